Context: an optimization exercise on an open-source flow, tuned for small area, a short achievable clock period and few clock cycles. The choices shown serve that exercise and are no tape-out recipe.
Only simulation tests tie the RTL to the original design; equivalence was not proved.
Order is by start time. A run may have started before the one above it ended, and the first run may already hold edits.
Not every run is shown, and edits may drop behaviour that the tests do not exercise.

==> flow/config.mk <==
export PLATFORM = sky130hd
export DESIGN_NAME = qsim_top
export DESIGN_NICKNAME = qsim_top
export VERILOG_FILES = /design/flow/design.v
export SDC_FILE = /design/flow/constraint.sdc
export NUM_CORES = 4
export LEC_CHECK = 0
export CAP_MARGIN = 20
export CORE_MARGIN = 2
export CORE_UTILIZATION = 40
export SLEW_MARGIN = 20
==> flow/constraint.sdc <==
create_clock -name core_clock -period 10.0 [get_ports {clk}]
set_input_delay 2.0000 -clock core_clock [delete_from_list [all_inputs] [get_ports {clk}]]
set_output_delay 2.0000 -clock core_clock [all_outputs]
set_load 0.01 [all_outputs]
==> flow/design.v <==
package qsim_pkg;
  localparam int HALF_W       = 32;
  localparam int FRAC_BITS    = 16;
  localparam int MAX_QUBITS   = 4;
  localparam int MAX_GATES    = 31;
  localparam int STATE_ADDR_W = 5;
  localparam int GATE_ADDR_W  = 13;
  localparam int QCNT_W = $clog2(MAX_QUBITS + 1);
  localparam int GCNT_W = $clog2(MAX_GATES + 1);
  typedef logic [STATE_ADDR_W-1:0] state_addr_t;
  typedef logic [GATE_ADDR_W-1:0]  gate_addr_t;
  typedef struct packed {
    logic signed [HALF_W-1:0] re;
    logic signed [HALF_W-1:0] im;
  } cplx_t;
  typedef struct packed {
    logic        en;
    state_addr_t addr;
    cplx_t       data;
  } state_wr_t;
  typedef struct packed {
    logic       en;
    gate_addr_t addr;
    cplx_t      data;
  } scratch_wr_t;
  typedef struct packed {
    logic load_header;
    logic fetch_next;
    logic row_restart;
    logic gate_done;
    logic store_out;
    logic store_scratch;
    logic clear;
  } mem_cmd_t;
  typedef enum logic [2:0] {
    MAC_IDLE,
    MAC_CLEAR,
    MAC_RR,
    MAC_II,
    MAC_RI,
    MAC_IR
  } mac_op_t;
endpackage
`timescale 1ns/1ps
module qsim_ctrl (
  input  logic               clk,
  input  logic               reset_n,
  input  logic               dut_valid,
  input  qsim_pkg::cplx_t    header,
  output logic               dut_ready,
  output qsim_pkg::mem_cmd_t mem_cmd,
  output qsim_pkg::mac_op_t  mac_op,
  output logic               from_scratch
);
  typedef enum logic [3:0] {
    S_IDLE,
    S_HDR_WAIT,
    S_HDR,
    S_FETCH,
    S_RR,
    S_II,
    S_RI,
    S_IR,
    S_DRAIN,
    S_STORE,
    S_CLEAR,
    S_DONE
  } state_t;
  state_t state;
  state_t next_state;
  logic [qsim_pkg::MAX_QUBITS:0]   n_dim;
  logic [qsim_pkg::GCNT_W-1:0]     num_gates;
  logic [qsim_pkg::MAX_QUBITS-1:0] col_cnt;
  logic [qsim_pkg::MAX_QUBITS-1:0] row_cnt;
  logic [qsim_pkg::GCNT_W-1:0]     gate_cnt;
  logic last_col;
  logic last_row;
  logic last_gate;
  assign last_col  = ({1'b0, col_cnt} == n_dim - 1'b1);
  assign last_row  = ({1'b0, row_cnt} == n_dim - 1'b1);
  assign last_gate = (gate_cnt == num_gates - 1'b1);
  assign dut_ready    = (state == S_IDLE) || (state == S_DONE);
  assign from_scratch = (gate_cnt != '0);
  always_ff @(posedge clk or negedge reset_n) begin
    if (!reset_n) begin
      state <= S_IDLE;
    end else begin
      state <= next_state;
    end
  end
  always_comb begin
    next_state = state;
    mem_cmd    = '0;
    mac_op     = qsim_pkg::MAC_IDLE;
    case (state)
      S_IDLE: begin
        if (dut_valid) begin
          mem_cmd.load_header = 1'b1;
          next_state          = S_HDR_WAIT;
        end
      end
      S_HDR_WAIT: next_state = S_HDR;
      S_HDR: begin
        mem_cmd.clear = 1'b1;
        mac_op        = qsim_pkg::MAC_CLEAR;
        next_state    = S_FETCH;
      end
      S_FETCH: next_state = S_RR;
      S_RR: begin
        mac_op     = qsim_pkg::MAC_RR;
        next_state = S_II;
      end
      S_II: begin
        mac_op     = qsim_pkg::MAC_II;
        next_state = S_RI;
      end
      S_RI: begin
        mac_op     = qsim_pkg::MAC_RI;
        next_state = S_IR;
      end
      S_IR: begin
        mac_op             = qsim_pkg::MAC_IR;
        mem_cmd.fetch_next = 1'b1;
        if (last_col) begin
          mem_cmd.row_restart = 1'b1;
          next_state          = S_DRAIN;
        end else begin
          next_state = S_FETCH;
        end
      end
      S_DRAIN: next_state = S_STORE;
      S_STORE: begin
        mem_cmd.store_out     = last_gate;
        mem_cmd.store_scratch = !last_gate;
        next_state            = S_CLEAR;
      end
      S_CLEAR: begin
        mac_op = qsim_pkg::MAC_CLEAR;
        if (last_row && last_gate) begin
          next_state = S_DONE;
        end else begin
          mem_cmd.gate_done = last_row;
          next_state        = S_FETCH;
        end
      end
      S_DONE: begin
        if (dut_valid) begin
          mem_cmd.load_header = 1'b1;
          next_state          = S_HDR_WAIT;
        end else begin
          next_state = S_IDLE;
        end
      end
      default: next_state = S_IDLE;
    endcase
  end
  always_ff @(posedge clk or negedge reset_n) begin
    if (!reset_n) begin
      n_dim     <= '0;
      num_gates <= '0;
      col_cnt   <= '0;
      row_cnt   <= '0;
      gate_cnt  <= '0;
    end else begin
      case (state)
        S_HDR: begin
          n_dim     <= {{qsim_pkg::MAX_QUBITS{1'b0}}, 1'b1} << header.re[qsim_pkg::QCNT_W-1:0];
          num_gates <= header.im[qsim_pkg::GCNT_W-1:0];
          col_cnt   <= '0;
          row_cnt   <= '0;
          gate_cnt  <= '0;
        end
        S_IR: begin
          col_cnt <= last_col ? '0 : col_cnt + 1'b1;
        end
        S_CLEAR: begin
          if (last_row) begin
            row_cnt  <= '0;
            gate_cnt <= gate_cnt + 1'b1;
          end else begin
            row_cnt <= row_cnt + 1'b1;
          end
        end
        default: ;
      endcase
    end
  end
endmodule
`timescale 1ns/1ps
module qsim_mem_seq (
  input  logic                  clk,
  input  logic                  reset_n,
  input  qsim_pkg::mem_cmd_t    mem_cmd,
  input  logic                  from_scratch,
  input  qsim_pkg::cplx_t       acc,
  output qsim_pkg::state_addr_t in_rd_addr,
  output qsim_pkg::gate_addr_t  gate_rd_addr,
  output qsim_pkg::gate_addr_t  scratch_rd_addr,
  output qsim_pkg::state_wr_t   out_wr,
  output qsim_pkg::scratch_wr_t scratch_wr
);
  qsim_pkg::gate_addr_t  scratch_base;
  qsim_pkg::gate_addr_t  scratch_wr_base;
  qsim_pkg::gate_addr_t  scratch_wr_addr;
  qsim_pkg::state_addr_t out_wr_addr;
  always_ff @(posedge clk or negedge reset_n) begin
    if (!reset_n) begin
      in_rd_addr      <= '0;
      gate_rd_addr    <= '0;
      scratch_base    <= '0;
      scratch_rd_addr <= '0;
    end else if (mem_cmd.clear) begin
      in_rd_addr      <= qsim_pkg::state_addr_t'(1);
      gate_rd_addr    <= '0;
      scratch_base    <= '0;
      scratch_rd_addr <= '0;
    end else if (mem_cmd.load_header) begin
      in_rd_addr <= '0;
    end else begin
      if (mem_cmd.fetch_next) begin
        gate_rd_addr <= gate_rd_addr + 1'b1;
      end
      if (mem_cmd.row_restart) begin
        if (from_scratch) begin
          scratch_rd_addr <= scratch_base;
        end else begin
          in_rd_addr <= qsim_pkg::state_addr_t'(1);
        end
      end else if (mem_cmd.fetch_next) begin
        if (from_scratch) begin
          scratch_rd_addr <= scratch_rd_addr + 1'b1;
        end else begin
          in_rd_addr <= in_rd_addr + 1'b1;
        end
      end
      if (mem_cmd.gate_done) begin
        scratch_base    <= scratch_wr_base;
        scratch_rd_addr <= scratch_wr_base;
      end
    end
  end
  always_ff @(posedge clk or negedge reset_n) begin
    if (!reset_n) begin
      scratch_wr_base <= '0;
      scratch_wr_addr <= '0;
      out_wr_addr     <= '0;
      out_wr          <= '0;
      scratch_wr      <= '0;
    end else begin
      out_wr.en     <= mem_cmd.store_out;
      scratch_wr.en <= mem_cmd.store_scratch;
      if (mem_cmd.clear) begin
        scratch_wr_base <= '0;
        scratch_wr_addr <= '0;
        out_wr_addr     <= '0;
      end
      if (mem_cmd.store_out) begin
        out_wr.addr <= out_wr_addr;
        out_wr.data <= acc;
        out_wr_addr <= out_wr_addr + 1'b1;
      end
      if (mem_cmd.store_scratch) begin
        scratch_wr.addr <= scratch_wr_addr;
        scratch_wr.data <= acc;
        scratch_wr_addr <= scratch_wr_addr + 1'b1;
      end
      if (mem_cmd.gate_done) begin
        scratch_wr_base <= scratch_wr_addr;
      end
    end
  end
endmodule
`timescale 1ns/1ps
module qsim_cmac (
  input  logic              clk,
  input  logic              reset_n,
  input  qsim_pkg::mac_op_t mac_op,
  input  logic              from_scratch,
  input  qsim_pkg::cplx_t   gate_data,
  input  qsim_pkg::cplx_t   state_data,
  input  qsim_pkg::cplx_t   scratch_data,
  output qsim_pkg::cplx_t   acc
);
  qsim_pkg::cplx_t src;
  logic signed [qsim_pkg::HALF_W-1:0]   op_a;
  logic signed [qsim_pkg::HALF_W-1:0]   op_b;
  logic signed [2*qsim_pkg::HALF_W-1:0] prod_full;
  logic signed [2*qsim_pkg::HALF_W-1:0] prod_shift;
  logic signed [qsim_pkg::HALF_W-1:0]   prod_q;
  qsim_pkg::mac_op_t                    pend_op;
  assign src = from_scratch ? scratch_data : state_data;
  always_comb begin
    case (mac_op)
      qsim_pkg::MAC_RR: begin
        op_a = gate_data.re;
        op_b = src.re;
      end
      qsim_pkg::MAC_II: begin
        op_a = gate_data.im;
        op_b = src.im;
      end
      qsim_pkg::MAC_RI: begin
        op_a = gate_data.re;
        op_b = src.im;
      end
      qsim_pkg::MAC_IR: begin
        op_a = gate_data.im;
        op_b = src.re;
      end
      default: begin
        op_a = '0;
        op_b = '0;
      end
    endcase
  end
  assign prod_full  = op_a * op_b;
  assign prod_shift = prod_full >>> qsim_pkg::FRAC_BITS;
  always_ff @(posedge clk) begin
    prod_q <= prod_shift[qsim_pkg::HALF_W-1:0];
  end
  always_ff @(posedge clk or negedge reset_n) begin
    if (!reset_n) begin
      pend_op <= qsim_pkg::MAC_IDLE;
      acc     <= '0;
    end else begin
      pend_op <= mac_op;
      if (mac_op == qsim_pkg::MAC_CLEAR) begin
        acc <= '0;
      end else begin
        case (pend_op)
          qsim_pkg::MAC_RR: acc.re <= acc.re + prod_q;
          qsim_pkg::MAC_II: acc.re <= acc.re - prod_q;
          qsim_pkg::MAC_RI,
          qsim_pkg::MAC_IR: acc.im <= acc.im + prod_q;
          default: ;
        endcase
      end
    end
  end
endmodule
`timescale 1ns/1ps
module qsim_top (
  input  logic        clk,
  input  logic        reset_n,
  input  logic        dut_valid,
  output logic        dut_ready,
  output logic [4:0]  q_state_input_sram_read_address,
  input  logic [63:0] q_state_input_sram_read_data,
  output logic [12:0] q_gates_sram_read_address,
  input  logic [63:0] q_gates_sram_read_data,
  output logic [12:0] scratchpad_sram_read_address,
  input  logic [63:0] scratchpad_sram_read_data,
  output logic        q_state_output_sram_write_enable,
  output logic [4:0]  q_state_output_sram_write_address,
  output logic [63:0] q_state_output_sram_write_data,
  output logic        scratchpad_sram_write_enable,
  output logic [12:0] scratchpad_sram_write_address,
  output logic [63:0] scratchpad_sram_write_data
);
  qsim_pkg::mem_cmd_t    mem_cmd;
  qsim_pkg::mac_op_t     mac_op;
  qsim_pkg::cplx_t       acc;
  logic                  from_scratch;
  qsim_pkg::state_wr_t   out_wr;
  qsim_pkg::scratch_wr_t scratch_wr;
  assign q_state_output_sram_write_enable  = out_wr.en;
  assign q_state_output_sram_write_address = out_wr.addr;
  assign q_state_output_sram_write_data    = out_wr.data;
  assign scratchpad_sram_write_enable      = scratch_wr.en;
  assign scratchpad_sram_write_address     = scratch_wr.addr;
  assign scratchpad_sram_write_data        = scratch_wr.data;
  qsim_ctrl ctrl_i (
    .clk          (clk),
    .reset_n      (reset_n),
    .dut_valid    (dut_valid),
    .header       (q_state_input_sram_read_data),
    .dut_ready    (dut_ready),
    .mem_cmd      (mem_cmd),
    .mac_op       (mac_op),
    .from_scratch (from_scratch)
  );
  qsim_mem_seq mem_seq_i (
    .clk             (clk),
    .reset_n         (reset_n),
    .mem_cmd         (mem_cmd),
    .from_scratch    (from_scratch),
    .acc             (acc),
    .in_rd_addr      (q_state_input_sram_read_address),
    .gate_rd_addr    (q_gates_sram_read_address),
    .scratch_rd_addr (scratchpad_sram_read_address),
    .out_wr          (out_wr),
    .scratch_wr      (scratch_wr)
  );
  qsim_cmac cmac_i (
    .clk          (clk),
    .reset_n      (reset_n),
    .mac_op       (mac_op),
    .from_scratch (from_scratch),
    .gate_data    (q_gates_sram_read_data),
    .state_data   (q_state_input_sram_read_data),
    .scratch_data (scratchpad_sram_read_data),
    .acc          (acc)
  );
endmodule
==> flow/run.sh <==
#!/bin/bash
# synth_recipe.tcl (not shown) runs the flow's synth.tcl, then flattens the netlist and writes it again
# the make line also repeats each setting of config.mk as NAME=value (left out here)
make -C /OpenROAD-flow-scripts/flow DESIGN_CONFIG=/design/flow/config.mk WORK_HOME=/design/flow/orfs CLKGATE_MAP_FILE= SYNTH_SCRIPT=/design/flow/synth_recipe.tcl finish
==> metrics list, run 1 <==
- Summing the areas of all fa, ha and maj instances in the mapped netlist gives 42.5% of the synthesized area.
- Antenna violations before repair: 2
- Unique cell type count in the Yosys netlist: 77
- 0 antenna diodes ended up in the layout.
- Via count: 37000
* Final nets: 6823
* Post-CTS Hold Fix Bufs: 0
- The largest single stage delay on the critical path is 0.53 ns.
- In the synthesized netlist the dominant register cell turns out to be dfrtp_1.
- The initial utilization of the core area, before any placement, comes to between 40% and 50%.
* Number of DRC violations after detailed-routing iteration 0: 2706
- Summing the areas of all xor and xnor instances in the mapped netlist gives 3.74% of the synthesized area.
- During synthesis, Yosys emitted a total of 3 warnings.
* Number of placed I/O pins: approximately 380
- After detailed routing, the wire length on met1 is 61900 microns.
* Met2 layer wire length in the routed design: 70000 microns
- Amount of wire on met3 after detailed routing: between 10000 and 15000 microns
* Clock Sink Count: 349
- Max FO, Critical Path: 13
* First-pass iteration count of the detailed router: 5
* Vias per std cell: between 5 and 6
- Cell type of the slowest stage on the worst timing path: fa_1
- The flow ran to the end and the layout has no timing, DRC or antenna violations.
- The die covers approximately 0.12 sq mm.
- The smallest clock period supported by the final layout is computed as around 9.3 ns.
* Sequential share of the synthesized area: 18.4%
- Max Buffers Root-to-Sink: 3
- Share of the cycle needed by the critical path after routing: 93.3%
- Clock-pin slew was measured on the worst setup and hold paths at 0.07 ns.
* Unrepaired setup endpoints after global routing: no
- The synthesized netlist devotes under 10% of its cell area to compound gates.
- By instance count, the leading cell after synthesis is nand2_1.
* Master cell of the clock root buffer: clkbuf_16
- The count of nets left with antenna violations once routing finished came out at 0.
- Die H: 345 microns
- During placement, the flow inserted port buffers numbering 374.
- Entering global routing, the biggest net connects 151 pins.
- Area of the core: 0.116 sq mm
- Gates resized during post-CTS repair numbered 0.
- At the later pin of the worst-skew pair, clock insertion delay measures approximately 0.54 ns.
- Slew @ Worst Pin: 0.995 ns
- Startpoint class of the critical path: primary input
- Synthesis-to-layout area growth: 17.5%
* Tightest Hold Check Type: register to register
- Post-CTS setup buffer count: 0
* Average cell area after synthesis: 9.09 sq um
- Path type of the worst setup path: primary input to register
- Measured against the total synthesized area, the mux share comes to 4.21%.
* Final standard cell utilization of the core: 47.3%
- Cells with a size suffix above 1 make up 8.56% of the layout.
- Hold Vio Cnt, Final: 0
* Synthesized area: 0.0465 sq mm
- Wire length per cell after detailed routing: 21.4 microns
* Clock skew: between 0.015 and 0.02 ns
* Total number of placement rows: 125
- Dominant cell type by area after synthesis: fa_1
- Once detailed placement completed, the half-perimeter wirelength came to 126000 microns.
* Horizontal die dimension: 345 microns
- Summed over all layers, the routed wires come to 152000 microns.
* Async set-or-reset flop fraction in the synthesized netlist: 90.8%
* Total negative slack: 0 ns
- Number of enable flip-flop cells after synthesis: 0
- Data required time of the critical path: 10.47 ns
* Total global routing track utilization: 25.7%
- CP endpoint kind: register
- The number of global-route vias before repair came to 38600.
- TritonCTS clock tree: built
- Most frequent cells after synthesis: 908 x nand2_1, 840 x fa_1, 802 x inv_1
* Data arrival time of the critical path: 9.80 ns
- Max-cap violations in this run came to 0.
- The first global-routing pass estimated 234000 microns of wire.
* Relative slew slack: 33.7%
* Clock buffers created by TritonCTS: 35
- Timing would allow up to ~110 MHz.
* Highest metal used: met4
* Number of failing setup endpoints in the final timing report: 0
* Post-route DRC violation count: 0
* Combinational family with the most area after synthesis: adder cells
- Simple logic cell fraction of the synthesized area: 15.5%
* Number of max-slew violations in the final report: 0
- For this run the aggregate overflow at the end of global routing stands at 0.
* H-tree depth reported by CTS: 2
- Weighted congestion at the end of routability-driven global placement: 0.989
- In the post-synthesis netlist, the biggest area contributors are fa_1 36%, dfrtp_1 17%, nand2_1 7.3%.
* Seq cells post-synth: 349
- Post-synthesis cell count: 5120
* Share of the synthesized area in the top cell type: 36.1%
layer usage:
layer	vias to the layer above	global-route usage, %
li1	16600	-
met4	0	9.46
met1	18500	33.9
met2	1575	41.7
met3	304	5.18
met5	-	0
sequential cells by signal, indices dropped and copies added, names as in the netlist, 13 cells and up:
register,flops
mem_seq_i.scratch_wr,78
mem_seq_i.scratch_wr_base,13
cmac_i.acc,64
mem_seq_i.scratch_base,13
mem_seq_i.out_wr,70
mem_seq_i.scratch_wr_addr,13
mem_seq_i.gate_rd_addr,13
cmac_i.prod_q,32
mem_seq_i.scratch_rd_addr,13
stage by stage:
| step | cells | setup slack, ns | cell area [sq um] | hold slack [ns] |
|---|---|---|---|---|
| 2_1_floorplan | 5120 | 0.756 | 46500 | 0.451 |
| 3_3_place_gp | 7038 | 0.0938 | 53500 | 0.458 |
| 3_5_place_dp | 7038 | 0.0649 | 53500 | 0.462 |
| 4_1_cts | 7099 | 0.650 | 54700 | 0.478 |
| 5_1_grt | 7099 | 0.282 | 54700 | 0.495 |
| 6_report | 7099 | 0.668 | 54700 | 0.473 |
cell type report:
type                            count  area (sq um)
Clock inverter                     15           201
Clock buffer                       46           990
Tap cell                         1524          1910
Multi-Input combinational cell   3719         34000
Sequential cell                   349          8570
Fill cell                       11200         61000
Timing Repair Buffer              642          6000
Inverter                          804          3020
critical path: cells and delay by family:
family / cells / cell delay (ns)
AOI/OAI and AO/OA: 6 / 1.69
and+or+nand+nor: 2 / 0.30
adders and majority gates: 9 / 4.26
muxes: 1 / 0.15
buffers and inverters: 9 / 1.25
xor gates and xnor gates: 1 / 0.13
layout by cell type, fill, tap and decap left out, types with 67 or more instances in the layout:
cell type and instances:
nand2_1 907, fa_1 840, inv_1 802, nor2_1 560, clkdlybuf4s50_1 373, dfrtp_1 316, buf_4 249, ha_1 237
a21oi_1 143, o21ai_0 136, xnor2_1 123, mux2_2 112, xor2_1 72, nand3_1 69, mux2i_1 67
cell families after synthesis:
group | after synthesis
simple gates | 1749
buf+inv | 1052
xor+xnor | 197
mux | 180
flops | 349
compound gates | 516
fa+ha+maj | 1077
path summary, 6_finish.rpt:
kind	startpoint	to	slack [ns]	cells after the start
max	q_state_input_sram_read_data[32]	cmac_i.prod_q[27]	0.67	28
min	mem_seq_i.scratch_wr[3]	mem_seq_i.scratch_wr[3]	0.47	2
max reg2reg	ctrl_i.state[1]	cmac_i.prod_q[27]	0.88	25
min reg2reg	mem_seq_i.scratch_wr[3]	mem_seq_i.scratch_wr[3]	0.47	2
max in group asynchronous	reset_n	ctrl_i.state[0]	7.02	2
min in group asynchronous	reset_n	mem_seq_i.out_wr[38]	1.54	1
Testbench counts, summed over its fixed seeds: cycles 644,250.
Power of run 1 is left out: the tool's default activity adds up to more than one toggle a clock period on the data nets, which glitch-free logic cannot reach.
--- run 2: outline of the changes from run 1 ---
flow/design.v: 404 -> 15151 lines; modules unchanged: 0
  qsim_ctrl: edited, 144 -> 114 lines
  qsim_mem_seq: edited, 83 -> 58 lines
  qsim_cmac: edited, 67 -> 14893 lines, shown in part
  qsim_top: edited, 63 -> 75 lines
  code outside the modules changed too, not shown
==> module qsim_ctrl as of run 2 <==
module qsim_ctrl (
  input  logic        clk,
  input  logic        reset_n,
  input  logic        dut_valid,
  input  logic [63:0] header,
  input  logic        run_done,
  output logic        dut_ready,
  output logic [4:0]  in_rd_addr,
  output logic [12:0] gate_rd_addr,
  output logic [12:0] scratch_rd_addr,
  output logic        iss_valid,
  output logic        iss_first,
  output logic        iss_last,
  output logic        iss_last_gate,
  output logic        iss_final,
  output logic [3:0]  iss_row,
  output logic        iss_wbuf,
  output logic        iss_scratch
);
  logic       hdr;
  logic       busy;
  logic [3:0] nm;       
  logic [4:0] mlast;    
  logic [3:0] col;
  logic [3:0] row;
  logic [4:0] gate;
  logic [2:0] stall;
  logic last_col, last_row, last_gate;
  assign last_col  = (col == nm);
  assign last_row  = (row == nm);
  assign last_gate = (gate == mlast);
  assign scratch_rd_addr = {8'd0, gate[0], col};
  assign iss_first     = (col == 4'd0);
  assign iss_last      = last_col;
  assign iss_last_gate = last_gate;
  assign iss_final     = last_col && last_row && last_gate;
  assign iss_row       = row;
  assign iss_wbuf      = ~gate[0];
  assign iss_scratch   = (gate != 5'd0);
  logic [2:0] gap;
  always_comb begin
    case (nm)
      4'd0:    gap = 3'(qsim_pkg::PIPE_LAT - 1);
      4'd1:    gap = 3'(qsim_pkg::PIPE_LAT - 2);
      4'd3:    gap = 3'(qsim_pkg::PIPE_LAT - 4);
      default: gap = 3'd0;
    endcase
  end
  always_ff @(posedge clk or negedge reset_n) begin
    if (!reset_n) begin
      dut_ready    <= 1'b1;
      hdr          <= 1'b0;
      busy         <= 1'b0;
      iss_valid    <= 1'b0;
      nm           <= '0;
      mlast        <= '0;
      col          <= '0;
      row          <= '0;
      gate         <= '0;
      stall        <= '0;
      in_rd_addr   <= '0;
      gate_rd_addr <= '0;
    end else if (dut_ready) begin
      if (dut_valid) begin
        dut_ready    <= 1'b0;
        hdr          <= 1'b1;
        in_rd_addr   <= 5'd1;
        gate_rd_addr <= '0;
        col          <= '0;
        row          <= '0;
        gate         <= '0;
      end
    end else if (hdr) begin
      hdr       <= 1'b0;
      nm        <= 4'((5'd1 << header[34:32]) - 5'd1);
      mlast     <= header[4:0] - 5'd1;
      busy      <= 1'b1;
      iss_valid <= 1'b1;
    end else if (busy) begin
      if (iss_valid) begin
        gate_rd_addr <= gate_rd_addr + 13'd1;
        if (!last_col) begin
          col        <= col + 4'd1;
          in_rd_addr <= in_rd_addr + 5'd1;
        end else begin
          col        <= '0;
          in_rd_addr <= 5'd1;
          if (!last_row) begin
            row <= row + 4'd1;
          end else begin
            row <= '0;
            if (last_gate) begin
              busy       <= 1'b0;
              iss_valid  <= 1'b0;
              in_rd_addr <= '0;
            end else begin
              gate <= gate + 5'd1;
              if (gap != 3'd0) begin
                iss_valid <= 1'b0;
                stall     <= gap - 3'd1;
              end
            end
          end
        end
      end else if (stall == 3'd0) begin
        iss_valid <= 1'b1;
      end else begin
        stall <= stall - 3'd1;
      end
    end else if (run_done) begin
      dut_ready <= 1'b1;
    end
  end
endmodule
==> module qsim_mem_seq as of run 2 <==
module qsim_mem_seq (
  input  logic        clk,
  input  logic        reset_n,
  input  logic        iss_valid,
  input  logic        iss_first,
  input  logic        iss_last,
  input  logic        iss_last_gate,
  input  logic        iss_final,
  input  logic [3:0]  iss_row,
  input  logic        iss_wbuf,
  input  logic        iss_scratch,
  output logic        from_scratch,
  output logic        first,
  output logic        run_done,
  output logic        out_we,
  output logic        scratch_we,
  output logic [4:0]  wr_addr
);
  localparam int D = qsim_pkg::WRITE_AT;
  logic [D:1] wr;
  logic [D:1] fin;
  logic [D:1] last_gate;
  logic [D:1] wbuf;
  logic [D:1] first_t;
  logic [3:0] row [1:D];
  always_ff @(posedge clk or negedge reset_n) begin
    if (!reset_n) begin
      wr  <= '0;
      fin <= '0;
    end else begin
      wr  <= {wr[D-1:1], iss_valid && iss_last};
      fin <= {fin[D-1:1], iss_valid && iss_final};
    end
  end
  always_ff @(posedge clk) begin
    last_gate <= {last_gate[D-1:1], iss_last_gate};
    wbuf      <= {wbuf[D-1:1], iss_wbuf};
    first_t   <= {first_t[D-1:1], iss_first};
    row[1]    <= iss_row;
    for (int k = 2; k <= D; k++) row[k] <= row[k-1];
    from_scratch <= iss_scratch;
  end
  assign first = first_t[qsim_pkg::FIRST_AT];
  always_ff @(posedge clk or negedge reset_n) begin
    if (!reset_n) begin
      out_we     <= 1'b0;
      scratch_we <= 1'b0;
      run_done   <= 1'b0;
    end else begin
      out_we     <= wr[D] && last_gate[D];
      scratch_we <= wr[D] && !last_gate[D];
      run_done   <= fin[D];
    end
  end
  always_ff @(posedge clk) begin
    wr_addr <= {wbuf[D], row[D]};
  end
endmodule
==> module qsim_cmac, changes in run 2, first 55 of 14954 lines <==
@@ -1,67 +1,14893 @@
 module qsim_cmac (
-  input  logic              clk,
-  input  logic              reset_n,
-  input  qsim_pkg::mac_op_t mac_op,
-  input  logic              from_scratch,
-  input  qsim_pkg::cplx_t   gate_data,
-  input  qsim_pkg::cplx_t   state_data,
-  input  qsim_pkg::cplx_t   scratch_data,
-  output qsim_pkg::cplx_t   acc
+  input  logic        clk,
+  input  logic [63:0] gate_data,
+  input  logic [63:0] state_data,
+  input  logic [63:0] scratch_data,
+  input  logic        from_scratch,
+  input  logic        first,
+  output logic [63:0] acc
 );
-  qsim_pkg::cplx_t src;
-  logic signed [qsim_pkg::HALF_W-1:0]   op_a;
-  logic signed [qsim_pkg::HALF_W-1:0]   op_b;
-  logic signed [2*qsim_pkg::HALF_W-1:0] prod_full;
-  logic signed [2*qsim_pkg::HALF_W-1:0] prod_shift;
-  logic signed [qsim_pkg::HALF_W-1:0]   prod_q;
-  qsim_pkg::mac_op_t                    pend_op;
-  assign src = from_scratch ? scratch_data : state_data;
-  always_comb begin
-    case (mac_op)
-      qsim_pkg::MAC_RR: begin
-        op_a = gate_data.re;
-        op_b = src.re;
-      end
-      qsim_pkg::MAC_II: begin
-        op_a = gate_data.im;
-        op_b = src.im;
-      end
-      qsim_pkg::MAC_RI: begin
-        op_a = gate_data.re;
-        op_b = src.im;
-      end
-      qsim_pkg::MAC_IR: begin
-        op_a = gate_data.im;
-        op_b = src.re;
-      end
-      default: begin
-        op_a = '0;
-        op_b = '0;
-      end
-    endcase
+  logic [31:0] vc_1, vd_2, vd_3, vc_4;
+  logic [15:0] gb;
+  logic [15:0] ga_1_one, ga_1_two, ga_1_neg, gb_2_one, gb_2_two, gb_2_neg;
+  logic [15:0] ga_3_one, ga_3_two, ga_3_neg, gb_4_one, gb_4_two, gb_4_neg;
+  function automatic logic [47:0] booth_enc(input logic [31:0] x);
+    logic [32:0] xe;
==> module qsim_top as of run 2 <==
module qsim_top (
  input  logic        clk,
  input  logic        reset_n,
  input  logic        dut_valid,
  output logic        dut_ready,
  output logic [4:0]  q_state_input_sram_read_address,
  input  logic [63:0] q_state_input_sram_read_data,
  output logic [12:0] q_gates_sram_read_address,
  input  logic [63:0] q_gates_sram_read_data,
  output logic [12:0] scratchpad_sram_read_address,
  input  logic [63:0] scratchpad_sram_read_data,
  output logic        q_state_output_sram_write_enable,
  output logic [4:0]  q_state_output_sram_write_address,
  output logic [63:0] q_state_output_sram_write_data,
  output logic        scratchpad_sram_write_enable,
  output logic [12:0] scratchpad_sram_write_address,
  output logic [63:0] scratchpad_sram_write_data
);
  logic        iss_valid, iss_first, iss_last, iss_last_gate, iss_final;
  logic [3:0]  iss_row;
  logic        iss_wbuf, iss_scratch;
  logic        from_scratch, first, run_done;
  logic [4:0]  wr_addr;
  logic [63:0] acc;
  qsim_ctrl ctrl_i (
    .clk             (clk),
    .reset_n         (reset_n),
    .dut_valid       (dut_valid),
    .header          (q_state_input_sram_read_data),
    .run_done        (run_done),
    .dut_ready       (dut_ready),
    .in_rd_addr      (q_state_input_sram_read_address),
    .gate_rd_addr    (q_gates_sram_read_address),
    .scratch_rd_addr (scratchpad_sram_read_address),
    .iss_valid       (iss_valid),
    .iss_first       (iss_first),
    .iss_last        (iss_last),
    .iss_last_gate   (iss_last_gate),
    .iss_final       (iss_final),
    .iss_row         (iss_row),
    .iss_wbuf        (iss_wbuf),
    .iss_scratch     (iss_scratch)
  );
  qsim_mem_seq mem_seq_i (
    .clk           (clk),
    .reset_n       (reset_n),
    .iss_valid     (iss_valid),
    .iss_first     (iss_first),
    .iss_last      (iss_last),
    .iss_last_gate (iss_last_gate),
    .iss_final     (iss_final),
    .iss_row       (iss_row),
    .iss_wbuf      (iss_wbuf),
    .iss_scratch   (iss_scratch),
    .from_scratch  (from_scratch),
    .first         (first),
    .run_done      (run_done),
    .out_we        (q_state_output_sram_write_enable),
    .scratch_we    (scratchpad_sram_write_enable),
    .wr_addr       (wr_addr)
  );
  assign q_state_output_sram_write_address = {1'b0, wr_addr[3:0]};
  assign scratchpad_sram_write_address     = {8'd0, wr_addr};
  qsim_cmac cmac_i (
    .clk          (clk),
    .gate_data    (q_gates_sram_read_data),
    .state_data   (q_state_input_sram_read_data),
    .scratch_data (scratchpad_sram_read_data),
    .from_scratch (from_scratch),
    .first        (first),
    .acc          (acc)
  );
  assign q_state_output_sram_write_data = acc;
  assign scratchpad_sram_write_data     = acc;
endmodule
--- a/flow/config.mk
+++ b/flow/config.mk
@@ -5,7 +5,10 @@
 export SDC_FILE = /design/flow/constraint.sdc
 export NUM_CORES = 4
 export LEC_CHECK = 0
+export ABC_AREA = 1
 export CAP_MARGIN = 20
 export CORE_MARGIN = 2
-export CORE_UTILIZATION = 40
+export CORE_UTILIZATION = 25
+export PLACE_DENSITY = 0.35
+export SETUP_SLACK_MARGIN = 5
 export SLEW_MARGIN = 20
==> run 2 against run 1 <==
Net effect: synthesized cell count increased by 100%; via count increased by 120%; core utilization decreased by 19 points; clock-buffer cell count increased by 141; wire length increased to 3.5 times the previous value; maximum frequency increased by 89%; setup slack improved by 4.4 ns; synthesized area increased by 110%; register-to-register slack improved by 4.2 ns; still clean on timing, DRC and antenna; sequential cell count increased by 570; highest routed layer is now met5.
==> metrics list, run 2 <==
- The flow ran to the end and the layout has no timing, DRC or antenna violations.
- Cell type of the slowest stage on the worst timing path: fa_1
- Post-CTS Hold Fix Bufs: 0 (unchanged)
* Final HPWL from detailed placement: 380000 microns (+200%)
- The row count came to 231 (+85%).
* Share of synthesized cell area in full adder, half adder and majority cells: 37.1% (-5.5 points)
- The multiplexer area fraction after synthesis was 0.0113% (-4.2 points).
- Clock buffers created by TritonCTS: 138 (+290%)
- The commonest cells after synthesis are 1897 x xor2_1, 1758 x o22ai_1, 1733 x fa_1.
- Unique cell type count in the Yosys netlist: 54 (-30%)
- TritonCTS clock tree: built
- The depth of the worst hold-timing path came to 0 (-2).
- Post-route DRC violation count: 0 (unchanged)
* Sequential share of the synthesized area: 18.8% (+0.36 points)
* Final WL: 527000 microns (+250%)
* Number of maximum-capacitance violations: 0 (unchanged)
* Cells on worst reg2reg path: 9 (-64%)
- The worst hold slack after final layout came to 0.299 ns (-0.174 ns).
* Clock Sink Count: 919 (+160%)
- Residual antenna-violating net count after detailed routing: 0 (unchanged)
* Die H: 635 microns (+84%)
* Post-synthesis cell count: 10400 (+100%)
- Share of the cycle needed by the critical path after routing: 49.4% (-44 points)
- The synthesized flop and latch total came to 919 (+160%).
* Horizontal die dimension: 635 microns (+84%)
- Of all cell types, the one taking the most synthesized area is fa_1.
- Path type of the worst setup path: register to register
- CP Cell Sequence: clkinv_1 -> o22ai_1 -> xor2_1 -> fa_1 -> fa_1 -> fa_1 -> inv_1 -> fa_1 -> fa_1
- The worst hold path begins at mem_seq_i.row[3][0].
- Data arrival time of the critical path: 5.69 ns (-4.11 ns)
- Count of placed standard cells including taps: 15300 (+120%)
- The worst-margin pin slew was 1.18 ns (+0.189 ns).
- The deepest level of the CTS H-tree was 4 (+2).
- Combinational family with the most area after synthesis: adder cells
- First-pass iteration count of the detailed router: 6 (+1)
* Dominant cell by count in the synthesized netlist: xor2_1
* Weighted congestion at the end of routability-driven global placement: 0.970 (-1.9%)
- Share of the synthesized area in the top cell type: 34.9% (-1.3 points)
* Clock skew: 0.0751 ns (+0.0552 ns)
- The register with the most flip-flops in the final layout is cmac_i.s1_q.
- The clock latency on the worst-skew pair was 0.91 ns (+0.37 ns).
* Count of buffers inserted at the top-level ports: 357 (-4.5%)
- The path class of the tightest hold or removal check is register to register.
* Clock-pin transition on the worst setup and hold timing paths: 0.06 ns (about the same)
- Number of flip-flops under the largest register name: 307 (+290%)
* Final standard cell utilization of the core: 28.4% (-19 points)
- Startpoint class of the critical path: register
- The total negative setup slack is 0 ns (unchanged).
- Launching point of the worst reg2reg path: cmac_i.vd_2[31]
- The fraction of final layout cells sized beyond drive strength 1 was 6.15% (-2.4 points).
* Crit-path most repeated cell: fa_1
- The setup fix buffers added after clock tree synthesis came to 0 (unchanged).
- The number of global-route vias before repair was 82400 (+110%).
- Number of DRC violations after detailed-routing iteration 0: 9214 (+240%)
- Pin count of the biggest net entering global routing: 63 (-58%)
- The worst slew margin relative to its limit was 20.2% (-13 points).
* Antenna violations before repair: 59 (+57)
- The maximum clock frequency came to 202 MHz (+89%).
- Total global routing track utilization: 25.5% (-0.20 points)
- Unrepaired setup endpoints after global routing: no
- In the layout the commonest cells are 1897 x xor2_1, 1758 x o22ai_1, 1733 x fa_1.
* Average cell area after synthesis: 9.60 sq um (+5.7%)
* Master cell of the clock root buffer: clkbuf_16
- The vias after detailed routing was 80200 (+120%).
* Synthesized area: 0.0995 sq mm (+110%)
* CP endpoint kind: register
* Number of enable flip-flop cells after synthesis: 0 (unchanged)
* Wire length of the first global-routing pass: 719000 microns (+210%)
- In the final layout, the registers with the most flip-flops are cmac_i.s1_q: 307 flops, cmac_i.acc: 64 flops.
* Async set-or-reset flop fraction in the synthesized netlist: 6.31% (-85 points)
- Non-filler instance count after layout: 15500 (+120%)
- Wire length per cell after detailed routing: 34.0 microns (+59%)
* Crit. Startpoint: cmac_i.vd_2[31]
- Max FO, Critical Path: 9 (-4)
- Primary FF master, synth: dfxtp_1
- Initial Utilization: 25.1% (-15 points)
* Simple logic cell fraction of the synthesized area: 3.77% (-12 points)
- Area of the core: 0.396 sq mm (+240%)
- Number of max-slew violations in the final report: 0 (unchanged)
- Top area cells in the synthesized netlist: fa_1 35%, dfxtp_1 17%, xor2_1 17%
* Xor and xnor fraction of the mapped netlist area: 17.4% (+14 points)
- Die area: 0.403 sq mm (+240%)
- The setup-violating endpoint count in the final report is 0 (unchanged).
- The yosys synthesis warning count came to 4 (+1).
- Number of placed I/O pins: 375 (unchanged)
* Post-layout min period: 4.94 ns (-4.39 ns)
* Most common cell after layout, fill and taps aside: xor2_1
- The maximum number of buffers from clock root to sink came to 4 (+1).
* Synthesis-to-layout area growth: 13.1%
- Data required time of the critical path: 10.75 ns (+0.28 ns)
- The net count of the finished layout was 12300 (+80%).
- Resized Gates After CTS: 0 (unchanged)
* Hold Vio Cnt, Final: 0 (unchanged)
- The largest incremental delay on the critical path was 0.84 ns (+0.31 ns).
- The detailed-route vias per instance is 5.17 (-0.92%).
- Global-route congestion overflow total: 0 (unchanged)
* Complex-gate fraction of the synthesized area: 13.4% (+6.4 points)
## run 2: cell types whose count changed after synthesis, moves of 420 or more
cell / change
xor2_1: +1825
nand2_1: -420
dfxtp_1: +829
fa_1: +893
clkbuf_1: +519
o22ai_1: +1731
inv_1: +597
## run 2: final timing paths
path                                           end  slack [ns]
setup / recovery                   cmac_i.s1_q[83]        5.06
hold / removal                 mem_seq_i.row[4][0]        0.30
setup reg to reg                   cmac_i.s1_q[83]        5.06
hold reg to reg                mem_seq_i.row[4][0]        0.30
max in group asynchronous  ctrl_i.gate_rd_addr[11]        8.15
min in group asynchronous     ctrl_i.in_rd_addr[4]        1.30
## run 2: area by class of cell
class,count,area [sq um]
timing repair buffer,648,5750
multi-input combinational,6998,71300
clock buffer,187,3950
inverter,1454,5460
fill,41600,283000
antenna,9,22.5
tap,5242,6560
sequential,919,18800
clock inverter,58,699
## run 2: through the flow
stage          worst slack (ns)  instance area (sq um)
3_5_place_dp               5.03                 108000
3_3_place_gp               5.06                 108000
2_1_floorplan              5.96                  99600
4_1_cts                    5.06                 113000
6_report                   5.06                 113000
5_1_grt                    5.07                 113000
## run 2: kinds of logic (layout without fill, tap and decap cells)
logic type               count (synthesis)  after routing
AO/OA/AOI/OAI                         2186           2186
XOR/XNOR                              1973           1973
adder cells (fa/ha/maj)               1908           1908
buffers and inverters                 2461           2347
flip-flops                             919            919
multiplexers                             1              1
other                                    1             26
AND/OR/NAND/NOR                        913            913
## run 2: worst max-delay path: cells and delay by family (launching register included)
| kind | cells | cell delay [ns] |
|---|---|---|
| flops | 1 | 0.63 |
| fa+ha+maj | 5 | 2.75 |
| buf+inv | 2 | 0.57 |
| compound gates | 1 | 0.39 |
| xor+xnor | 1 | 0.43 |
## run 2: layer usage
layer / routed length, microns / up-vias / track usage, %
met1: 236000 / 41600 / 36.2
li1: - / 32900 / -
met2: 205000 / 4786 / 34.8
met4: 20600 / 54 / 8.42
met3: 64500 / 808 / 9.79
met5: 796 / - / 0.354
Testbench counts for the RTL of run 2, summed over its fixed seeds: cycles 124,228.
Power of run 2 is left out for the same reason.
==> run 3: too many edits to list; what changed since run 2 <==
flow/design.v: 15151 -> 15151 lines; modules unchanged: 3
  qsim_cmac: edited, 14893 -> 14893 lines, shown in part
==> module qsim_cmac, changes in run 3, first 104 of 11392 lines <==
@@ -6280,24 +6280,24 @@
   logic fs6238;
   logic fc6239;
   logic fx6240;
-  logic fs6241;
-  logic fc6242;
-  logic fx6243;
-  logic fs6244;
-  logic fc6245;
-  logic fx6246;
-  logic fs6247;
-  logic fc6248;
-  logic fx6249;
-  logic fs6250;
-  logic fc6251;
-  logic fx6252;
-  logic fs6253;
-  logic fc6254;
-  logic fx6255;
-  logic fs6256;
-  logic fc6257;
-  logic fx6258;
+  logic re_lc6241;
+  logic re_lc6242;
+  logic im_lc6243;
+  logic im_lc6244;
+  logic fs6245;
+  logic fc6246;
+  logic fx6247;
+  logic fs6248;
+  logic fc6249;
+  logic fx6250;
+  logic fs6251;
+  logic fc6252;
+  logic fx6253;
+  logic fs6254;
+  logic fc6255;
+  logic fx6256;
+  logic hs6257;
+  logic hc6258;
   logic fs6259;
   logic fc6260;
   logic fx6261;
@@ -6310,36 +6310,36 @@
   logic fs6268;
   logic fc6269;
   logic fx6270;
-  logic fs6271;
-  logic fc6272;
-  logic fx6273;
-  logic fs6274;
-  logic fc6275;
-  logic fx6276;
-  logic fs6277;
-  logic fc6278;
-  logic fx6279;
-  logic fs6280;
-  logic fc6281;
-  logic fx6282;
-  logic fs6283;
-  logic fc6284;
-  logic fx6285;
-  logic fs6286;
-  logic fc6287;
-  logic fx6288;
-  logic fs6289;
-  logic fc6290;
-  logic fx6291;
-  logic fs6292;
-  logic fc6293;
-  logic fx6294;
-  logic fs6295;
-  logic fc6296;
-  logic fx6297;
-  logic fs6298;
-  logic fc6299;
-  logic fx6300;
+  logic hs6271;
+  logic hc6272;
+  logic fs6273;
+  logic fc6274;
+  logic fx6275;
+  logic fs6276;
+  logic fc6277;
+  logic fx6278;
+  logic fs6279;
+  logic fc6280;
+  logic fx6281;
+  logic fs6282;
+  logic fc6283;
+  logic fx6284;
+  logic hs6285;
+  logic hc6286;
+  logic fs6287;
+  logic fc6288;
+  logic fx6289;
+  logic fs6290;
+  logic fc6291;
+  logic fx6292;
+  logic fs6293;
+  logic fc6294;
+  logic fx6295;
+  logic fs6296;
+  logic fc6297;
removed: flow/run.sh
==> flow/flow/run.sh (new file) <==
#!/bin/bash
# The standard layout, with two changes:
#  - after the standard synthesis, flow/fixpol.py picks the polarity of each
#    full adder so that fewer inverters are needed (combinational cells
#    only; registers are untouched);
#  - timing repair aims at a setup slack margin of SETUP_MARGIN ns.
# Each step's full output goes to a log file here.
set -euo pipefail
SETUP_MARGIN=${SETUP_MARGIN:-6.3}
bash standard.sh synth > synth.log 2>&1
net=orfs/results/${FLOW_PLATFORM:-sky130hd}/qsim_top/base/1_2_yosys.v
cp "$net" 1_2_yosys.orig.v
python3 flow/fixpol.py "$net" > fixpol.log 2>&1
bash standard.sh SETUP_SLACK_MARGIN=$SETUP_MARGIN ${FLOW_TARGET:-finish} > layout.log 2>&1
==> flow/flow/fixpol.py (new file) <==
#!/usr/bin/env python3
"""Choose the polarity of each full adder in a mapped sky130 netlist so that
fewer inverters are needed, and rewrite the netlist in place.

A full adder with all three inputs inverted gives both outputs inverted, so
each fa cell may instead take the complement of its inputs and deliver the
complement of its outputs. Inverters between cells are collapsed, a polarity
is chosen per full adder by local search, and one inverter is put back for
each signal that some load still needs inverted. Registers and every other
cell are left as they are.

usage: fixpol.py NETLIST.v
"""
import re
import sys

OUT_PINS = {'X', 'Y', 'Q', 'Q_N', 'SUM', 'COUT', 'HI', 'LO'}

path = sys.argv[1]
text = open(path).read()

cell_re = re.compile(r'^  (sky130_fd_sc_hd__\w+) (\S+)\s*\((.*?)\);\n', re.S | re.M)
pin_re = re.compile(r'\.(\w+)\(([^()]*?)\s*\)')

cells = []
first = None
last = None
for m in cell_re.finditer(text):
    if first is None:
        first = m.start()
    last = m.end()
    pins = [(p, n.strip()) for p, n in pin_re.findall(m.group(3))]
    cells.append([m.group(1), m.group(2), pins])
assert len(cells) == len(re.findall(r'^  sky130_fd_sc_hd__', text, re.M)), 'unparsed cells'
head = text[:first]
tail = text[last:]
assert '  assign' not in text[first:last]

ports = set(re.findall(r'^\s*(?:input|output|inout)\s+(?:\[[^\]]*\]\s*)?(\S+);', head, re.M))


def is_port(n):
    base = n.split('[')[0].strip()
    return base in ports


driver = {}
for ci, (typ, name, pins) in enumerate(cells):
    for p, n in pins:
        if p in OUT_PINS:
            driver[n] = ci


def is_inv(ci):
    return re.match(r'sky130_fd_sc_hd__inv_\d+$', cells[ci][0]) is not None


def pin(ci, p):
    for q, n in cells[ci][2]:
        if q == p:
            return n
    return None


# collapsible inverters: driven by a cell, output not a port
coll = set()
for ci in range(len(cells)):
    if is_inv(ci):
        a = pin(ci, 'A')
        y = pin(ci, 'Y')
        if a in driver and not is_port(y) and not is_port(a):
            coll.add(ci)

inv_out = {pin(ci, 'Y'): pin(ci, 'A') for ci in coll}


def resolve(n):
    par = 0
    while n in inv_out:
        n = inv_out[n]
        par ^= 1
    return n, par


is_fa = [cells[ci][0].startswith('sky130_fd_sc_hd__fa_') for ci in range(len(cells))]

# loads: (ci, pin index, source, parity)
loads = []
for ci, (typ, name, pins) in enumerate(cells):
    if ci in coll:
        continue
    for k, (p, n) in enumerate(pins):
        if p in OUT_PINS:
            continue
        s, par = resolve(n)
        loads.append((ci, k, s, par))

# loads that read inverter outputs which are also ports etc. are unaffected
x = [0] * len(cells)
by_src = {}
for li, (ci, k, s, par) in enumerate(loads):
    by_src.setdefault(s, []).append(li)
fa_in = {}
for li, (ci, k, s, par) in enumerate(loads):
    if is_fa[ci]:
        fa_in.setdefault(ci, []).append(li)
fa_out = {}
for ci in range(len(cells)):
    if is_fa[ci]:
        fa_out[ci] = [pin(ci, 'SUM'), pin(ci, 'COUT')]


def src_pol(s):
    d = driver.get(s)
    return x[d] if d is not None and is_fa[d] else 0


def need(li):
    ci, k, s, par = loads[li]
    d = x[ci] if is_fa[ci] else 0
    return par ^ d ^ src_pol(s)


def src_cost(s):
    return 1 if any(need(li) for li in by_src.get(s, [])) else 0


def total():
    return sum(src_cost(s) for s in by_src)


before = sum(1 for ci in range(len(cells)) if is_inv(ci))
base = total()
improved = True
passes = 0
while improved and passes < 50:
    improved = False
    passes += 1
    for f in fa_out:
        srcs = set(fa_out[f]) | {loads[li][2] for li in fa_in.get(f, [])}
        srcs = [s for s in srcs if s in by_src]
        c0 = sum(src_cost(s) for s in srcs)
        x[f] ^= 1
        c1 = sum(src_cost(s) for s in srcs)
        if c1 < c0:
            improved = True
        else:
            x[f] ^= 1
after = total()

# rewrite
new_inv = {}
extra_wires = []
extra_cells = []
for li, (ci, k, s, par) in enumerate(loads):
    p, n = cells[ci][2][k]
    if need(li):
        if s not in new_inv:
            w = '_pinv%d_' % len(new_inv)
            new_inv[s] = w
            extra_wires.append('  wire %s;\n' % w)
            extra_cells.append('  sky130_fd_sc_hd__inv_1 _pinvc%d_ (\n    .A(%s ),\n    .Y(%s)\n  );\n' % (len(extra_cells), s, w))
        cells[ci][2][k] = (p, new_inv[s])
    else:
        cells[ci][2][k] = (p, s)

out = [head.rstrip('\n') + '\n']
out.extend(extra_wires)
for ci, (typ, name, pins) in enumerate(cells):
    if ci in coll:
        continue
    ps = ',\n'.join('    .%s(%s%s)' % (p, n, ' ' if n.startswith('\\') else '') for p, n in pins)
    out.append('  %s %s (\n%s\n  );\n' % (typ, name, ps))
out.extend(extra_cells)
out.append(tail)
open(path, 'w').write(''.join(out))
flipped = sum(x)
print('fixpol: %d full adders, %d flipped; inverters %d -> %d (collapsible %d, needed %d -> %d), %d passes'
      % (len(fa_out), flipped, before, before - len(coll) + len(new_inv), len(coll), base, after, passes))
==> flow/standard.sh (new file) <==
#!/bin/bash
# synth_recipe.tcl (not shown) runs the flow's synth.tcl, then flattens the netlist and writes it again
# the make line also repeats each setting of config.mk as NAME=value (left out here)
make -C /OpenROAD-flow-scripts/flow DESIGN_CONFIG=/design/flow/config.mk WORK_HOME=/design/flow/orfs CLKGATE_MAP_FILE= SYNTH_SCRIPT=/design/flow/synth_recipe.tcl "${@:-finish}"
--- a/flow/config.mk
+++ b/flow/config.mk
@@ -8,7 +8,7 @@
 export ABC_AREA = 1
 export CAP_MARGIN = 20
 export CORE_MARGIN = 2
-export CORE_UTILIZATION = 25
-export PLACE_DENSITY = 0.35
+export CORE_UTILIZATION = 30
+export PLACE_DENSITY = 0.4
 export SETUP_SLACK_MARGIN = 5
 export SLEW_MARGIN = 20
==> run 3 against run 2 <==
Net effect: cell count down 4.5%; critical path depth is 2 lower; critical endpoint is now cmac_i.s1_q[9]; still clean on timing, DRC and antenna; highest routed layer unchanged; largest cell class unchanged; first-iteration DRC count increased by 5.7%; clock skew increased by 0.035 ns.
==> metrics list, run 3 <==
- The final cell count without fillers came to 14800 (-4.5%).
* Top Usage Layer GRT: met1
- Setup repair after global routing could not meet its margin everywhere.
- The met3 usage was 12.3% (+2.5 points).
* Biggest regs: cmac_i.s1_q: 435 flops, cmac_i.acc: 64 flops
* Total number of placement rows: 213 (-7.8%)
- Most flop-heavy register: cmac_i.s1_q
* Number of DRC violations after detailed-routing iteration 0: 9737 (+5.7%)
* Global Route met2 Usage: 39.9% (+5.1 points)
- Number of flip-flops under the largest register name: 435 (+42%)
- Data required time of the critical path: 10.73 ns (-0.02 ns)
* DP Worst Slack: 5.58 ns (+0.551 ns)
- The area of the die came to 0.343 sq mm (-15%).
- The number of pins exceeding their max-slew limit in the final report was 0 (unchanged).
* Weighted congestion at the end of routability-driven global placement: 0.975 (+0.59%)
* Tightest Hold Check Type: register to register
- Relative slew slack: 16.5% (-3.8 points)
* Clock-pin transition on the worst setup and hold timing paths: 0.06 ns (about the same)
* Global-route congestion overflow total: 0 (unchanged)
* Average cell area after synthesis: 9.83 sq um (+2.4%)
- Share of the cycle needed by the critical path after routing: 38.2% (-11 points)
* Number of failing setup endpoints in the final timing report: 0 (unchanged)
- The worst-margin pin slew came to 1.24 ns (+0.0605 ns).
- Wire length per cell after detailed routing: 34.6 microns (+1.8%)
- Clock network latency to the later pin of the worst-skew pair: 0.92 ns (about the same)
- Antenna violations before repair: 53 (-10%)
- Number of placed I/O pins: 375 (unchanged)
- The global-route wire length before repair was 699000 microns (-2.9%).
- The starting density of the core is 30.1% (+5.0 points).
- Max Buffers Root-to-Sink: 4 (unchanged)
* Vias per std cell: 5.51 (+6.6%)
- Clock Sink Count: 1047 (+14%)
- Worst path setup slack after routing: 6.18 ns (+1.13 ns)
- The deepest level of the CTS H-tree was 4 (unchanged).
* Count of fill cells added during filler insertion: 34000 (-18%)
- The chip width was 585 microns (-7.8%).
- CP endpoint kind: register
- Multi-input gate area: 0.0720 sq mm (+0.94%)
- Final WL: 512000 microns (-2.8%)
- Synthesis-to-layout area growth: 14.6%
- The total negative setup slack came to 0 ns (unchanged).
- The signal on the critical path passes through buf_6 -> inv_1 -> xor2_1 -> fa_1 -> fa_1 -> fa_2 -> inv_1.
- The total instance count after detailed placement came to 14500 (-5.2%).
- Synthesized area: 0.101 sq mm (+1.9%)
* Via count: 81600 (+1.8%)
- TritonCTS built the clock tree.
- The data arrival time of the worst path is 4.55 ns (-1.14 ns).
* Final HPWL from detailed placement: 364000 microns (-4.4%)
* Pin count of the biggest net entering global routing: 78 (+24%)
* Post-synthesis cell count: 10300 (-0.41%)
- The worst setup path is launched from a register.
* Hold Vio Cnt, Final: 0 (unchanged)
* Area of the core: 0.337 sq mm (-15%)
- Residual antenna-violating net count after detailed routing: 0 (unchanged)
- Max FO, Critical Path: 30 (+21)
- Warnings, synthesis: 4 (unchanged)
- The net count of the finished layout was 12300 (+0.15%).
- The flow ran to the end and the layout has no timing, DRC or antenna violations.
- Commonest cells after routing, fill and taps aside: 1851 x xor2_1, 1745 x o22ai_1, 1684 x fa_1
* Via count of the first global-routing pass: 83200 (+0.94%)
- The slowest stage of the critical path belongs to the cell xor2_1.
* Post-layout min period: 3.82 ns (-1.13 ns)
- Post-route DRC violation count: 0 (unchanged)
- Count of buffers inserted at the top-level ports: 357 (unchanged)
- The largest clock skew in the final design was 0.110 ns (+0.0351 ns).
* Path type of the worst setup path: register to register
- The number of CTS-inserted buffers is 142 (+2.9%).
- Max Freq: 262 MHz (+30%)
- Share of post-route cells with drive strength above 1: 8.56% (+2.4 points)
* Post-CTS Hold Fix Bufs: 0 (unchanged)
* Number of maximum-capacitance violations: 0 (unchanged)
- In this run the clock root is driven by a clkbuf_16.
- The first-pass detailed-route iteration total was 7 (+1).
- Met1 demand-to-capacity share in global routing: 41.0% (+4.8 points)
- Longest individual stage delay on the worst path: 0.85 ns (about the same)
* Worst hold slack: 0.324 ns (+0.0251 ns)
- FF+latch area: 0.0215 sq mm (+14%)
- Total global routing track utilization: 29.3% (+3.8 points)
- Leaving out fill and tap cells, the most frequent cell in the layout is xor2_1.
- Die H: 585 microns (-7.8%)
-- run 3: cell types whose count changed in the layout (fill, tap and decap cells not counted), moves of 28 or more --
cell / previous run / this run
xor2_1: 1897 / 1851
buf_8: 0 / 35
buf_12: 0 / 42
clkdlybuf4s50_1: 356 / 193
nand2_1: 488 / 556
inv_1: 1386 / 1142
dfxtp_1: 800 / 886
dfxtp_4: 8 / 36
buf_4: 291 / 151
fa_1: 1733 / 1684
buf_6: 0 / 94
fa_2: 0 / 49
dlygate4sd2_1: 0 / 160
clkinvlp_4: 12 / 42
-- run 3: worst paths after layout --
check / to / startpoint / slack, ns / cells after the start
worst max-delay path: cmac_i.s1_q[9] / cmac_i.gb_2_neg[8] / 6.18 / 7
worst max register to register: cmac_i.s1_q[9] / cmac_i.gb_2_neg[8] / 6.18 / 7
worst min register to register: mem_seq_i.row[3][3] / mem_seq_i.row[2][3] / 0.32 / 0
worst min-delay path: mem_seq_i.row[3][3] / mem_seq_i.row[2][3] / 0.32 / 0
min in group asynchronous: ctrl_i.stall[0] / reset_n / 1.29 / 2
max in group asynchronous: ctrl_i.col[2] / reset_n / 8.14 / 2
-- run 3: what timing repair did --
action	in CTS	in global routing
gates resized for setup	479	282
setup buffers	47	19
endpoints found under the setup margin	443	112
cloned	10	1
hold endpoints to repair	0	0
pin swaps	1	15
-- run 3: per-stage QoR --
stage,utilization (%),cell area (sq um)
finish,34.5,116000
global route,34.5,116000
global placement,32.3,109000
CTS,34.2,115000
floorplan,-,101000
detailed placement,32.3,109000
-- run 3: cell type report --
cell class / count / area share [%]
sequential: 1047 / 18.5
tap: 4515 / 4.86
clock inverter: 71 / 0.843
timing repair buffer: 699 / 6.26
multi-input combinational: 7050 / 61.9
timing repair inverter: 9 / 0.0581
inverter: 1229 / 4.15
antenna: 12 / 0.0258
clock buffer: 183 / 3.41
-- run 3: critical path: cells and delay by family (launching register included) --
family	cells	cell delay, ns
fa+ha+maj	3	1.61
buf+inv	3	0.81
flops	1	0.32
xor+xnor	1	0.85
-- run 3: metal layers --
metal	share of wire, %	vias to the layer above	wire, microns
li1	-	33100	-
met1	43	42300	220000
met2	39	5314	201000
met3	14	891	69500
met4	4.3	52	22100
met5	0.067	-	345
Testbench counts for the RTL of run 3, summed over its fixed seeds: cycles 124,228.
Power of run 3 is left out for the same reason.
==> inputs of run 4 (changes only) <==
--- a/flow/config.mk
+++ b/flow/config.mk
@@ -9,6 +9,8 @@
 export CAP_MARGIN = 20
 export CORE_MARGIN = 2
 export CORE_UTILIZATION = 30
+export CTS_CLUSTER_DIAMETER = 100
+export CTS_CLUSTER_SIZE = 30
 export PLACE_DENSITY = 0.4
 export SETUP_SLACK_MARGIN = 5
 export SLEW_MARGIN = 20
==> run 4 against run 3 <==
Net effect: highest routed layer unchanged; register-to-register slack improved by 0.07 ns; critical path depth grew 3; via count fell by 0.53%.
==> metrics list, run 4 <==
* Run status: complete, no violations
- The overflow left after global routing was 0 (unchanged).
* Post-route DRC violation count: 0 (unchanged)
- Compared with the post-synthesis result, the final layout area differs by 13.0%.
- The first-pass detailed-route iteration total came to 6 (-1).
* Clock-pin transition on the worst setup and hold timing paths: 0.10 ns (+0.04 ns)
* Number of flip-flops under the largest register name: 435 (unchanged)
- Most flop-heavy register: cmac_i.s1_q
* TritonCTS clock tree: built
* Vias per std cell: 5.52 (+0.11%)
- The combined area of all synthesized cells was 0.101 sq mm (unchanged).
- The row count came to 213 (unchanged).
- Share of post-route cells with drive strength above 1: 7.89% (-0.68 points)
- Most common cell after layout, fill and taps aside: xor2_1
* Slew @ Worst Pin: 1.17 ns (-0.0736 ns)
* Number of failing setup endpoints in the final timing report: 0 (unchanged)
* Relative slew slack: 21.4% (+4.9 points)
- The wire length on met3 came to 71300 microns (+2.6%).
- The worst hold path belongs to the class register to register.
* Number of maximum-capacitance violations: 0 (unchanged)
- Max FO, Critical Path: 32 (+6.7%)
- The largest net degree at the start of global routing is 78 (unchanged).
* Final WL: 510000 microns (-0.41%)
- Antenna violations before repair: 47 (-11%)
- CP endpoint kind: register
- The count of endpoints failing hold in the final timing report was 0 (unchanged).
- Average cell area after synthesis: 9.83 sq um (unchanged)
- Wire length of the first global-routing pass: 695000 microns (-0.47%)
* Final HPWL from detailed placement: 364000 microns (unchanged)
* Clock Sink Count: 1047 (unchanged)
- The final cell count without fillers came to 14700 (-0.63%).
- Met1 routed wirelength after detailed routing: 218000 microns (-0.81%)
- The vias after detailed routing is 81200 (-0.53%).
* Max Freq: 267 MHz (+1.9%)
- Residual antenna-violating net count after detailed routing: 0 (unchanged)
- Unrepaired setup endpoints after global routing: yes
* Path type of the worst setup path: register to register
- The number of cells produced by synthesis was 10300 (unchanged).
- The largest registers in the layout are cmac_i.s1_q: 435 flops, cmac_i.acc: 64 flops.
- The number of pins exceeding their max-slew limit in the final report was 0 (unchanged).
- The starting density of the core came to 30.1% (unchanged).
- Clock network latency to the later pin of the worst-skew pair: 0.92 ns (about the same)
- The data arrival time of the worst path was 4.48 ns (-0.07 ns).
- Clock buffers created by TritonCTS: 80 (-44%)
- Share of the cycle needed by the critical path after routing: 37.4% (-0.72 points)
* H-tree depth reported by CTS: 3 (-1)
* Count of buffers inserted at the top-level ports: 357 (unchanged)
* Number of DRC violations after detailed-routing iteration 0: 9618 (-1.2%)
* Weighted congestion at the end of routability-driven global placement: 0.975 (unchanged)
- Count of fill cells added during filler insertion: 34100 (+0.30%)
- Max Buffers Root-to-Sink: 4 (unchanged)
- Met2 layer wire length in the routed design: 199000 microns (-1.1%)
- Clock skew: 0.0889 ns (-0.0214 ns)
* Area of the core: 0.337 sq mm (unchanged)
* Warnings, synthesis: 4 (unchanged)
* Number of placed I/O pins: 375 (unchanged)
* Master cell of the clock root buffer: clkbuf_16
- Die H: 585 microns (unchanged)
- The total instance count after detailed placement was 14500 (unchanged).
* Via count of the first global-routing pass: 82600 (-0.78%)
- Total global routing track utilization: 29.1% (-0.14 points)
- The minimum clock period after layout was 3.74 ns (-0.0721 ns).
* Highest metal used: met5
- Startpoint class of the critical path: register
- Final nets: 12200 (-0.36%)
- FF+latch area: 0.0215 sq mm (about the same)
* Data required time of the critical path: 10.74 ns (about the same)
* Total negative slack: 0 ns (unchanged)
- Commonest cells after routing, fill and taps aside: 1853 x xor2_1, 1748 x o22ai_1, 1688 x fa_1
- Multi-input gate area: 0.0720 sq mm (about the same)
* Wire length per cell after detailed routing: 34.7 microns (+0.23%)
* Die area: 0.343 sq mm (unchanged)
- The chip width came to 585 microns (unchanged).
[run 4: final timing paths]
| check | start | endpoint | slack (ns) | depth (start not counted) |
|---|---|---|---|---|
| worst max-delay path | cmac_i.vc_1[2] | cmac_i.s1_q[112] | 6.26 | 10 |
| worst min-delay path | mem_seq_i.row[2][3] | mem_seq_i.row[3][3] | 0.33 | 0 |
| worst max register to register | cmac_i.vc_1[2] | cmac_i.s1_q[112] | 6.26 | 10 |
| worst min register to register | mem_seq_i.row[2][3] | mem_seq_i.row[3][3] | 0.33 | 0 |
| max in group asynchronous | reset_n | ctrl_i.col[1] | 8.14 | 2 |
| min in group asynchronous | reset_n | ctrl_i.col[2] | 1.28 | 2 |
[run 4: worst max-delay path: stages, from the launching register on]
cell,delay (ns)
dfxtp_1,0.31
inv_1,0.06
buf_6,0.37
o22ai_1,0.20
xor2_1,0.42
fa_2,0.31
inv_1,0.08
fa_2,0.64
fa_1,0.51
fa_1,0.56
inv_1,0.04
[run 4: per-stage QoR]
step / area [sq um] / util, % / setup slack (ns) / hold WS, ns
global route: 115000 / 34.1 / 6.16 / 0.343
detailed placement: 109000 / 32.3 / 5.58 / 0.313
floorplan: 101000 / - / 6.39 / 0.310
finish: 115000 / 34.1 / 6.26 / 0.333
CTS: 113000 / 33.6 / 6.30 / 0.336
global placement: 109000 / 32.3 / 5.43 / 0.313
[run 4: per-layer routing]
| metal | vias up | global-route usage [%] |
|---|---|---|
| li1 | 33000 | - |
| met1 | 42100 | 40.6 |
| met2 | 5210 | 39.2 |
| met3 | 874 | 12.9 |
| met4 | 62 | 10.4 |
| met5 | - | 0.266 |
[run 4: final cells by class]
cell class	instances	share of cell area, %
flip-flops and latches	1047	18.8
diodes	13	0.0284
multi-input cells	7050	62.8
clock inverters	55	0.902
clock buffers	86	1.81
inverters	1229	4.21
repair inverters	9	0.0589
repair buffers	717	6.55
well taps	4515	4.93
[run 4: timing repair]
item | 4_1_cts | 5_1_grt
cloned | 9 | 5
hold buffers | 0 | 0
setup endpoints to repair | 460 | 123
gates resized for setup | 477 | 309
setup buffers | 50 | 31
pin swaps | 0 | 13
Power of run 4 is left out for the same reason.
==> inputs of run 5 (changes only) <==
--- a/flow/design.v
+++ b/flow/design.v
@@ -27,6 +27,7 @@
 );
   logic       hdr;
   logic       busy;
+  logic       active;   
   logic [3:0] nm;       
   logic [4:0] mlast;    
   logic [3:0] col;
@@ -56,7 +57,8 @@
   end
   always_ff @(posedge clk or negedge reset_n) begin
     if (!reset_n) begin
-      dut_ready    <= 1'b1;
+      dut_ready    <= 1'b0;
+      active       <= 1'b0;
       hdr          <= 1'b0;
       busy         <= 1'b0;
       iss_valid    <= 1'b0;
@@ -71,6 +73,7 @@
     end else if (dut_ready) begin
       if (dut_valid) begin
         dut_ready    <= 1'b0;
+        active       <= 1'b1;
         hdr          <= 1'b1;
         in_rd_addr   <= 5'd1;
         gate_rd_addr <= '0;
@@ -115,8 +118,9 @@
       end else begin
         stall <= stall - 3'd1;
       end
-    end else if (run_done) begin
+    end else if (run_done || !active) begin
       dut_ready <= 1'b1;
+      active    <= 1'b0;
     end
   end
 endmodule
==> flow/flow/run.sh (replaced) <==
#!/bin/bash
# The standard layout, with three changes:
#  - after the standard synthesis, flow/fixpol.py picks the polarity of each
#    full adder so that fewer inverters are needed (combinational cells
#    only; registers are untouched);
#  - the port buffers are buf_2 cells instead of the default delay buffers;
#  - timing repair aims at a setup slack margin of SETUP_MARGIN ns.
# Each step's full output goes to a log file here.
set -euo pipefail
SETUP_MARGIN=${SETUP_MARGIN:-6.5}
PORT_BUF=${PORT_BUF:-sky130_fd_sc_hd__buf_2}
bash standard.sh synth > synth.log 2>&1
net=orfs/results/${FLOW_PLATFORM:-sky130hd}/qsim_top/base/1_2_yosys.v
cp "$net" 1_2_yosys.orig.v
python3 flow/fixpol.py "$net" > fixpol.log 2>&1
bash standard.sh SETUP_SLACK_MARGIN=$SETUP_MARGIN "BUFFER_PORTS_ARGS=-buffer_cell $PORT_BUF" ${FLOW_TARGET:-finish} > layout.log 2>&1
==> run 5 against run 4 <==
Net effect: worst hold slack gained 0.0042 ns; die area shrank 0.14%; critical endpoint is now cmac_i.s1_q[355]; sequential cell count grew 1; setup slack gained 0.20 ns; wire length grew 4.1%; cell count is essentially flat; critical path depth shrank 2; core utilization grew 0.24 points; register-to-register slack gained 0.20 ns; design area grew 0.61%; critical path type unchanged.
==> metrics list, run 5 <==
- The critical path is of the register to register type.
* Number of placed I/O pins: 375 (unchanged)
- Total global routing track utilization: 29.7% (+0.54 points)
- The tree is rooted in a clkbuf_16.
- The chip width was 585 microns (about the same).
- Share of the cycle needed by the critical path after routing: 35.4% (-2.0 points)
- Clock Sink Count: 1048 (+0.096%)
- Warnings, synthesis: 4 (unchanged)
- Die area: 0.342 sq mm (-0.14%)
* CP endpoint kind: register
* Number of failing setup endpoints in the final timing report: 0 (unchanged)
* Synthesized area: 0.101 sq mm (-0.14%)
* Pin count of the biggest net entering global routing: 79 (+1.3%)
* Slew @ Worst Pin: 1.28 ns (+0.104 ns)
- The number of global-route vias before repair is 85800 (+3.9%).
* Clock buffers created by TritonCTS: 80 (unchanged)
- The post-detailed-route DRC marker count is 0 (unchanged).
- The total negative setup slack was 0 ns (unchanged).
- The net count of the finished layout was 12200 (-0.35%).
- Number of flip-flops under the largest register name: 435 (unchanged)
- Antenna violations before repair: 63 (+34%)
- The first-pass detailed-route iteration total came to 6 (unchanged).
* Clock-pin transition on the worst setup and hold timing paths: 0.11 ns (about the same)
- H-tree depth reported by CTS: 3 (unchanged)
- The largest fanout of any net on the critical path is 32 (unchanged).
* Biggest regs: cmac_i.s1_q: 435 flops, cmac_i.acc: 64 flops
- Global-route congestion overflow total: 0 (unchanged)
- Met2 layer wire length in the routed design: 214000 microns (+7.7%)
- The vertical die dimension came to 585 microns (about the same).
- The maximum number of buffers from clock root to sink was 4 (unchanged).
- Residual antenna-violating net count after detailed routing: 0 (unchanged)
* Share of post-route cells with drive strength above 1: 13.1% (+5.2 points)
* Clock skew: 0.0880 ns (-0.000883 ns)
- Routed signal wires occupy layers up through met5.
- The hold buffer count at CTS was 0 (unchanged).
* Wire length per cell after detailed routing: 36.1 microns (+4.1%)
- TritonCTS built the clock tree.
- Initial Utilization: 30.1% (about the same)
* Most flop-heavy register: cmac_i.s1_q
- Number of DRC violations after detailed-routing iteration 0: 10800 (+13%)
- The worst slew margin relative to its limit was 14.4% (-7.0 points).
- The total of buffers placed on input and output ports came to 357 (unchanged).
- Amount of wire on met3 after detailed routing: 71600 microns (+0.52%)
- Max Freq: 283 MHz (+5.8%)
- The vias after detailed routing is 83600 (+2.9%).
* Count of fill cells added during filler insertion: 34100 (-0.21%)
* Number of maximum-capacitance violations: 0 (unchanged)
- Clock network latency to the later pin of the worst-skew pair: 0.90 ns (-0.02 ns)
- The worst hold path belongs to the class register to register.
* Final WL: 531000 microns (+4.1%)
- The met1 wire length is 210000 microns (-3.4%).
* Vias per std cell: 5.68 (+3.0%)
* Wire length of the first global-routing pass: 707000 microns (+1.6%)
- The library cell used most frequently in the layout, excluding fill and tap cells, is xor2_1.
- Number of max-slew violations in the final report: 0 (unchanged)
* Post-layout min period: 3.54 ns (-0.204 ns)
- The placeable core region is 0.336 sq mm (about the same).
- The number of cells produced by synthesis was 10200 (-0.92%).
* Data arrival time of the critical path: 4.29 ns (-0.19 ns)
- The flow ran to the end and the layout has no timing, DRC or antenna violations.
- The routability congestion estimate is 0.940 (-3.6%).
- Setup repair after global routing could not meet its margin everywhere.
- STA classifies the critical path startpoint as a register.
* Final HPWL from detailed placement: 343000 microns (-5.8%)
- Data required time of the critical path: 10.75 ns (about the same)
- The count of endpoints failing hold in the final timing report was 0 (unchanged).
* Average cell area after synthesis: 9.91 sq um (+0.78%)
- Total number of placement rows: 213 (unchanged)
* Commonest cells after routing, fill and taps aside: 1879 x xor2_1, 1724 x o22ai_1, 1680 x fa_1
- Synthesis-to-layout area growth: 13.9%
run 5: path summary, 6_finish.rpt:
kind	cells past startpoint	from	endpoint	slack [ns]
setup / recovery	8	cmac_i.ga_3_neg[2]	cmac_i.s1_q[355]	6.46
hold / removal	0	mem_seq_i.last_gate[3]	mem_seq_i.last_gate[4]	0.34
setup reg to reg	8	cmac_i.ga_3_neg[2]	cmac_i.s1_q[355]	6.46
hold reg to reg	0	mem_seq_i.last_gate[3]	mem_seq_i.last_gate[4]	0.34
max in group asynchronous	2	reset_n	ctrl_i.gate[0]	8.10
min in group asynchronous	2	reset_n	ctrl_i.gate_rd_addr[12]	1.25
run 5: per-layer routing:
layer	vias to the layer above	track usage, %
met5	-	0.168
met3	1516	11.0
li1	32800	-
met2	6402	42.0
met4	62	15.6
met1	42800	39.1
run 5: through the flow:
step	setup slack, ns	hold WS (ns)	std cells	util, %	area (sq um)
2_1_floorplan	6.59	0.310	10200	-	101000
3_3_place_gp	5.38	0.310	14300	31.6	106000
3_5_place_dp	5.74	0.312	14300	31.7	106000
4_1_cts	6.46	0.340	14600	33.4	112000
5_1_grt	6.44	0.346	14700	34.3	115000
6_report	6.46	0.337	14700	34.3	115000
run 5: timing repair:
action	4_1_cts	5_1_grt
hold endpoints to repair	0	0
gates cloned	8	19
setup buffers	74	80
endpoints found under the setup margin	448	123
resized for setup	450	442
pin swaps	0	42
run 5: worst max-delay path, cell delays in order (launching register included):
cell	delay, ns
dfxtp_2	0.35
buf_6	0.38
inv_1	0.23
xor2_1	0.48
ha_1	0.33
fa_1	0.53
fa_1	0.47
fa_1	0.59
inv_1	0.05
run 5: final cells by class:
type	instances	area (sq um)	area share, %
Sequential cell	1048	21700	18.8
Clock buffer	87	2110	1.83
Timing Repair Buffer	780	8100	7.02
Antenna cell	51	128	0.111
Inverter	1210	4810	4.17
Multi-Input combinational cell	6970	71900	62.3
Tap cell	4515	5650	4.90
Clock inverter	56	1020	0.886
Timing Repair inverter	1	7.51	0.00651
Testbench counts for the RTL of run 5, summed over its fixed seeds: cycles 124,228.
Power of run 5 is left out for the same reason.
==> inputs of run 6 (changes only) <==
--- a/flow/config.mk
+++ b/flow/config.mk
@@ -8,9 +8,9 @@
 export ABC_AREA = 1
 export CAP_MARGIN = 20
 export CORE_MARGIN = 2
-export CORE_UTILIZATION = 30
+export CORE_UTILIZATION = 40
 export CTS_CLUSTER_DIAMETER = 100
 export CTS_CLUSTER_SIZE = 30
-export PLACE_DENSITY = 0.4
+export PLACE_DENSITY = 0.5
 export SETUP_SLACK_MARGIN = 5
 export SLEW_MARGIN = 20
==> run 6 against run 5 <==
Net effect: via count rose by 1.7%; critical endpoint is now cmac_i.s1_q[256]; wire length fell by 2.6%; non-clock buffer count rose by 36; clock-buffer cell count down 5; die area decreased by 25%; highest routed layer unchanged; maximum frequency shrank 0.86%.
==> metrics list, run 6 <==
- Number of placed I/O pins: 375 (unchanged)
- Total number of placement rows: 184 (-14%)
* Final standard cell utilization of the core: 45.3% (+11 points)
- The number of flip-flops in the largest register is 435 (unchanged).
- Max Buffers Root-to-Sink: 3 (-1)
* Run status: complete, no violations
- The worst slew margin relative to its limit came to 11.4% (-3.1 points).
- The starting density of the core is 40.3% (+10 points).
* Final WL: 517000 microns (-2.6%)
* Data arrival time of the critical path: 4.24 ns (-0.05 ns)
- The setup-violating endpoint count in the final report is 0 (unchanged).
* Horizontal die dimension: 507 microns (-13%)
- Synthesized area: 0.101 sq mm (unchanged)
- The startpoint identified for the worst register-to-register timing path is cmac_i.vc_4[16].
* Area of the core: 0.252 sq mm (-25%)
- Startpoint class of the critical path: register
- Clock network latency to the later pin of the worst-skew pair: 0.79 ns (-0.11 ns)
* H-tree depth reported by CTS: 3 (unchanged)
- The area of the die came to 0.257 sq mm (-25%).
* Path type of the worst setup path: register to register
- The worst-margin pin slew was 1.32 ns (+0.0406 ns).
* Post-layout min period: 3.57 ns (+0.0309 ns)
- Hold path depth: 0 (unchanged)
- The number of nets with antenna violations after detailed routing is 0 (unchanged).
- The maximum clock frequency is 280 MHz (-0.86%).
- Design area: 0.114 sq mm (-1.2%)
- Number of DRC violations after detailed-routing iteration 0: 13100 (+20%)
- STA classifies the critical path endpoint as a register.
- Post-CTS Hold Fix Bufs: 0 (unchanged)
* Post-synthesis cell count: 10200 (unchanged)
- Average cell area after synthesis: 9.91 sq um (unchanged)
* Most common cell after layout, fill and taps aside: xor2_1
- Count of buffers inserted at the top-level ports: 357 (unchanged)
* FF+latch area: 0.0217 sq mm (about the same)
- The per-cell routed wire length came to 38.2 microns (+5.7%).
* Dpl cell area: 0.105 sq mm (-1.4%)
- Clock skew: 0.0638 ns (-0.0242 ns)
* Count of fill cells added during filler insertion: 23700 (-30%)
- Clock tree synthesis selected as its root buffer the cell clkbuf_16.
- Synthesis-to-layout area growth: 12.5%
- The total negative setup slack was 0 ns (unchanged).
* DP Worst Slack: 5.76 ns (+0.0147 ns)
* End point of the most critical hold path: mem_seq_i.row[2][1]
* First-pass iteration count of the detailed router: 8 (+2)
- Number of max-slew violations in the final report: 0 (unchanged)
* Multi-input gate area: 0.0723 sq mm (+0.56%)
- The share of the cycle needed by the critical path after routing is 35.7% (+0.31 points).
- Final HPWL from detailed placement: 340000 microns (-0.66%)
- The detailed-route vias per instance was 6.27 (+10%).
* Number of maximum-capacitance violations: 0 (unchanged)
- Final nets: 12200 (+0.28%)
- Die H: 507 microns (-13%)
* R2R setup slack: 6.43 ns (-0.03 ns)
- Tightest Hold Check Type: register to register
* Hold path start: mem_seq_i.row[1][1]
* Clock buffers created by TritonCTS: 70 (-13%)
- The library cells used most frequently in the layout, excluding fill and tap cells, are 1856 x xor2_1, 1712 x o22ai_1, 1610 x fa_1.
- Reg2reg end: cmac_i.s1_q[256]
- Post-route DRC violation count: 0 (unchanged)
* Via count of the first global-routing pass: 83800 (-2.3%)
* Via count: 85000 (+1.7%)
- The largest fanout of any net on the critical path was 17 (-47%).
* Weighted congestion at the end of routability-driven global placement: 1.02 (+8.5%)
- Setup repair after global routing could not meet its margin everywhere.
* Clock Sink Count: 1048 (unchanged)
* Cells on worst reg2reg path: 8 (unchanged)
* Hold Vio Cnt, Final: 0 (unchanged)
* Data required time of the critical path: 10.67 ns (-0.08 ns)
- The initial antenna violation count was 57 (-9.5%).
- Wire length of the first global-routing pass: 690000 microns (-2.3%)
- The largest net degree at the start of global routing is 69 (-13%).
- Clock-pin transition on the worst setup and hold timing paths: 0.12 ns (about the same)
- Biggest regs: cmac_i.s1_q: 435 flops, cmac_i.acc: 64 flops
- Warnings, synthesis: 4 (unchanged)
- The register with the most flip-flops in the final layout is cmac_i.s1_q.
* Global-route congestion overflow total: 0 (unchanged)
- Share of post-route cells with drive strength above 1: 14.2% (+1.1 points)
- TritonCTS clock tree: built
- The slack of the critical path came to 6.43 ns (-0.0309 ns).
* Total global routing track utilization: 38.5% (+8.8 points)
## run 6: area by class of cell
cell class	count	share of cell area, %
Sequential cell	1048	19.0
Tap cell	3348	3.68
Timing Repair Buffer	816	7.14
Antenna cell	26	0.0571
Clock buffer	82	1.65
Inverter	1210	4.27
Multi-Input combinational cell	6970	63.4
Timing Repair inverter	9	0.0593
Clock inverter	46	0.673
## run 6: per-layer routing
| layer | up-vias | track usage, % | routed length [microns] |
|---|---|---|---|
| li1 | 32800 | - | - |
| met1 | 43000 | 51.0 | 200000 |
| met2 | 7469 | 49.6 | 190000 |
| met3 | 1698 | 22.6 | 94500 |
| met4 | 78 | 16.2 | 31200 |
| met5 | - | 2.85 | 2000 |
## run 6: worst max-delay path by stage
| stage | from | end |
|---|---|---|
| after detailed placement | cmac_i.ga_1_neg[1] | cmac_i.s1_q[74] |
| after floorplan | cmac_i.gb_2_one[0] | cmac_i.s1_q[215] |
| after CTS | cmac_i.vd_2[8] | cmac_i.s1_q[17] |
| after global placement | cmac_i.ga_1_neg[1] | cmac_i.s1_q[74] |
| after global routing | cmac_i.ga_1_one[1] | cmac_i.s1_q[202] |
| final | cmac_i.vc_4[16] | cmac_i.s1_q[256] |
## run 6: timing repair
action,4_1_cts,5_1_grt
cloned,10,18
setup buffers,102,100
resized for setup,484,483
endpoints found under the setup margin,368,167
pin swaps,4,73
## run 6: critical path: stages (launching register included)
cell and delay (ns):
dfxtp_4 0.77, buf_12 0.32, o22ai_1 0.12, xor2_1 0.18, fa_1 0.44, fa_1 0.55
fa_1 0.47, fa_1 0.57, inv_1 0.04
## run 6: stage by stage
step | std cells | hold slack [ns]
2_1_floorplan | 10200 | 0.310
3_3_place_gp | 13200 | 0.312
3_5_place_dp | 13200 | 0.314
4_1_cts | 13400 | 0.344
5_1_grt | 13500 | 0.350
6_report | 13600 | 0.343
Power of run 6 is left out for the same reason.
==> inputs of run 7 (changes only) <==
--- a/flow/flow/fixpol.py
+++ b/flow/flow/fixpol.py
@@ -149,6 +149,11 @@
 after = total()
 
 # rewrite
+# inverters with more than one load get inv_2 (same area as inv_1)
+nload = {}
+for li, (ci, k, s, par) in enumerate(loads):
+    if need(li):
+        nload[s] = nload.get(s, 0) + 1
 new_inv = {}
 extra_wires = []
 extra_cells = []
@@ -159,7 +164,8 @@
             w = '_pinv%d_' % len(new_inv)
             new_inv[s] = w
             extra_wires.append('  wire %s;\n' % w)
-            extra_cells.append('  sky130_fd_sc_hd__inv_1 _pinvc%d_ (\n    .A(%s ),\n    .Y(%s)\n  );\n' % (len(extra_cells), s, w))
+            extra_cells.append('  sky130_fd_sc_hd__inv_%d _pinvc%d_ (\n    .A(%s ),\n    .Y(%s)\n  );\n'
+                               % (2 if nload[s] > 1 else 1, len(extra_cells), s, w))
         cells[ci][2][k] = (p, new_inv[s])
     else:
         cells[ci][2][k] = (p, s)
--- a/flow/config.mk
+++ b/flow/config.mk
@@ -8,9 +8,9 @@
 export ABC_AREA = 1
 export CAP_MARGIN = 20
 export CORE_MARGIN = 2
-export CORE_UTILIZATION = 40
+export CORE_UTILIZATION = 30
 export CTS_CLUSTER_DIAMETER = 100
 export CTS_CLUSTER_SIZE = 30
-export PLACE_DENSITY = 0.5
+export PLACE_DENSITY = 0.4
 export SETUP_SLACK_MARGIN = 5
 export SLEW_MARGIN = 20
==> run 7 against run 6 <==
Net effect: still clean; design area is 2.1% higher; clock-buffer cell count rose by 6; non-clock buffer count down 20; highest routed layer unchanged.
==> metrics list, run 7 <==
- The share of the cycle needed by the critical path after routing was 35.7% (about the same).
* H-tree depth reported by CTS: 3 (unchanged)
* Number of maximum-capacitance violations: 0 (unchanged)
- Commonest cells after routing, fill and taps aside: 1866 x xor2_1, 1719 x o22ai_1, 1694 x fa_1
- Pin count of the biggest net entering global routing: 71 (+2.9%)
- Die H: 585 microns (+15%)
* Final nets: 12200 (-0.14%)
* Number of placed I/O pins: 375 (unchanged)
- The area occupied by multi-input gates is 0.0720 sq mm (-0.46%).
* Hold Vio Cnt, Final: 0 (unchanged)
- Max FO, Critical Path: 30 (+13)
- The hold buffer count at CTS is 0 (unchanged).
* Synthesized area: 0.101 sq mm (unchanged)
* Total number of placement rows: 213 (+16%)
* Global-route congestion overflow total: 0 (unchanged)
- The setup-violating endpoint count in the final report came to 0 (unchanged).
* Initial Utilization: 30.1% (-10 points)
- The flow ran to the end and the layout has no timing, DRC or antenna violations.
- Vias per std cell: 5.78 (-7.9%)
- The placeable core region was 0.336 sq mm (+34%).
- The number of CTS-inserted buffers came to 82 (+17%).
* FF+latch area: 0.0217 sq mm (about the same)
- Slew @ Worst Pin: 1.22 ns (-0.0998 ns)
- Warnings, synthesis: 4 (unchanged)
- The largest registers in the layout are cmac_i.s1_q: 435 flops, cmac_i.acc: 64 flops.
* Tightest Hold Check Type: register to register
- R2R setup slack: 6.43 ns (about the same)
- Synthesis-to-layout area growth: 14.8%
* First-pass iteration count of the detailed router: 6 (-2)
- The count of fill cells added during filler insertion is 34000 (+43%).
- Number of DRC violations after detailed-routing iteration 0: 11300 (-14%)
- Die area: 0.342 sq mm (+33%)
- Clock tree synthesis selected as its root buffer the cell clkbuf_16.
* Final WL: 551000 microns (+6.5%)
- Horizontal die dimension: 585 microns (+15%)
* TritonCTS clock tree: built
* Max Buffers Root-to-Sink: 4 (+1)
- The number of nets with antenna violations after detailed routing came to 0 (unchanged).
- Weighted congestion at the end of routability-driven global placement: 0.930 (-8.8%)
- The global-route wire length before repair came to 713000 microns (+3.3%).
* Clock skew: 0.0833 ns (+0.0195 ns)
- Clock-pin transition on the worst setup and hold timing paths: 0.11 ns (about the same)
- Data required time of the critical path: 10.81 ns (+0.14 ns)
- The HPWL reported at the end of detailed placement came to 344000 microns (+0.92%).
* Unrepaired setup endpoints after global routing: yes
* Relative slew slack: 18.6% (+7.3 points)
* Post-route DRC violation count: 0 (unchanged)
* Startpoint class of the critical path: register
* Total global routing track utilization: 30.0% (-8.5 points)
- Via count: 85100 (+0.11%)
- The clock net sink count came to 1048 (unchanged).
- The minimum clock period after layout was 3.57 ns (+0.00216 ns).
* CP endpoint kind: register
- Post-synthesis cell count: 10200 (unchanged)
- Clock network latency to the later pin of the worst-skew pair: 0.93 ns (+0.14 ns)
- The maximum clock frequency was 280 MHz (about the same).
* Most flop-heavy register: cmac_i.s1_q
- Number of max-slew violations in the final report: 0 (unchanged)
- Data arrival time of the critical path: 4.38 ns (+0.14 ns)
- Number of flip-flops under the largest register name: 435 (unchanged)
- The average size of a mapped cell came to 9.91 sq um (unchanged).
- Via count of the first global-routing pass: 86000 (+2.5%)
- The total of buffers placed on input and output ports is 357 (unchanged).
- Total negative slack: 0 ns (unchanged)
* Path type of the worst setup path: register to register
* Antenna violations before repair: 70 (+23%)
* Most common cell after layout, fill and taps aside: xor2_1
- Wire length per cell after detailed routing: 37.4 microns (-2.0%)
- The fraction of final layout cells sized beyond drive strength 1 came to 15.1% (+0.87 points).
run 7: per-stage QoR:
| step | setup slack [ns] | utilization [%] | area, sq um | instances | hold WS (ns) |
|---|---|---|---|---|---|
| floorplan | 6.60 | - | 101000 | 10200 | 0.310 |
| global placement | 5.50 | 31.6 | 106000 | 14300 | 0.313 |
| detailed placement | 5.90 | 31.6 | 106000 | 14300 | 0.312 |
| CTS | 6.40 | 33.4 | 112000 | 14500 | 0.329 |
| global route | 6.40 | 34.6 | 116000 | 14700 | 0.337 |
| finish | 6.43 | 34.6 | 116000 | 14700 | 0.328 |
run 7: metal layers:
| layer | GRT usage (%) | vias to the layer above | part of all wire, % |
|---|---|---|---|
| met5 | 0 | - | 0.094 |
| met4 | 16.2 | 68 | 7.0 |
| met3 | 12.1 | 1711 | 15 |
| met2 | 41.4 | 7002 | 39 |
| met1 | 39.6 | 43500 | 39 |
| li1 | - | 32800 | - |
run 7: layout make-up:
type                       instances  area share (%)
multi-input combinational       6970            61.9
sequential                      1048            18.7
timing repair buffer             796            7.40
clock buffer                      88            1.81
inverter                        1210            4.34
tap                             4515            4.86
clock inverter                    58           0.959
antenna                           46          0.0990
run 7: worst paths after layout:
path / startpoint / endpoint / cells after the start
hold reg to reg: mem_seq_i.row[3][0] / mem_seq_i.row[4][0] / 0
min in group asynchronous: reset_n / ctrl_i.in_rd_addr[2] / 2
max in group asynchronous: reset_n / ctrl_i.gate[0] / 2
hold / removal: mem_seq_i.row[3][0] / mem_seq_i.row[4][0] / 0
setup reg to reg: cmac_i.gb_2_neg[8] / cmac_i.s1_q[181] / 9
setup / recovery: cmac_i.gb_2_neg[8] / cmac_i.s1_q[181] / 9
run 7: critical path, cell delays in order, from the launching register on:
cell and delay (ns):
dfxtp_2 0.34, buf_6 0.46, inv_2 0.27, xor2_1 0.24
fa_1 0.49, inv_1 0.05, fa_1 0.54, fa_1 0.45
fa_1 0.49, inv_1 0.03
run 7: what timing repair did:
item                                    in CTS  in global routing
pin swaps                                    2                 20
endpoints found under the setup margin     383                144
gates cloned                                 5                 36
resized for setup                          521                513
setup buffers                               63                126
Power of run 7 is left out for the same reason.
==> inputs of run 8 (changes only) <==
--- a/flow/config.mk
+++ b/flow/config.mk
@@ -9,8 +9,8 @@
 export CAP_MARGIN = 20
 export CORE_MARGIN = 2
 export CORE_UTILIZATION = 30
-export CTS_CLUSTER_DIAMETER = 100
-export CTS_CLUSTER_SIZE = 30
+export CTS_CLUSTER_DIAMETER = 80
+export CTS_CLUSTER_SIZE = 24
 export PLACE_DENSITY = 0.4
 export SETUP_SLACK_MARGIN = 5
 export SLEW_MARGIN = 20
==> run 8 against run 7 <==
Net effect: sequential cell count stayed put; die area stayed put; largest cell class unchanged; worst hold slack worse by 0.0024 ns; critical path type unchanged; still clean on timing, DRC and antenna; wire length shrank 1.3%; highest routed layer unchanged.
==> metrics list, run 8 <==
* Run status: complete, no violations
* Via count of the first global-routing pass: 85900 (-0.044%)
- Share of the cycle needed by the critical path after routing: 36.0% (+0.32 points)
- Relative slew slack: 20.4% (+1.8 points)
- The hold buffer count at CTS is 0 (unchanged).
- The number of pins exceeding their max-slew limit in the final report is 0 (unchanged).
- Design area: 0.116 sq mm (about the same)
- Pin count of the biggest net entering global routing: 71 (unchanged)
* Master cell of the clock root buffer: clkbuf_16
- Hold path start: mem_seq_i.row[2][2]
* Post-synthesis cell count: 10200 (unchanged)
- Broken down by cell family, the worst path's largest delay share belongs to adder cells.
- The detailed-route vias per instance was 5.71 (-1.1%).
- The number of nets with antenna violations after detailed routing came to 0 (unchanged).
* Clock Sink Count: 1048 (unchanged)
* Warnings, synthesis: 4 (unchanged)
- The starting DRC count in detailed routing is 10900 (-3.2%).
* Number of flip-flops under the largest register name: 435 (unchanged)
* Global-route congestion overflow total: 0 (unchanged)
- Initial Utilization: 30.1% (unchanged)
- Commonest cells after routing, fill and taps aside: 1876 x xor2_1, 1722 x o22ai_1, 1679 x fa_1
- The largest registers in the layout are cmac_i.s1_q: 435 flops, cmac_i.acc: 64 flops.
- Leaving out fill and tap cells, the most frequent cell in the layout is xor2_1.
- Final nets: 12200 (+0.074%)
- Unrepaired setup endpoints after global routing: yes
* Crit-path most repeated cell: fa_1
- Number of failing setup endpoints in the final timing report: 0 (unchanged)
- The final wirelength came to 544000 microns (-1.3%).
- Slew @ Worst Pin: 1.19 ns (-0.0301 ns)
- The vias after detailed routing came to 84300 (-0.97%).
- Die area: 0.342 sq mm (unchanged)
- The minimum clock period after layout is 3.60 ns (+0.0316 ns).
- Clock buffers created by TritonCTS: 101 (+23%)
- Launching point of the worst reg2reg path: cmac_i.ga_1_one[1]
* Tightest Hold Check Type: register to register
- Count of placed standard cells including taps: 14300 (unchanged)
- The data arrival time of the worst path came to 4.39 ns (about the same).
- The count of fill cells added during filler insertion is 34000 (-0.032%).
- Data required time of the critical path: 10.79 ns (-0.02 ns)
* Max Freq: 277 MHz (-0.88%)
* Number of maximum-capacitance violations: 0 (unchanged)
- The critical path is of the register to register type.
* Dpl cell area: 0.106 sq mm (unchanged)
- The largest individual stage delay along the critical path comes from the cell xor2_1.
* Longest individual stage delay on the worst path: 0.65 ns (+0.11 ns)
* TritonCTS clock tree: built
- Area of the core: 0.336 sq mm (unchanged)
- The clock latency on the worst-skew pair came to 0.94 ns (about the same).
* Number of placed I/O pins: 375 (unchanged)
- Startpoint class of the critical path: register
* Share of post-route cells with drive strength above 1: 15.3% (+0.21 points)
* Non-filler instance count after layout: 14800 (+0.14%)
- Synthesis-to-layout area growth: 14.8% (about the same)
* Clock skew: 0.107 ns (+0.0241 ns)
- Total negative slack: 0 ns (unchanged)
- Total global routing track utilization: 29.8% (-0.23 points)
- The global-route wire length before repair came to 709000 microns (-0.62%).
- Weighted congestion at the end of routability-driven global placement: 0.930 (unchanged)
- The vertical die dimension is 585 microns (unchanged).
* Post-route DRC violation count: 0 (unchanged)
* Clock-pin transition on the worst setup and hold timing paths: 0.09 ns (-0.02 ns)
* Horizontal die dimension: 585 microns (unchanged)
- The worst setup path is captured at a register.
- Total number of placement rows: 213 (unchanged)
- The signal on the critical path passes through o21ai_1 -> xor2_1 -> ha_1 -> fa_1 -> fa_1 -> fa_1 -> inv_1.
* Antenna violations before repair: 70 (unchanged)
- The count of endpoints failing hold in the final timing report was 0 (unchanged).
- The largest fanout of any net on the critical path is 3 (-90%).
- Max Buffers Root-to-Sink: 4 (unchanged)
- The total of buffers placed on input and output ports was 357 (unchanged).
* Crit. Startpoint: cmac_i.ga_1_one[1]
- Final standard cell utilization of the core: 34.6% (about the same)
* Final HPWL from detailed placement: 344000 microns (unchanged)
- Most flop-heavy register: cmac_i.s1_q
- The combined area of all synthesized cells was 0.101 sq mm (unchanged).
* First-pass iteration count of the detailed router: 6 (unchanged)
- The per-cell routed wire length is 36.9 microns (-1.4%).
- The number of buffer and inverter stages on the critical path is 1 (-3).
- The deepest level of the CTS H-tree was 3 (unchanged).
- The average size of a mapped cell was 9.91 sq um (unchanged).
## run 8: area by class of cell
type	instances	area, sq um	area share, %
Antenna cell	40	100	0.0861
Clock buffer	108	2620	2.25
Clock inverter	75	1100	0.949
Inverter	1210	5070	4.36
Multi-Input combinational cell	6970	71900	61.8
Sequential cell	1048	21700	18.7
Tap cell	4515	5650	4.86
Timing Repair Buffer	784	8170	7.02
Timing Repair inverter	2	17.5	0.0151
## run 8: worst register-to-register path, stage by stage, from the launching register on
cell and delay [ns]:
dfxtp_4 0.39, o21ai_1 0.51, xor2_1 0.65, ha_1 0.41, fa_1 0.48, fa_1 0.45
fa_1 0.52, inv_1 0.04
## run 8: final timing paths
path | to | slack (ns) | cells after the start
worst max-delay path | cmac_i.s1_q[117] | 6.40 | 7
worst min-delay path | mem_seq_i.row[3][2] | 0.33 | 0
worst max register to register | cmac_i.s1_q[117] | 6.40 | 7
worst min register to register | mem_seq_i.row[3][2] | 0.33 | 0
max in group asynchronous | ctrl_i.gate[0] | 8.12 | 2
min in group asynchronous | ctrl_i.in_rd_addr[4] | 1.19 | 2
## run 8: what timing repair did
item | 4_1_cts | 5_1_grt
pin swaps | 0 | 41
endpoints found under the setup margin | 393 | 137
cloned | 5 | 34
gates resized for setup | 559 | 425
setup buffers | 52 | 129
## run 8: layer usage
| layer | share of wire, % | global-route usage [%] | vias up | wire length, microns |
|---|---|---|---|---|
| met5 | 0.079 | 0 | - | 430 |
| met1 | 39 | 39.3 | 43000 | 212000 |
| met4 | 6.7 | 16.3 | 64 | 36600 |
| met3 | 15 | 11.6 | 1586 | 80500 |
| li1 | - | - | 32900 | - |
| met2 | 39 | 41.3 | 6776 | 214000 |
## run 8: through the flow
| stage | setup slack (ns) | hold WS, ns |
|---|---|---|
| 4_1_cts | 6.37 | 0.325 |
| 2_1_floorplan | 6.60 | 0.310 |
| 6_report | 6.40 | 0.326 |
| 3_5_place_dp | 5.90 | 0.312 |
| 3_3_place_gp | 5.50 | 0.313 |
| 5_1_grt | 6.40 | 0.325 |
Power of run 8 is left out for the same reason.

re-timing with driven ports:
How much do the figures lean on ideal ports? The routed layouts below were timed once more, with nothing changed but the port constraints.
Step 1 (the two cells are an assumption about what drives the block):
set clk [get_ports {clk}]
set_driving_cell -lib_cell sky130_fd_sc_hd__clkbuf_16 $clk
set_driving_cell -lib_cell sky130_fd_sc_hd__buf_2 [delete_from_list [all_inputs] $clk]
Step 2 adds t to the input delays and takes it off the output delays; t is the mean of the earliest and latest rising clock arrival at the registers after step 1. Input paths then give back, and output paths get back, about the clock's delay inside the block.
Three values: no drivers, after step 1, after step 2; two values: the first two.
run | t, ns | setup WS [ns] | slew at the worst register clock pin (ns) | worst slew at a driven data input, ns
run 1 | 0.593 | 0.668 / 0.672 / 0.080 | 0.07 / 0.07 | 0.07
run 2 | 0.989 | 5.058 / 5.058 / 5.058 | 0.07 / 0.07 | 0.22
run 3 | 0.973 | 6.185 / 6.185 / 5.592 | 0.07 / 0.07 | 0.28
run 4 | 0.971 | 6.257 / 6.252 / 5.595 | 0.12 / 0.12 | 0.28
run 5 | 0.970 | 6.461 / 6.393 / 6.050 | 0.12 / 0.12 | 0.32
run 6 | 0.867 | 6.430 / 6.430 / 6.021 | 0.12 / 0.12 | 0.19
run 7 | 1.000 | 6.428 / 6.348 / 6.204 | 0.12 / 0.12 | 0.25
run 8 | 1.002 | 6.396 / 6.349 / 6.187 | 0.10 / 0.10 | 0.24
After both steps every run listed still meets setup and hold. The setup slack of run 4, which loses most, moves by -0.005 ns with the drivers and by -0.662 ns with both steps.
